This is an optimization exercise on Yosys and OpenROAD, whose aim is small area, a short achievable clock period and few clock cycles per item, not a production implementation.
Only simulation tests tie the RTL to the original design; equivalence was not proved.
Runs are listed by start time; runs that overlapped did not see each other's results, and the first one shown may already differ from the original design.
Not every run is shown, and edits may drop behaviour that the tests do not exercise.
Power and IR drop assume default switching activity.

==> constraint.sdc <==
create_clock -name core_clock -period 5.0 [get_ports {clk}]
set_input_delay 1.0000 -clock core_clock [delete_from_list [all_inputs] [get_ports {clk}]]
set_output_delay 1.0000 -clock core_clock [all_outputs]
set_load 0.01 [all_outputs]
==> run.sh <==
#!/bin/bash
# synth_recipe.tcl (not shown) runs the flow's synth.tcl, then flattens the netlist and writes it again
# the make line also repeats each setting of config.mk as NAME=value (left out here)
make -C /OpenROAD-flow-scripts/flow DESIGN_CONFIG=/design/flow/config.mk WORK_HOME=/design/flow/orfs CLKGATE_MAP_FILE= SYNTH_SCRIPT=/design/flow/synth_recipe.tcl finish
==> design.v <==
package bse_pkg;
    localparam int DEPTH   = 32;
    localparam int DATA_W  = 32;
    localparam int IDX_W   = $clog2(DEPTH);
    localparam int CNT_W   = $clog2(DEPTH + 1);
    typedef enum logic [1:0] {
        ST_COLLECT,
        ST_SORT,
        ST_EMIT
    } state_t;
    typedef struct packed {
        logic             load_en;
        logic [IDX_W-1:0] load_idx;
        logic             sort_en;
        logic             odd_phase;
        logic [CNT_W-1:0] active_n;
        logic             shift_en;
    } dp_cmd_t;
endpackage
module bse_ctrl (
    input  logic              clk,
    input  logic              rst_n,
    input  logic              in_valid,
    input  logic              in_last,
    output logic              in_ready,
    output logic              out_valid,
    input  logic              out_ready,
    output logic              final_res,
    output logic              truncated,
    output bse_pkg::dp_cmd_t  cmd
);
    bse_pkg::state_t               state_reg, state_next;
    logic [bse_pkg::CNT_W-1:0]     fill_reg, fill_next;
    logic [bse_pkg::CNT_W-1:0]     phase_reg, phase_next;
    logic                          ovf_reg, ovf_next;
    logic                          in_beat;
    logic                          out_beat;
    logic                          has_room;
    always_ff @(posedge clk or negedge rst_n)
    begin
        if (!rst_n)
        begin
            state_reg <= bse_pkg::ST_COLLECT;
            fill_reg  <= '0;
            phase_reg <= '0;
            ovf_reg   <= 1'b0;
        end
        else
        begin
            state_reg <= state_next;
            fill_reg  <= fill_next;
            phase_reg <= phase_next;
            ovf_reg   <= ovf_next;
        end
    end
    assign in_ready  = (state_reg == bse_pkg::ST_COLLECT);
    assign out_valid = (state_reg == bse_pkg::ST_EMIT);
    assign in_beat   = in_valid && in_ready;
    assign out_beat  = out_valid && out_ready;
    assign has_room  = fill_reg < bse_pkg::CNT_W'(bse_pkg::DEPTH);
    always_comb
    begin
        state_next    = state_reg;
        fill_next     = fill_reg;
        phase_next    = phase_reg;
        ovf_next      = ovf_reg;
        final_res     = 1'b0;
        truncated     = ovf_reg;
        cmd.load_en   = 1'b0;
        cmd.load_idx  = fill_reg[bse_pkg::IDX_W-1:0];
        cmd.sort_en   = 1'b0;
        cmd.odd_phase = phase_reg[0];
        cmd.active_n  = fill_reg;
        cmd.shift_en  = 1'b0;
        case (state_reg)
            bse_pkg::ST_COLLECT:
            begin
                if (in_beat)
                begin
                    if (has_room)
                    begin
                        cmd.load_en = 1'b1;
                        fill_next   = fill_reg + 1'b1;
                    end
                    else
                    begin
                        ovf_next = 1'b1;
                    end
                    if (in_last)
                    begin
                        phase_next = '0;
                        state_next = bse_pkg::ST_SORT;
                    end
                end
            end
            bse_pkg::ST_SORT:
            begin
                cmd.sort_en = 1'b1;
                phase_next  = phase_reg + 1'b1;
                if (phase_reg == fill_reg - 1'b1)
                begin
                    state_next = bse_pkg::ST_EMIT;
                end
            end
            bse_pkg::ST_EMIT:
            begin
                final_res = (fill_reg == bse_pkg::CNT_W'(1));
                if (out_beat)
                begin
                    cmd.shift_en = 1'b1;
                    fill_next    = fill_reg - 1'b1;
                    if (final_res)
                    begin
                        ovf_next   = 1'b0;
                        state_next = bse_pkg::ST_COLLECT;
                    end
                end
            end
            default:
            begin
                state_next = bse_pkg::ST_COLLECT;
            end
        endcase
    end
endmodule
module bse_datapath (
    input  logic                                clk,
    input  bse_pkg::dp_cmd_t                    cmd,
    input  logic signed [bse_pkg::DATA_W-1:0]   value,
    output logic signed [bse_pkg::DATA_W-1:0]   head
);
    logic signed [bse_pkg::DATA_W-1:0] store_reg  [bse_pkg::DEPTH];
    logic signed [bse_pkg::DATA_W-1:0] store_next [bse_pkg::DEPTH];
    always_comb
    begin
        for (int k = 0; k < bse_pkg::DEPTH; k++)
        begin
            store_next[k] = store_reg[k];
        end
        if (cmd.load_en)
        begin
            store_next[cmd.load_idx] = value;
        end
        if (cmd.sort_en)
        begin
            for (int i = 0; i < bse_pkg::DEPTH - 1; i++)
            begin
                if ((1'(i) == cmd.odd_phase)
                    && ((bse_pkg::CNT_W'(i) + 1'b1) < cmd.active_n)
                    && (store_reg[i] > store_reg[i+1]))
                begin
                    store_next[i]   = store_reg[i+1];
                    store_next[i+1] = store_reg[i];
                end
            end
        end
        if (cmd.shift_en)
        begin
            for (int i = 0; i < bse_pkg::DEPTH - 1; i++)
            begin
                store_next[i] = store_reg[i+1];
            end
        end
    end
    always_ff @(posedge clk)
    begin
        for (int k = 0; k < bse_pkg::DEPTH; k++)
        begin
            store_reg[k] <= store_next[k];
        end
    end
    assign head = store_reg[0];
endmodule
module bubble_sort_engine_core (
    input  logic               clk,
    input  logic               rst_n,
    input  logic               in_valid,
    output logic               in_ready,
    input  logic signed [31:0] in_value,
    input  logic               in_last,
    output logic               out_valid,
    input  logic               out_ready,
    output logic signed [31:0] out_value,
    output logic               out_final,
    output logic               out_truncated
);
    bse_pkg::dp_cmd_t cmd;
    bse_ctrl u_ctrl (
        .clk       (clk),
        .rst_n     (rst_n),
        .in_valid  (in_valid),
        .in_last   (in_last),
        .in_ready  (in_ready),
        .out_valid (out_valid),
        .out_ready (out_ready),
        .final_res (out_final),
        .truncated (out_truncated),
        .cmd       (cmd)
    );
    bse_datapath u_dp (
        .clk   (clk),
        .cmd   (cmd),
        .value (in_value),
        .head  (out_value)
    );
endmodule
==> config.mk <==
export PLATFORM = sky130hd
export DESIGN_NAME = bubble_sort_engine_core
export DESIGN_NICKNAME = bubble_sort_engine_core
export VERILOG_FILES = /design/flow/design.v
export SDC_FILE = /design/flow/constraint.sdc
export NUM_CORES = 4
export LEC_CHECK = 0
export CAP_MARGIN = 20
export CORE_MARGIN = 2
export CORE_UTILIZATION = 40
export SLEW_MARGIN = 20
==> impl_metrics.yaml, run 1 <==
outcome:
  status: "complete, no violations"
pwr:
  ir_worst_vdd_v: 0.000472
  fin_total_pwr_w: 0.0715
  p_leak_nw: 42.3
  power.density_nw_per_um2: 815
critical_path:
  start_kind: "register"
  cpMostUsedCell: "mux2i_1"
  path_cells: "inv_1 -> ha_1 -> clkinv_1 -> o32ai_2 -> nor2_4 -> o311ai_2 -> or4_2 -> mux2i_1 -> mux2i_1 -> nor2_1 -> a221oi_1"
  worstPathRequired_ns: 5.70
  critical_path_class: "register to register"
  endpoint_kind: "register"
  max_stage_delay_ns: 0.95
  crit_arrival_ns: 5.35
  crit_fanout: 32
  worst_path_max_delay_cell: "or4_2"
floorplanning:
  die-area_um2: 203000
  ios: 73
  die_h_um: 451
  num_rows: 164
  core-area_um2: 199000
  die_w_um: 451
  start_util_pct: 40.1
route:
  wl_met1_um: 120000
  met2_length_um: 133000
  num_vias: 74800
  drt_first_pass_iters: 6
  drtAntennaViolNets: 0
  drt-initial-drc-count: 5608
  drc: 0
  top_layer: "met5"
  wl_met3_um: 14900
  viasPerCell: 6.10
  totalWireLength_um: 279000
  detail_route.wl_per_cell_um: 22.7
logic_synthesis:
  syn-instance-count: 9735
  syn-mean-instance-area_um2: 8.21
  synth_ff_type: "dfxtp_1"
  yosys_register_bits: 1039
  synth_warnings: 4
  ys_async_sr_fraction_pct: 1.44
  syn-num-nets: 10800
  seq_area_frac_synth_pct: 26.1
  ys_types: 108
  syn_area_um2: 79900
  synth_enable_flop_cells: 0
timing:
  fmax_ghz: 0.215
  hold_viol: 0
  slew_viol_final: 0
  rsz0062_at_grt: "false"
  fin_setup_tns_ns: 0
  finClkSkew_ns: 0.0293
  fin_ws_ns: 0.352
  post-route-period-util_pct: 93.0
  relSlewSlack_pct: 23.4
  finalSetupViolCount: 0
  worst_pin_slew_ns: 1.15
  fin_crit_ns: 4.65
cts:
  cts_tree: "built"
  clk_latency_ns: 0.83
  cts.path.max_buffers: 3
  postCtsSetupBuffers: 0
  root_buffer: "clkbuf_16"
  htreeDepth: 4
  cts_buffers: 133
  postCtsResizedCells: 0
  cts_sinks: 1039
  path_clk_slew_ns: 0.06
  cts_hold_buf: 0
placement:
  place_ws_ns: 0.459
  gp_congestion: 0.912
  dp_hpwl_um: 210000
  io_buffer_count: 72
global_route:
  antenna_found_initial: 6
  grt_pass1_vias: 72800
  grt_max_degree: 130
  grt_first_pass_wirelength_um: 429000
  overflow: 0
  grt_usage_pct: 26.3
cells_and_area:
  fin_nets: 10500
  area_growth_pct: 9.71
  largest_reg_flops: 1024
  layout-drive-gt1-share_pct: 9.68
  final_common_cell: "inv_1"
  final_cell_mix: "inv_1 (1044), dfxtp_1 (1024), mux2i_1 (1015), a21oi_1 (1001), ha_1 (1000)"
min_path:
  hp-class: "register to register"
flow_run:
  timing.max_cap.violations: 0
[routing by layer]
metal  vias up  track usage [%]
met2      2318             44.8
li1      35300                -
met5         -                0
met3       612             3.40
met1     36500             33.2
met4         2             10.8
[final timing paths]
kind / startpoint / endpoint / slack (ns) / cells after the start
worst max-delay path: u_ctrl.fill_reg[0]$_DFFE_PN0P_ / u_dp.store_reg[12][25]$_DFF_P_ / 0.35 / 11
worst min-delay path: u_dp.store_reg[31][8]$_DFF_P_ / u_dp.store_reg[30][8]$_DFF_P_ / 0.47 / 2
worst max register to register: u_ctrl.fill_reg[0]$_DFFE_PN0P_ / u_dp.store_reg[12][25]$_DFF_P_ / 0.35 / 11
worst min register to register: u_dp.store_reg[31][8]$_DFF_P_ / u_dp.store_reg[30][8]$_DFF_P_ / 0.47 / 2
max in group asynchronous: rst_n / u_ctrl.fill_reg[2]$_DFFE_PN0P_ / 3.68 / 1
min in group asynchronous: rst_n / u_ctrl.ovf_reg$_DFFE_PN0P_ / 0.69 / 1
[cell type report]
type                            instances  area (µm²)
Fill cell                           19300      112000
Multi-Input combinational cell       6996       52900
Sequential cell                      1039       20900
Inverter                             1046        3930
Clock buffer                          193        3890
Tap cell                             2656        3320
Timing Repair Buffer                  290        2330
Clock inverter                         47         463
Antenna cell                            4        10.0
[power by group]
group	leakage, nW	switching (W)	internal, W
clock network	2.15	0.00412	0.00572
registers	8.75	0.00589	0.0123
logic	31.4	0.0253	0.0181
total	42.3	0.0353	0.0361
[worst max-delay path, delay by kind of cell (launching register included)]
kind	cells	cell delay, ns
AOI/OAI and AO/OA	3	0.96
buffers and inverters	2	0.72
muxes	2	0.45
adders and majority gates	1	0.80
and+or+nand+nor	3	1.08
DFF	1	0.47
[cells in the mapped netlist, drive strengths merged (9+ instances only)]
library cell     n  area [µm²]
o21ai          437        2310
a2111oi         10        95.1
mux2i         1020       10200
and3             9        56.3
a211o           16         149
a31oi          113         707
o221ai          11        96.3
a21oi         1016        5110
o21a            20         150
xnor2           15         131
o211ai         105         788
and4            17         149
or3             12        75.1
nor2b           39         244
clkbuf         471        1770
a221o           10         100
nand2          771        2890
nor3            87         468
o31ai           18         145
nor2           425        1640
dfrtp           15         375
inv           1044        3920
a32oi           31         272
nand3           71         355
mux2           195        2200
a21o           118         886
or4             13         101
dfxtp         1024       20500
nand4          210        1320
a211oi          39         303
or2             10        65.1
and2            15        93.8
buf            183         986
o31a             9        78.8
a221oi         121        1090
o22ai          538        3370
a22oi          113         848
a21boi          16         120
nand2b          52         325
o221a          160        1800
nor4            48         313
ha            1000       12500
[through the flow]
stage / hold slack [ns] / util, % / area [µm²] / cells
finish: 0.465 / 44.0 / 87700 / 12300
CTS: 0.465 / 44.0 / 87700 / 12300
floorplan: 0.439 / - / 79900 / 9735
global route: 0.489 / 44.0 / 87700 / 12300
detailed placement: 0.458 / 41.8 / 83300 / 12000
global placement: 0.453 / 41.8 / 83300 / 12000
[cells by family after synthesis]
logic type | after synthesis | share of synthesized area (%)
AOI/OAI and AO/OA | 2957 | 23.7
and+or+nand+nor | 1803 | 10.4
buffers and inverters | 1700 | 8.36
muxes | 1215 | 15.5
DFF | 1039 | 26.1
adders and majority gates | 1000 | 15.7
xor gates and xnor gates | 21 | 0.230
Testbench counts, summed over its fixed seeds: cycles 20,472, items 6,824.
==> run 2: changes to the inputs <==
==> design.v (replaced) <==
package bse_pkg;
    localparam int DEPTH   = 32;
    localparam int DATA_W  = 32;
    localparam int IDX_W   = $clog2(DEPTH);
    localparam int CNT_W   = $clog2(DEPTH + 1);
endpackage
module bse_ctrl (
    input  logic                               clk,
    input  logic                               rst_n,
    input  logic                               in_valid,
    input  logic                               in_last,
    input  logic signed [bse_pkg::DATA_W-1:0]  in_value,
    output logic                               in_ready,
    input  logic                               pop,
    input  logic                               pop_final,
    output logic                               truncated,
    output logic signed [bse_pkg::DATA_W-1:0]  x_value,
    output logic                               y_ins,
    output logic                               y_close,
    output logic signed [bse_pkg::DATA_W-1:0]  y_value
);
    logic [bse_pkg::CNT_W-1:0] cnt_reg;    
    logic [bse_pkg::CNT_W-1:0] occ_reg;    
    logic                      trunc_reg;
    logic                      x_ins, x_close;
    logic                      in_beat, drop;
    assign drop     = (cnt_reg == bse_pkg::CNT_W'(bse_pkg::DEPTH));
    assign in_ready = (occ_reg != bse_pkg::CNT_W'(bse_pkg::DEPTH)) || drop;
    assign in_beat  = in_valid && in_ready;
    always_ff @(posedge clk or negedge rst_n)
    begin
        if (!rst_n)
        begin
            cnt_reg   <= '0;
            occ_reg   <= '0;
            trunc_reg <= 1'b0;
            x_ins     <= 1'b0;
            x_close   <= 1'b0;
            y_ins     <= 1'b0;
            y_close   <= 1'b0;
        end
        else
        begin
            if (in_beat)
            begin
                if (in_last)
                    cnt_reg <= '0;
                else if (!drop)
                    cnt_reg <= cnt_reg + 1'b1;
            end
            occ_reg <= occ_reg + bse_pkg::CNT_W'(in_beat && !drop) - bse_pkg::CNT_W'(pop);
            if (in_beat && drop)
                trunc_reg <= 1'b1;
            else if (pop && pop_final)
                trunc_reg <= 1'b0;
            x_ins   <= in_beat && !drop;
            x_close <= in_beat && in_last;
            y_ins   <= x_ins;
            y_close <= x_close;
        end
    end
    always_ff @(posedge clk)
    begin
        x_value <= in_value;
        y_value <= x_value;
    end
    assign truncated = trunc_reg;
endmodule
module bse_datapath (
    input  logic                               clk,
    input  logic                               rst_n,
    input  logic                               out_ready,
    input  logic signed [bse_pkg::DATA_W-1:0]  x_value,
    input  logic                               y_ins,
    input  logic                               y_close,
    input  logic signed [bse_pkg::DATA_W-1:0]  y_value,
    output logic                               pop,
    output logic                               head_valid,
    output logic                               head_final,
    output logic signed [bse_pkg::DATA_W-1:0]  head
);
    localparam int N = bse_pkg::DEPTH;
    logic signed [bse_pkg::DATA_W-1:0] d_reg [N];   
    logic [N-1:0] v_reg;      
    logic [N-1:0] k_reg;      
    logic [N-1:0] p_reg;      
    logic [N-1:0] c_reg;      
    logic         par_reg;    
    logic [N+1:0] ge;         
    logic [N:0]   cx;         
    logic         xy;         
    logic [1:0]   src [N];    
    localparam logic [1:0] S_HOLD = 2'd0, S_LEFT = 2'd1, S_RIGHT = 2'd2, S_NEW = 2'd3;
    assign head_valid = v_reg[0] && !k_reg[0];
    assign pop        = head_valid && out_ready;
    assign head_final = !v_reg[1] || (p_reg[1] != p_reg[0]);
    assign head       = d_reg[0];
    always_comb
    begin
        ge[0] = 1'b0;
        for (int j = 0; j < N; j++)
            ge[j+1] = y_ins && (!v_reg[j] || (k_reg[j] && c_reg[j]));
        ge[N+1] = y_ins;
        for (int j = 0; j < N; j++)
        begin
            if (!pop)
                src[j] = !ge[j+1] ? S_HOLD : (!ge[j] ? S_NEW : S_LEFT);
            else
                src[j] = !ge[j+2] ? S_RIGHT : (!ge[j+1] ? S_NEW : S_HOLD);
        end
        for (int j = 0; j < N; j++)
            cx[j] = x_value < d_reg[j];
        cx[N] = 1'b1;
        xy = x_value < y_value;
    end
    always_ff @(posedge clk or negedge rst_n)
    begin
        if (!rst_n)
        begin
            v_reg   <= '0;
            k_reg   <= '0;
            par_reg <= 1'b0;
        end
        else
        begin
            for (int j = 0; j < N; j++)
            begin
                case (src[j])
                    S_HOLD:  begin v_reg[j] <= v_reg[j];   k_reg[j] <= k_reg[j];   end
                    S_LEFT:  begin v_reg[j] <= v_reg[j-1]; k_reg[j] <= k_reg[j-1]; end
                    S_RIGHT: begin v_reg[j] <= (j < N-1) ? v_reg[j+1] : 1'b0;
                                   k_reg[j] <= (j < N-1) ? k_reg[j+1] : 1'b0; end
                    default: begin v_reg[j] <= 1'b1;       k_reg[j] <= 1'b1;       end
                endcase
                if (y_close)
                    k_reg[j] <= 1'b0;
            end
            if (y_close)
                par_reg <= !par_reg;
        end
    end
    always_ff @(posedge clk)
    begin
        for (int j = 0; j < N; j++)
        begin
            case (src[j])
                S_HOLD:  begin d_reg[j] <= d_reg[j];   p_reg[j] <= p_reg[j];   c_reg[j] <= cx[j];   end
                S_LEFT:  begin d_reg[j] <= d_reg[j-1]; p_reg[j] <= p_reg[j-1]; c_reg[j] <= cx[j-1]; end
                S_RIGHT: begin d_reg[j] <= (j < N-1) ? d_reg[j+1] : d_reg[j];
                               p_reg[j] <= (j < N-1) ? p_reg[j+1] : p_reg[j];
                               c_reg[j] <= cx[j+1]; end
                default: begin d_reg[j] <= y_value;    p_reg[j] <= par_reg;    c_reg[j] <= xy;      end
            endcase
        end
    end
endmodule
module bubble_sort_engine_core (
    input  logic               clk,
    input  logic               rst_n,
    input  logic               in_valid,
    output logic               in_ready,
    input  logic signed [31:0] in_value,
    input  logic               in_last,
    output logic               out_valid,
    input  logic               out_ready,
    output logic signed [31:0] out_value,
    output logic               out_final,
    output logic               out_truncated
);
    logic                                pop;
    logic signed [bse_pkg::DATA_W-1:0]   x_value;
    logic                                y_ins;
    logic                                y_close;
    logic signed [bse_pkg::DATA_W-1:0]   y_value;
    bse_ctrl u_ctrl (
        .clk       (clk),
        .rst_n     (rst_n),
        .in_valid  (in_valid),
        .in_last   (in_last),
        .in_value  (in_value),
        .in_ready  (in_ready),
        .pop       (pop),
        .pop_final (out_final),
        .truncated (out_truncated),
        .x_value   (x_value),
        .y_ins     (y_ins),
        .y_close   (y_close),
        .y_value   (y_value)
    );
    bse_datapath u_dp (
        .clk        (clk),
        .rst_n      (rst_n),
        .out_ready  (out_ready),
        .x_value    (x_value),
        .y_ins      (y_ins),
        .y_close    (y_close),
        .y_value    (y_value),
        .pop        (pop),
        .head_valid (out_valid),
        .head_final (out_final),
        .head       (out_value)
    );
endmodule
==> run 2 against run 1 <==
Effect of this change: setup slack better by 0.49 ns; global-route usage decreased by 2.1 points; wire length fell by 5.4%; count of clock-buffer cells in the layout shrank 9; first-iteration DRC count rose by 20%; register-to-register slack better by 0.49 ns; critical path depth stayed put; critical path type unchanged.
==> impl_metrics.yaml, run 2 <==
outcome:
  status: "complete, no violations"
timing:
  finalSetupViolCount: 0
  hold_viol: 0
  fin_crit_ns: 4.16
  fmax_ghz: 0.240
  fin_ws_ns: 0.840
  post-route-period-util_pct: 83.2
  fin_setup_tns_ns: 0
  finClkSkew_ns: 0.0350
  slew_viol_final: 0
  relSlewSlack_pct: 30.5
  worst_pin_slew_ns: 1.04
  rsz0062_at_grt: "false"
cts:
  root_buffer: "clkbuf_16"
  postCtsResizedCells: 0
  htreeDepth: 4
  postCtsSetupBuffers: 0
  cts_hold_buf: 0
  cts_sinks: 1234
  path_clk_slew_ns: 0.05
  clk_latency_ns: 0.80
  cts_tree: "built"
  cts_buffers: 143
  cts.path.max_buffers: 3
cells_and_area:
  final_common_cell: "inv_1"
  layout-drive-gt1-share_pct: 6.99
  fin_nets: 9658
  fin_cells: 11400
  largest_reg_flops: 1024
  final_cell_mix: "inv_1 (1134), ha_1 (1084), edfxtp_1 (1056), a21oi_1 (887), nand2_1 (876)"
  num_antenna_cells: 0
  area_growth_pct: 11.1
logic_synthesis:
  ys_types: 87
  synth_warnings: 8
  syn-instance-count: 8619
  syn_area_um2: 83600
  synth_enable_flop_cells: 1056
  synth-xor-area-share_pct: 0.126
  yosysMostFrequentCell: "inv_1"
  yosys.area_share.simple_pct: 9.59
  synthMuxAreaShare_pct: 0.341
  ys_async_sr_fraction_pct: 6.65
  synth_ff_type: "edfxtp_1"
  yosys.area.top_type: "edfxtp_1"
  yosys_register_bits: 1234
  synth_compound_area_share_pct: 23.0
  synth_comb_area_leader: "compound AO/OA/AOI/OAI gates"
  synth_common_cells: "inv_1 (1134), ha_1 (1101), edfxtp_1 (1056)"
  syn-num-nets: 9758
  synth_fa_ha_area_share_pct: 16.5
  syn-mean-instance-area_um2: 9.70
  seq_area_frac_synth_pct: 42.7
  synth_top_area_share_pct: 37.9
  synth.area.top_cells: "edfxtp_1 (38%), ha_1 (16%), a221oi_1 (6.1%)"
global_route:
  grt_pass1_vias: 68400
  grt_first_pass_wirelength_um: 401000
  antenna_found_initial: 6
  grt_max_degree: 69
  overflow: 0
  grt_usage_pct: 24.1
min_path:
  hp-class: "primary input to async pin"
route:
  detail_route.wl_per_cell_um: 23.1
  drt_first_pass_iters: 6
  drtAntennaViolNets: 0
  drt-initial-drc-count: 6711
  num_vias: 70100
  drc: 0
  viasPerCell: 6.13
  totalWireLength_um: 263000
floorplanning:
  die_h_um: 461
  ios: 73
  core-area_um2: 207000
  die-area_um2: 213000
  num_rows: 167
  die_w_um: 461
  start_util_pct: 40.3
flow_run:
  timing.max_cap.violations: 0
critical_path:
  critical_path_class: "register to register"
  crit_fanout: 28
  endpoint_kind: "register"
  worstPathRequired_ns: 5.70
  crit_arrival_ns: 4.86
  start_kind: "register"
pwr:
  ir_worst_vdd_v: 0.000674
  power.density_nw_per_um2: 734
  p_leak_nw: 40.5
placement:
  io_buffer_count: 72
  dp_cells: 11200
  gp_congestion: 0.919
  dp_hpwl_um: 209000
  place_ws_ns: 0.755
-- run 2: path summary, 6_finish.rpt --
check / startpoint / slack (ns) / depth (start not counted) / to
setup / recovery: u_ctrl.x_value[6]$_DFF_P_ / 0.84 / 11 / u_dp.c_reg[4]$_DFF_P_
hold / removal: rst_n / 0.26 / 1 / u_dp.k_reg[0]$_DFFE_PN0P_
setup reg to reg: u_ctrl.x_value[6]$_DFF_P_ / 0.84 / 11 / u_dp.c_reg[4]$_DFF_P_
hold reg to reg: u_ctrl.x_ins$_DFF_PN0_ / 0.34 / 0 / u_ctrl.y_ins$_DFF_PN0_
max in group asynchronous: rst_n / 3.66 / 2 / u_dp.v_reg[23]$_DFFE_PN0P_
min in group core_clock: u_ctrl.x_ins$_DFF_PN0_ / 0.34 / 0 / u_ctrl.y_ins$_DFF_PN0_
-- run 2: final cells by class --
cell class | count | area [µm²]
Fill cell | 19600 | 115000
Multi-Input combinational cell | 5672 | 41700
Sequential cell | 1234 | 35700
Inverter | 1136 | 4260
Clock buffer | 184 | 3930
Tap cell | 2788 | 3490
Timing Repair Buffer | 332 | 2910
Clock inverter | 78 | 906
-- run 2: stage by stage --
stage                     cell area (µm²)  util [%]  hold slack, ns  total power [W]
after floorplan                     83600         -           0.331           0.0464
after global placement              88100      42.4           0.335           0.0553
after detailed placement            88100      42.4           0.337           0.0569
after CTS                           92900      44.8           0.252           0.0681
after global routing                92900      44.8           0.294           0.0734
final                               92900      44.8           0.258           0.0682
-- run 2: per-layer routing --
metal	global-route usage [%]	share of wire, %
met1	31.5	42
met5	0	0.0030
met4	9.63	4.0
met3	2.77	6.2
met2	40.7	47
-- run 2: worst max-delay path, stage by stage (launching register included) --
cell	delay [ns]
dfxtp_2	0.97
buf_4	0.32
ha_1	0.26
nand2_1	0.07
o21a_1	0.12
o31ai_1	0.12
a2111oi_0	0.92
buf_4	0.26
nor4_1	0.05
o32ai_2	0.51
a221oi_1	0.18
a22oi_1	0.21
-- run 2: cell families after synthesis --
kind of cell	after synthesis
AO/OA/AOI/OAI	2764
XOR/XNOR	12
adder cells (fa/ha/maj)	1102
buffers and inverters	1713
flip-flops	1234
multiplexers	27
AND/OR/NAND/NOR	1767
-- run 2: power breakdown --
group,switching [W],internal (W)
sequential,0.00501,0.0199
combinational,0.0203,0.0120
clock,0.00460,0.00645
total,0.0299,0.0383
Testbench counts for the RTL of run 2, summed over its fixed seeds: cycles 7,169, items 6,824.
==> run 3: changes to the inputs <==
--- a/design.v
+++ b/design.v
@@ -89,8 +89,24 @@
     logic [N+1:0] ge;         
     logic [N:0]   cx;         
     logic         xy;         
-    logic [1:0]   src [N];    
-    localparam logic [1:0] S_HOLD = 2'd0, S_LEFT = 2'd1, S_RIGHT = 2'd2, S_NEW = 2'd3;
+    logic [N-1:0] s_hold, s_left, s_right, s_new;   
+    function automatic logic lt_s32(input logic [31:0] a, input logic [31:0] b);
+        logic [31:0] l0, e0;
+        logic [15:0] l1, e1;
+        logic [7:0]  l2, e2;
+        logic [3:0]  l3, e3;
+        logic [1:0]  l4, e4;
+        logic [31:0] au, bu;
+        au = {~a[31], a[30:0]};
+        bu = {~b[31], b[30:0]};
+        l0 = ~au & bu;
+        e0 = ~(au ^ bu);
+        for (int i = 0; i < 16; i++) begin l1[i] = l0[2*i+1] | (e0[2*i+1] & l0[2*i]); e1[i] = e0[2*i+1] & e0[2*i]; end
+        for (int i = 0; i < 8; i++)  begin l2[i] = l1[2*i+1] | (e1[2*i+1] & l1[2*i]); e2[i] = e1[2*i+1] & e1[2*i]; end
+        for (int i = 0; i < 4; i++)  begin l3[i] = l2[2*i+1] | (e2[2*i+1] & l2[2*i]); e3[i] = e2[2*i+1] & e2[2*i]; end
+        for (int i = 0; i < 2; i++)  begin l4[i] = l3[2*i+1] | (e3[2*i+1] & l3[2*i]); e4[i] = e3[2*i+1] & e3[2*i]; end
+        lt_s32 = l4[1] | (e4[1] & l4[0]);
+    endfunction
     assign head_valid = v_reg[0] && !k_reg[0];
     assign pop        = head_valid && out_ready;
     assign head_final = !v_reg[1] || (p_reg[1] != p_reg[0]);
@@ -103,15 +119,15 @@
         ge[N+1] = y_ins;
         for (int j = 0; j < N; j++)
         begin
-            if (!pop)
-                src[j] = !ge[j+1] ? S_HOLD : (!ge[j] ? S_NEW : S_LEFT);
-            else
-                src[j] = !ge[j+2] ? S_RIGHT : (!ge[j+1] ? S_NEW : S_HOLD);
-        end
-        for (int j = 0; j < N; j++)
-            cx[j] = x_value < d_reg[j];
+            s_hold[j]  = pop ? ge[j+1]                : !ge[j+1];
+            s_left[j]  = !pop && ge[j+1] && ge[j];
+            s_right[j] = pop && !ge[j+2];
+            s_new[j]   = pop ? (ge[j+2] && !ge[j+1]) : (ge[j+1] && !ge[j]);
+        end
+        for (int j = 0; j < N; j++)
+            cx[j] = lt_s32(x_value, d_reg[j]);
         cx[N] = 1'b1;
-        xy = x_value < y_value;
+        xy = lt_s32(x_value, y_value);
     end
     always_ff @(posedge clk or negedge rst_n)
     begin
@@ -125,15 +141,12 @@
         begin
             for (int j = 0; j < N; j++)
             begin
-                case (src[j])
-                    S_HOLD:  begin v_reg[j] <= v_reg[j];   k_reg[j] <= k_reg[j];   end
-                    S_LEFT:  begin v_reg[j] <= v_reg[j-1]; k_reg[j] <= k_reg[j-1]; end
-                    S_RIGHT: begin v_reg[j] <= (j < N-1) ? v_reg[j+1] : 1'b0;
-                                   k_reg[j] <= (j < N-1) ? k_reg[j+1] : 1'b0; end
-                    default: begin v_reg[j] <= 1'b1;       k_reg[j] <= 1'b1;       end
-                endcase
-                if (y_close)
-                    k_reg[j] <= 1'b0;
+                v_reg[j] <= (s_hold[j] & v_reg[j]) | (s_new[j])
+                          | ((j > 0) ? (s_left[j] & v_reg[j-1]) : 1'b0)
+                          | ((j < N-1) ? (s_right[j] & v_reg[j+1]) : 1'b0);
+                k_reg[j] <= !y_close & ((s_hold[j] & k_reg[j]) | (s_new[j])
+                          | ((j > 0) ? (s_left[j] & k_reg[j-1]) : 1'b0)
+                          | ((j < N-1) ? (s_right[j] & k_reg[j+1]) : 1'b0));
             end
             if (y_close)
                 par_reg <= !par_reg;
@@ -143,14 +156,16 @@
     begin
         for (int j = 0; j < N; j++)
         begin
-            case (src[j])
-                S_HOLD:  begin d_reg[j] <= d_reg[j];   p_reg[j] <= p_reg[j];   c_reg[j] <= cx[j];   end
-                S_LEFT:  begin d_reg[j] <= d_reg[j-1]; p_reg[j] <= p_reg[j-1]; c_reg[j] <= cx[j-1]; end
-                S_RIGHT: begin d_reg[j] <= (j < N-1) ? d_reg[j+1] : d_reg[j];
-                               p_reg[j] <= (j < N-1) ? p_reg[j+1] : p_reg[j];
-                               c_reg[j] <= cx[j+1]; end
-                default: begin d_reg[j] <= y_value;    p_reg[j] <= par_reg;    c_reg[j] <= xy;      end
-            endcase
+            d_reg[j] <= ({bse_pkg::DATA_W{s_hold[j]}} & d_reg[j])
+                      | ({bse_pkg::DATA_W{s_new[j]}} & y_value)
+                      | ((j > 0) ? ({bse_pkg::DATA_W{s_left[j]}} & d_reg[j-1]) : '0)
+                      | ((j < N-1) ? ({bse_pkg::DATA_W{s_right[j]}} & d_reg[j+1]) : '0);
+            p_reg[j] <= (s_hold[j] & p_reg[j]) | (s_new[j] & par_reg)
+                      | ((j > 0) ? (s_left[j] & p_reg[j-1]) : 1'b0)
+                      | ((j < N-1) ? (s_right[j] & p_reg[j+1]) : 1'b0);
+            c_reg[j] <= (s_hold[j] & cx[j]) | (s_new[j] & xy)
+                      | ((j > 0) ? (s_left[j] & cx[j-1]) : 1'b0)
+                      | (s_right[j] & cx[j+1]);
         end
     end
 endmodule
==> run 3 against run 2 <==
Effect of this change: still clean on timing, DRC and antenna; global-route usage grew 0.61 points; via count shrank 5.4%; clock skew shrank 0.013 ns; synthesized area shrank 14%; sequential share of layout area shrank 6.9 points; worst hold slack gained 0.053 ns; power shrank 30%; cell area shrank 14%; largest cell class unchanged; highest routed layer unchanged.
==> impl_metrics.yaml, run 3 <==
cts:
  clk_latency_ns: 0.79
  cts.path.max_buffers: 3
  cts_hold_buf: 0
  root_buffer: "clkbuf_16"
  htreeDepth: 4
  postCtsSetupBuffers: 0
  path_clk_slew_ns: 0.06
  cts_buffers: 141
  postCtsResizedCells: 0
  cts_sinks: 1234
  cts_tree: "built"
logic_synthesis:
  synth_warnings: 3
  synth_common_cells: "nand2_1 (2330), dfxtp_1 (1152), a222oi_1 (1116)"
  ys_types: 75
  syn-num-nets: 9410
  synth.area.top_cells: "dfxtp_1 (32%), ha_1 (19%), a222oi_1 (16%)"
  ys_async_sr_fraction_pct: 6.65
  syn_area_um2: 71900
  yosys_register_bits: 1234
  yosysMostFrequentCell: "nand2_1"
  syn-instance-count: 8277
  synth_top_area_share_pct: 32.1
  yosys.area.top_type: "dfxtp_1"
  synth_ff_type: "dfxtp_1"
  seq_area_frac_synth_pct: 34.9
  synth_enable_flop_cells: 0
  syn-mean-instance-area_um2: 8.69
route:
  drtAntennaViolNets: 0
  viasPerCell: 6.29
  totalWireLength_um: 237000
  drt-initial-drc-count: 10000
  num_vias: 66300
  detail_route.wl_per_cell_um: 22.4
  drc: 0
  drt_first_pass_iters: 14
critical_path:
  worst_path_max_delay_cell: "clkinv_1"
  crit_buf_inv: 3
  max_stage_delay_ns: 0.64
  path_cells: "clkinv_1 -> ha_1 -> nand4_1 -> nor2_1 -> a221o_1 -> a211oi_1 -> buf_4 -> nand3_2 -> buf_4 -> a32o_1 -> a2111o_1"
  crit_arrival_ns: 4.31
  worstPathRequired_ns: 5.67
  endpoint_kind: "register"
  crit_family: "compound AO/OA/AOI/OAI gates"
  cpMostUsedCell: "buf_4"
  start_kind: "register"
  critical_path_class: "register to register"
  crit_fanout: 32
min_path:
  hp-class: "primary input to async pin"
global_route:
  antenna_found_initial: 3
  grt_first_pass_wirelength_um: 371000
  grt_max_degree: 58
  overflow: 0
  grt_usage_pct: 24.7
  grt_pass1_vias: 65400
timing:
  slew_viol_final: 0
  hold_viol: 0
  rsz0062_at_grt: "false"
  worst_pin_slew_ns: 1.07
  relSlewSlack_pct: 28.6
  finalSetupViolCount: 0
  fmax_ghz: 0.275
  fin_setup_tns_ns: 0
  fin_crit_ns: 3.64
  post-route-period-util_pct: 72.8
  finClkSkew_ns: 0.0217
  fin_hold_ws_ns: 0.311
cells_and_area:
  fin_cells: 10500
  largest_reg_flops: 1024
  final_cell_mix: "nand2_1 (2329), dfxtp_1 (1136), a222oi_1 (1116), ha_1 (1076), a21oi_1 (410)"
  fin_area_um2: 79700
  area_growth_pct: 10.9
  register_area_um2: 25100
  final_common_cell: "nand2_1"
  multi_input_area_um2: 43500
  fillerInstances: 17000
  fin_nets: 9211
  layout-drive-gt1-share_pct: 6.10
pwr:
  power.density_nw_per_um2: 597
  p_leak_nw: 37.0
  ir_worst_vdd_v: 0.000355
  fin_total_pwr_w: 0.0476
placement:
  gp_congestion: 0.884
  dp_cells: 10300
  dpl_cell_area_um2: 74900
  io_buffer_count: 72
  dp_hpwl_um: 183000
floorplanning:
  die-area_um2: 183000
  start_util_pct: 40.3
  num_rows: 155
  die_w_um: 428
  core-area_um2: 179000
  die_h_um: 428
  ios: 73
flow_run:
  timing.max_cap.violations: 0
outcome:
  status: "complete, no violations"
run 3: cell types whose count changed after synthesis, moves of 216 or more:
cell      change
a221oi_1    -549
dfxtp_1    +1056
a21oi_1     -482
nand2_1    +1453
a22oi_1     -216
a222oi_1   +1114
edfxtp_1   -1056
inv_1       -882
run 3: where the power goes:
part,internal (W),total (W),switching [W]
clock,0.00645,0.0108,0.00439
sequential,0.0135,0.0178,0.00430
combinational,0.00799,0.0190,0.0110
total,0.0279,0.0476,0.0197
run 3: worst paths after layout:
path	from	to	slack, ns	cells after the start
worst max-delay path	u_ctrl.x_value[25]$_DFF_P_	u_dp.c_reg[28]$_DFF_P_	1.36	11
worst min-delay path	rst_n	u_dp.par_reg$_DFFE_PN0P_	0.31	1
worst max register to register	u_ctrl.x_value[25]$_DFF_P_	u_dp.c_reg[28]$_DFF_P_	1.36	11
worst min register to register	u_ctrl.x_close$_DFF_PN0_	u_ctrl.y_close$_DFF_PN0_	0.35	0
max in group asynchronous	rst_n	u_dp.v_reg[27]$_DFF_PN0_	3.68	2
min in group core_clock	u_ctrl.x_close$_DFF_PN0_	u_ctrl.y_close$_DFF_PN0_	0.35	0
run 3: routing by layer:
layer,vias up,wire length (µm),GRT usage [%],part of all wire (%)
met5,-,12,0,0.0051
li1,31500,-,-,-
met2,2551,115000,43.6,48
met1,31800,99300,30.6,42
met3,419,13900,2.99,5.9
met4,2,8830,9.80,3.7
run 3: kinds of logic after synthesis:
logic type | share of synthesized area, %
and+or+nand+nor | 17.3
AOI/OAI and AO/OA | 23.5
DFF | 34.9
adders and majority gates | 19.1
buffers and inverters | 4.75
muxes | 0.322
xor gates and xnor gates | 0.110
run 3: layout make-up:
| class | instances | area share [%] |
|---|---|---|
| sequential | 1234 | 31.5 |
| multi-input combinational | 6164 | 54.5 |
| clock buffer | 223 | 5.48 |
| inverter | 253 | 1.19 |
| antenna | 2 | 0.00628 |
| tap | 2355 | 3.70 |
| clock inverter | 34 | 0.529 |
| timing repair buffer | 284 | 3.04 |
run 3: metrics by stage:
stage	util [%]	setup slack, ns
floorplan	-	1.87
global placement	41.9	1.06
detailed placement	41.9	1.19
CTS	44.6	1.37
global route	44.6	1.24
finish	44.6	1.36
Testbench counts for the RTL of run 3, summed over its fixed seeds: cycles 7,169, items 6,824.
==> run 4: changes to the inputs <==
--- a/config.mk
+++ b/config.mk
@@ -8,4 +8,5 @@
 export CAP_MARGIN = 20
 export CORE_MARGIN = 2
 export CORE_UTILIZATION = 40
+export SETUP_SLACK_MARGIN = 2.4
 export SLEW_MARGIN = 20
==> run 4 against run 3 <==
Effect of this change: register-to-register slack improved by 0.86 ns; highest routed layer is now met4; sequential power about the same; non-clock buffer count increased by 225.
==> impl_metrics.yaml, run 4 <==
timing:
  fin_hold_ws_ns: 0.272
  finClkSkew_ns: 0.0423
  worst_pin_slew_ns: 1.00
  hold_viol: 0
  fin_setup_tns_ns: 0
  slew_viol_final: 0
  rsz0062_at_grt: "true"
  fin_crit_ns: 2.86
  finalSetupViolCount: 0
  fmax_ghz: 0.350
  relSlewSlack_pct: 33.3
  post-route-period-util_pct: 57.1
route:
  detail_route.wl_per_cell_um: 23.2
  drt_first_pass_iters: 15
  num_vias: 68300
  totalWireLength_um: 250000
  viasPerCell: 6.34
  drc: 0
  drt-initial-drc-count: 11000
  drtAntennaViolNets: 0
cts:
  htreeDepth: 4
  cts_sinks: 1234
  cts_buffers: 141
  cts.path.max_buffers: 3
  cts_tree: "built"
  cts_hold_buf: 0
  path_clk_slew_ns: 0.06
  root_buffer: "clkbuf_16"
  clk_latency_ns: 0.81
floorplanning:
  ios: 73
  start_util_pct: 40.3
  core-area_um2: 179000
  die-area_um2: 183000
  die_w_um: 428
  die_h_um: 428
  num_rows: 155
outcome:
  status: "complete, no violations"
critical_path:
  crit_fanout: 2
  path_cells: "nor4b_2 -> nand2_1 -> nand4_1 -> buf_2"
  worst_path_max_delay_cell: "dfrtp_1"
  reg2reg_from: "u_ctrl.x_value[25]$_DFF_P_"
  worstPathRequired_ns: 4.00
  critical_path_class: "register to output port"
  startpoint: "u_ctrl.cnt_reg[3]$_DFFE_PN0P_"
  start_kind: "register"
  crit_arrival_ns: 1.86
  max_stage_delay_ns: 0.39
  reg2reg_depth: 11
  endpoint_kind: "output port"
cells_and_area:
  layout-drive-gt1-share_pct: 14.2
  fin_area_um2: 85900
  largest_reg_flops: 1024
  final_common_cell: "nand2_1"
  area_growth_pct: 19.4
  fin_util_pct: 48.1
  fin_nets: 9445
  register_area_um2: 25200
  multi_input_area_um2: 46500
  fillerInstances: 16700
  final_cell_mix: "nand2_1 (2315), a222oi_1 (1116), dfxtp_1 (1091), ha_1 (967), a21oi_1 (363)"
logic_synthesis:
  ys_types: 75
  syn_area_um2: 71900
  syn-mean-instance-area_um2: 8.69
  seq_area_frac_synth_pct: 34.9
  syn-num-nets: 9410
  syn-instance-count: 8277
  synth_warnings: 3
  ys_async_sr_fraction_pct: 6.65
  synth_enable_flop_cells: 0
  yosysMostFrequentCell: "nand2_1"
  synth_common_cells: "nand2_1 (2330), dfxtp_1 (1152), a222oi_1 (1116)"
  synth_top_area_share_pct: 32.1
  yosys.area.top_type: "dfxtp_1"
  synth.area.top_cells: "dfxtp_1 (32%), ha_1 (19%), a222oi_1 (16%)"
  yosys_register_bits: 1234
  synth_ff_type: "dfxtp_1"
flow_run:
  timing.max_cap.violations: 0
pwr:
  p_leak_nw: 39.0
  ir_worst_vdd_v: 0.000350
  power.density_nw_per_um2: 579
global_route:
  grt_usage_pct: 26.1
  grt_pass1_vias: 67200
  overflow: 0
  grt_max_degree: 64
  antenna_found_initial: 5
  grt_first_pass_wirelength_um: 387000
placement:
  dp_hpwl_um: 182000
  io_buffer_count: 72
  dpl_cell_area_um2: 75500
  gp_congestion: 0.892
min_path:
  hp-class: "primary input to async pin"
-- run 4: cell counts after synthesis --
No cell type changed its count.
-- run 4: layer usage --
layer  global-route usage (%)  vias to the layer above  wire (µm)
met5                        0                        -          0
met4                     10.2                        0       9690
met3                     3.00                      445      17400
met2                     44.4                     2943     118000
met1                     33.6                    32900     105000
li1                         -                    32000          -
-- run 4: critical path, delay by kind of cell (launching register included) --
family | cells | cell delay [ns]
buffers and inverters | 1 | 0.14
and+or+nand+nor | 3 | 0.54
DFF | 1 | 0.39
-- run 4: layout make-up --
type / count / share of cell area [%]
Tap cell: 2355 / 3.43
Multi-Input combinational cell: 6164 / 54.2
Antenna cell: 5 / 0.0146
Sequential cell: 1234 / 29.4
Inverter: 253 / 1.26
Clock inverter: 50 / 0.695
Timing Repair Buffer: 509 / 5.97
Clock buffer: 204 / 4.97
Timing Repair inverter: 9 / 0.0831
-- run 4: repair_timing --
item,4_1_cts,5_1_grt
setup buffers,176,29
pin swaps,156,126
setup endpoints to repair,1090,450
gates resized for setup,560,173
hold endpoints to repair,0,0
cloned,17,1
-- run 4: path summary, 6_finish.rpt --
path | endpoint | slack, ns
worst max register to register | u_dp.c_reg[17]$_DFF_P_ | 2.22
worst max-delay path | in_ready | 2.14
min in group core_clock | u_ctrl.y_close$_DFF_PN0_ | 0.35
worst min-delay path | u_dp.v_reg[2]$_DFF_PN0_ | 0.27
worst min register to register | u_ctrl.y_close$_DFF_PN0_ | 0.35
max in group asynchronous | u_dp.k_reg[22]$_DFF_PN0_ | 3.62
-- run 4: where the power goes --
part           internal [W]  leakage [nW]  total [W]  switching [W]
clock               0.00655          2.42     0.0110        0.00448
combinational       0.00899          26.0     0.0208         0.0118
sequential           0.0135          10.6     0.0179        0.00437
-- run 4: cell families (layout without fill, tap and decap cells) --
kind of cell | count (synthesis) | after routing | share of synthesized area, %
AO/OA/AOI/OAI | 2063 | 2063 | 23.5
other | 0 | 5 | 0
AND/OR/NAND/NOR | 2973 | 2973 | 17.3
flip-flops | 1234 | 1234 | 34.9
multiplexers | 23 | 23 | 0.322
adder cells (fa/ha/maj) | 1096 | 1096 | 19.1
XOR/XNOR | 9 | 9 | 0.110
buffers and inverters | 879 | 1025 | 4.75
-- run 4: through the flow --
stage          setup slack, ns  instances  total power (W)
6_report                  2.14      10800           0.0497
5_1_grt                   2.05      10800           0.0531
3_3_place_gp              1.26      10300           0.0358
3_5_place_dp              1.27      10300           0.0367
4_1_cts                   2.11      10700           0.0488
2_1_floorplan             2.28       8277           0.0305
==> run 5: changes to the inputs <==
--- a/design.v
+++ b/design.v
@@ -24,15 +24,30 @@
     logic                      trunc_reg;
     logic                      x_ins, x_close;
     logic                      in_beat, drop;
+    logic [bse_pkg::CNT_W-1:0] cnt_nx, occ_nx;
+    logic                      ready_reg;   
     assign drop     = (cnt_reg == bse_pkg::CNT_W'(bse_pkg::DEPTH));
-    assign in_ready = (occ_reg != bse_pkg::CNT_W'(bse_pkg::DEPTH)) || drop;
+    assign in_ready = ready_reg;
     assign in_beat  = in_valid && in_ready;
+    always_comb
+    begin
+        cnt_nx = cnt_reg;
+        if (in_beat)
+        begin
+            if (in_last)
+                cnt_nx = '0;
+            else if (!drop)
+                cnt_nx = cnt_reg + 1'b1;
+        end
+        occ_nx = occ_reg + bse_pkg::CNT_W'(in_beat && !drop) - bse_pkg::CNT_W'(pop);
+    end
     always_ff @(posedge clk or negedge rst_n)
     begin
         if (!rst_n)
         begin
             cnt_reg   <= '0;
             occ_reg   <= '0;
+            ready_reg <= 1'b1;
             trunc_reg <= 1'b0;
             x_ins     <= 1'b0;
             x_close   <= 1'b0;
@@ -41,14 +56,10 @@
         end
         else
         begin
-            if (in_beat)
-            begin
-                if (in_last)
-                    cnt_reg <= '0;
-                else if (!drop)
-                    cnt_reg <= cnt_reg + 1'b1;
-            end
-            occ_reg <= occ_reg + bse_pkg::CNT_W'(in_beat && !drop) - bse_pkg::CNT_W'(pop);
+            cnt_reg   <= cnt_nx;
+            occ_reg   <= occ_nx;
+            ready_reg <= (occ_nx != bse_pkg::CNT_W'(bse_pkg::DEPTH))
+                      || (cnt_nx == bse_pkg::CNT_W'(bse_pkg::DEPTH));
             if (in_beat && drop)
                 trunc_reg <= 1'b1;
             else if (pop && pop_final)
@@ -107,9 +118,12 @@
         for (int i = 0; i < 2; i++)  begin l4[i] = l3[2*i+1] | (e3[2*i+1] & l3[2*i]); e4[i] = e3[2*i+1] & e3[2*i]; end
         lt_s32 = l4[1] | (e4[1] & l4[0]);
     endfunction
-    assign head_valid = v_reg[0] && !k_reg[0];
-    assign pop        = head_valid && out_ready;
-    assign head_final = !v_reg[1] || (p_reg[1] != p_reg[0]);
+    logic signed [bse_pkg::DATA_W-1:0] d_nx [N];
+    logic [N-1:0] v_nx, k_nx, p_nx, c_nx;
+    logic         hv_reg, hf_reg;    
+    assign head_valid = hv_reg;
+    assign pop        = hv_reg && out_ready;
+    assign head_final = hf_reg;
     assign head       = d_reg[0];
     always_comb
     begin
@@ -128,6 +142,25 @@
             cx[j] = lt_s32(x_value, d_reg[j]);
         cx[N] = 1'b1;
         xy = lt_s32(x_value, y_value);
+        for (int j = 0; j < N; j++)
+        begin
+            v_nx[j] = (s_hold[j] & v_reg[j]) | (s_new[j])
+                    | ((j > 0) ? (s_left[j] & v_reg[j-1]) : 1'b0)
+                    | ((j < N-1) ? (s_right[j] & v_reg[j+1]) : 1'b0);
+            k_nx[j] = !y_close & ((s_hold[j] & k_reg[j]) | (s_new[j])
+                    | ((j > 0) ? (s_left[j] & k_reg[j-1]) : 1'b0)
+                    | ((j < N-1) ? (s_right[j] & k_reg[j+1]) : 1'b0));
+            d_nx[j] = ({bse_pkg::DATA_W{s_hold[j]}} & d_reg[j])
+                    | ({bse_pkg::DATA_W{s_new[j]}} & y_value)
+                    | ((j > 0) ? ({bse_pkg::DATA_W{s_left[j]}} & d_reg[j-1]) : '0)
+                    | ((j < N-1) ? ({bse_pkg::DATA_W{s_right[j]}} & d_reg[j+1]) : '0);
+            p_nx[j] = (s_hold[j] & p_reg[j]) | (s_new[j] & par_reg)
+                    | ((j > 0) ? (s_left[j] & p_reg[j-1]) : 1'b0)
+                    | ((j < N-1) ? (s_right[j] & p_reg[j+1]) : 1'b0);
+            c_nx[j] = (s_hold[j] & cx[j]) | (s_new[j] & xy)
+                    | ((j > 0) ? (s_left[j] & cx[j-1]) : 1'b0)
+                    | (s_right[j] & cx[j+1]);
+        end
     end
     always_ff @(posedge clk or negedge rst_n)
     begin
@@ -136,37 +169,25 @@
             v_reg   <= '0;
             k_reg   <= '0;
             par_reg <= 1'b0;
+            hv_reg  <= 1'b0;
+            hf_reg  <= 1'b0;
         end
         else
         begin
-            for (int j = 0; j < N; j++)
-            begin
-                v_reg[j] <= (s_hold[j] & v_reg[j]) | (s_new[j])
-                          | ((j > 0) ? (s_left[j] & v_reg[j-1]) : 1'b0)
-                          | ((j < N-1) ? (s_right[j] & v_reg[j+1]) : 1'b0);
-                k_reg[j] <= !y_close & ((s_hold[j] & k_reg[j]) | (s_new[j])
-                          | ((j > 0) ? (s_left[j] & k_reg[j-1]) : 1'b0)
-                          | ((j < N-1) ? (s_right[j] & k_reg[j+1]) : 1'b0));
-            end
+            v_reg   <= v_nx;
+            k_reg   <= k_nx;
             if (y_close)
                 par_reg <= !par_reg;
+            hv_reg  <= v_nx[0] && !k_nx[0];
+            hf_reg  <= !v_nx[1] || (p_nx[1] != p_nx[0]);
         end
     end
     always_ff @(posedge clk)
     begin
         for (int j = 0; j < N; j++)
-        begin
-            d_reg[j] <= ({bse_pkg::DATA_W{s_hold[j]}} & d_reg[j])
-                      | ({bse_pkg::DATA_W{s_new[j]}} & y_value)
-                      | ((j > 0) ? ({bse_pkg::DATA_W{s_left[j]}} & d_reg[j-1]) : '0)
-                      | ((j < N-1) ? ({bse_pkg::DATA_W{s_right[j]}} & d_reg[j+1]) : '0);
-            p_reg[j] <= (s_hold[j] & p_reg[j]) | (s_new[j] & par_reg)
-                      | ((j > 0) ? (s_left[j] & p_reg[j-1]) : 1'b0)
-                      | ((j < N-1) ? (s_right[j] & p_reg[j+1]) : 1'b0);
-            c_reg[j] <= (s_hold[j] & cx[j]) | (s_new[j] & xy)
-                      | ((j > 0) ? (s_left[j] & cx[j-1]) : 1'b0)
-                      | (s_right[j] & cx[j+1]);
-        end
+            d_reg[j] <= d_nx[j];
+        p_reg <= p_nx;
+        c_reg <= c_nx;
     end
 endmodule
 module bubble_sort_engine_core (
--- a/config.mk
+++ b/config.mk
@@ -8,5 +8,5 @@
 export CAP_MARGIN = 20
 export CORE_MARGIN = 2
 export CORE_UTILIZATION = 40
-export SETUP_SLACK_MARGIN = 2.4
+export SETUP_SLACK_MARGIN = 2.6
 export SLEW_MARGIN = 20
==> run 5 against run 4 <==
Effect of this change: still clean; critical path depth increased by 6; global-route usage increased by 4.0 points; flip-flop and latch count increased by 3; sequential share of layout area increased by 0.48 points; critical endpoint is now u_dp.c_reg[5]$_DFF_P_; largest cell class unchanged; largest power group unchanged.
==> impl_metrics.yaml, run 5 <==
floorplanning:
  die_w_um: 427
  core-area_um2: 178000
  num_rows: 155
  start_util_pct: 40.2
  die-area_um2: 183000
  die_h_um: 427
  ios: 73
cts:
  cts_sinks: 1237
  cts.path.max_buffers: 3
  cts_buffers: 147
  root_buffer: "clkbuf_16"
  path_clk_slew_ns: 0.06
  clk_latency_ns: 0.82
  htreeDepth: 4
  cts_tree: "built"
pwr:
  seqPwrFrac_pct: 36.0
  power.share.switching_pct: 42.9
  power.density_nw_per_um2: 609
  ir_worst_vdd_v: 0.000370
  p_sw_w: 0.0222
  p_comb_share_pct: 42.4
  pwr-share-clk_pct: 21.6
  p_leak_nw: 38.6
  p_int_w: 0.0295
route:
  drtAntennaViolNets: 0
  drt-initial-drc-count: 13500
  num_vias: 71000
  drt_first_pass_iters: 17
  viasPerCell: 6.65
  totalWireLength_um: 285000
  drc: 0
  detail_route.wl_per_cell_um: 26.6
global_route:
  grt_first_pass_wirelength_um: 428000
  antenna_found_initial: 6
  grt_max_degree: 38
  grt_usage_pct: 30.1
  overflow: 0
  grt_pass1_vias: 68100
logic_synthesis:
  synth_enable_flop_cells: 0
  syn-mean-instance-area_um2: 8.68
  synth_warnings: 4
  ys_types: 72
  synth_ff_type: "dfxtp_1"
  syn_area_um2: 71700
  yosysMostFrequentCell: "nand2_1"
  synth.area.top_cells: "dfxtp_1 (32%), ha_1 (19%), a222oi_1 (16%)"
  yosys_register_bits: 1237
  syn-num-nets: 9391
  yosys.area.top_type: "dfxtp_1"
  ys_async_sr_fraction_pct: 6.87
  seq_area_frac_synth_pct: 35.2
  synth_common_cells: "nand2_1 (2336), dfxtp_1 (1152), a222oi_1 (1123)"
  synth_top_area_share_pct: 32.2
  syn-instance-count: 8260
timing:
  fin_crit_ns: 2.88
  fmax_ghz: 0.347
  slew_viol_final: 0
  worst_pin_slew_ns: 0.942
  hold_viol: 0
  rsz0062_at_grt: "true"
  finalSetupViolCount: 0
  finClkSkew_ns: 0.0369
  fin_hold_ws_ns: 0.126
  fin_setup_tns_ns: 0
  post-route-period-util_pct: 57.6
  relSlewSlack_pct: 37.2
min_path:
  hp-class: "primary input to async pin"
cells_and_area:
  fin_nets: 9346
  largest_reg_flops: 1024
  final_common_cell: "nand2_1"
  area_growth_pct: 18.5
  fillerInstances: 16700
  final_cell_mix: "nand2_1 (2321), a222oi_1 (1123), dfxtp_1 (1072), ha_1 (985), a21oi_1 (348)"
  layout-drive-gt1-share_pct: 13.7
critical_path:
  critical_path_class: "register to register"
  reg2reg_depth: 10
  r2r-end: "u_dp.c_reg[5]$_DFF_P_"
  endpoint_kind: "register"
  worstPathRequired_ns: 5.68
  crit_arrival_ns: 3.56
  reg2reg_setup_slack_ns: 2.12
  start_kind: "register"
  reg2reg_from: "u_ctrl.x_value[25]$_DFF_P_"
  startpoint: "u_ctrl.x_value[25]$_DFF_P_"
  crit_fanout: 16
  endpoint: "u_dp.c_reg[5]$_DFF_P_"
placement:
  gp_congestion: 0.909
  dp_hpwl_um: 205000
  io_buffer_count: 72
flow_run:
  timing.max_cap.violations: 0
outcome:
  status: "complete, no violations"
## run 5: changes by cell type after synthesis, moves of 14 or more
cell | previous run | this run
clkbuf_1 | 444 | 559
buf_2 | 83 | 14
nor2_1 | 113 | 182
buf_1 | 96 | 57
inv_1 | 252 | 220
o21ai_0 | 204 | 172
and4_1 | 40 | 15
o21a_1 | 7 | 32
nand4_1 | 143 | 163
and2_1 | 31 | 12
mux2i_1 | 22 | 5
a211oi_1 | 50 | 66
a21boi_0 | 21 | 7
a21oi_1 | 410 | 396
## run 5: logic make-up after synthesis
logic type | after synthesis | synth area share [%]
AO/OA/AOI/OAI | 2051 | 23.6
XOR/XNOR | 9 | 0.110
adder cells (fa/ha/maj) | 1094 | 19.1
buffers and inverters | 851 | 4.48
flip-flops | 1237 | 35.2
multiplexers | 5 | 0.0698
AND/OR/NAND/NOR | 3013 | 17.4
## run 5: per-layer routing
metal / routed length [µm] / share of wire (%) / GRT usage (%)
met5: 54 / 0.019 / 0
met4: 15900 / 5.6 / 15.8
met3: 27800 / 9.8 / 5.68
met2: 129000 / 45 / 48.8
met1: 112000 / 39 / 37.8
## run 5: power groups by stage
stage	Combinational [W]	Sequential, W	Clock (W)
after detailed placement	0.0199	0.0186	0
after global routing	0.0243	0.0189	0.0117
after global placement	0.0191	0.0185	0
after CTS	0.0210	0.0184	0.0113
final	0.0219	0.0186	0.0112
after floorplan	0.0157	0.0163	0
## run 5: critical path: stages (launching register included)
cell,delay [ns]
dfxtp_2,0.35
clkinvlp_4,0.23
buf_6,0.27
ha_1,0.34
nand4_1,0.26
a21oi_1,0.10
a211oi_2,0.34
o211ai_1,0.25
a31oi_4,0.25
o22ai_1,0.10
a221o_1,0.27
## run 5: stage by stage
| step | worst slack, ns | power [W] | area (µm²) | utilization [%] | instances |
|---|---|---|---|---|---|
| 5_1_grt | 2.06 | 0.0548 | 84900 | 47.7 | 10700 |
| 3_5_place_dp | 1.12 | 0.0384 | 75600 | 42.4 | 10300 |
| 3_3_place_gp | 1.17 | 0.0376 | 75600 | 42.4 | 10300 |
| 4_1_cts | 2.05 | 0.0507 | 84000 | 47.1 | 10700 |
| 6_report | 2.12 | 0.0518 | 84900 | 47.7 | 10700 |
| 2_1_floorplan | 2.18 | 0.0320 | 73500 | - | 8260 |
## run 5: how the worst min path moves through the flow
stage	startpoint	end	slack [ns]	depth (start not counted)
2_1_floorplan	u_ctrl.x_value[12]$_DFF_P_	u_ctrl.y_value[12]$_DFF_P_	0.33	0
3_3_place_gp	u_ctrl.x_close$_DFF_PN0_	u_ctrl.y_close$_DFF_PN0_	0.34	0
3_5_place_dp	u_ctrl.x_close$_DFF_PN0_	u_ctrl.y_close$_DFF_PN0_	0.34	0
4_1_cts	rst_n	u_dp.v_reg[1]$_DFF_PN0_	0.1	1
5_1_grt	rst_n	u_dp.v_reg[1]$_DFF_PN0_	0.13	1
6_report	rst_n	u_dp.v_reg[1]$_DFF_PN0_	0.13	1
## run 5: repair_timing
item	4_1_cts	5_1_grt
endpoints found under the setup margin	1164	348
resized for setup	642	155
setup buffers	138	21
endpoints found under the hold margin	0	0
pin swaps	168	94
hold buffers	0	0
gates cloned	8	1
## run 5: final cells by class
cell class / count / area, µm² / share of cell area, %
inverters: 221 / 967 / 1.14
diodes: 1 / 2.50 / 0.00295
multi-input cells: 6173 / 46200 / 54.4
repair inverters: 3 / 43.8 / 0.0516
clock inverters: 47 / 629 / 0.741
clock buffers: 217 / 4300 / 5.06
repair buffers: 432 / 4470 / 5.27
flip-flops and latches: 1237 / 25400 / 29.9
well taps: 2355 / 2950 / 3.47
Testbench counts for the RTL of run 5, summed over its fixed seeds: cycles 7,169, items 6,824.
==> run 6: changes to the inputs <==
--- a/config.mk
+++ b/config.mk
@@ -7,6 +7,6 @@
 export LEC_CHECK = 0
 export CAP_MARGIN = 20
 export CORE_MARGIN = 2
-export CORE_UTILIZATION = 40
+export CORE_UTILIZATION = 55
 export SETUP_SLACK_MARGIN = 2.6
 export SLEW_MARGIN = 20
==> run 6 against run 5 <==
Effect of this change: worst hold slack better by 0.030 ns; clock skew down 0.011 ns; first-iteration DRC count down 18%; final cell count down 6.6%; setup slack worse by 0.21 ns; sequential share of layout area up 1.1 points; fmax down 6.8%; utilization up 15 points.
==> impl_metrics.yaml, run 6 <==
cells_and_area:
  fin_area_um2: 81700
  largest_reg_flops: 1024
  final_common_cell: "nand2_1"
  area_growth_pct: 14.0
  final_cell_mix: "nand2_1 (2324), a222oi_1 (1123), dfxtp_1 (1100), ha_1 (1017), a21oi_1 (380)"
  multi_input_area_um2: 45200
  register_area_um2: 25300
  fin_util_pct: 63.1
  layout-drive-gt1-share_pct: 10.5
  fin_nets: 9250
  fillerInstances: 11000
  num_antenna_cells: 0
cts:
  cts_tree: "built"
  clk_latency_ns: 0.79
  htreeDepth: 4
  cts_hold_buf: 0
  cts.path.max_buffers: 3
  root_buffer: "clkbuf_16"
  path_clk_slew_ns: 0.06
  cts_buffers: 145
  cts_sinks: 1237
logic_synthesis:
  synth_common_cells: "nand2_1 (2336), dfxtp_1 (1152), a222oi_1 (1123)"
  syn-num-nets: 9391
  ys_async_sr_fraction_pct: 6.87
  syn-mean-instance-area_um2: 8.68
  yosys_register_bits: 1237
  ys_types: 72
  synth_enable_flop_cells: 0
  syn-instance-count: 8260
  yosysMostFrequentCell: "nand2_1"
  synth_top_area_share_pct: 32.2
  seq_area_frac_synth_pct: 35.2
  yosys.area.top_type: "dfxtp_1"
  synth.area.top_cells: "dfxtp_1 (32%), ha_1 (19%), a222oi_1 (16%)"
  synth_warnings: 4
  syn_area_um2: 71700
  synth_ff_type: "dfxtp_1"
timing:
  finalSetupViolCount: 0
  worst_pin_slew_ns: 0.909
  fin_crit_ns: 3.09
  hold_viol: 0
  fin_setup_tns_ns: 0
  post-route-period-util_pct: 61.8
  rsz0062_at_grt: "true"
  finClkSkew_ns: 0.0256
  relSlewSlack_pct: 38.8
  slew_viol_final: 0
  fmax_ghz: 0.323
flow_run:
  timing.max_cap.violations: 0
global_route:
  grt_max_degree: 44
  grt_usage_pct: 36.5
  grt_pass1_vias: 66500
  grt_first_pass_wirelength_um: 386000
  antenna_found_initial: 4
  overflow: 0
floorplanning:
  die-area_um2: 133000
  core-area_um2: 129000
  num_rows: 132
  die_h_um: 365
  die_w_um: 365
  ios: 73
  start_util_pct: 55.3
critical_path:
  worstPathRequired_ns: 5.66
  critical_path_class: "register to register"
  reg2reg_from: "u_ctrl.x_value[21]$_DFF_P_"
  start_kind: "register"
  worst_path_max_delay_cell: "a211oi_1"
  r2r-end: "u_dp.c_reg[5]$_DFF_P_"
  max_stage_delay_ns: 0.55
  path_cells: "clkinvlp_4 -> buf_12 -> buf_4 -> ha_1 -> a21o_1 -> nand3_1 -> a21oi_1 -> a211oi_1 -> o211ai_1 -> a31oi_2 -> o22ai_1 -> a221o_1"
  crit_arrival_ns: 3.75
  reg2reg_setup_slack_ns: 1.91
  endpoint_kind: "register"
  crit_fanout: 12
  reg2reg_depth: 12
  startpoint: "u_ctrl.x_value[21]$_DFF_P_"
route:
  top_layer: "met5"
  drtAntennaViolNets: 0
  drt-initial-drc-count: 11000
  num_vias: 68100
  drt_first_pass_iters: 13
  drc: 0
  wl_met3_um: 15700
  detail_route.wl_per_cell_um: 25.3
  totalWireLength_um: 253000
  met2_length_um: 122000
  viasPerCell: 6.83
  wl_met1_um: 97600
placement:
  gp_congestion: 0.908
  dp_hpwl_um: 186000
  io_buffer_count: 72
  dpl_cell_area_um2: 74500
min_path:
  hp-class: "primary input to async pin"
pwr:
  ir_worst_vdd_v: 0.000453
  p_leak_nw: 37.7
  power.density_nw_per_um2: 613
outcome:
  status: "complete, no violations"
==> run 6: cell counts after synthesis <==
Identical to the previous run, type by type.
==> run 6: final cells by class <==
| cell class | instances | area share (%) |
|---|---|---|
| Sequential cell | 1237 | 31.0 |
| Timing Repair inverter | 3 | 0.0475 |
| Inverter | 221 | 1.15 |
| Tap cell | 1742 | 2.67 |
| Clock buffer | 230 | 5.34 |
| Clock inverter | 33 | 0.394 |
| Timing Repair Buffer | 337 | 4.07 |
| Multi-Input combinational cell | 6174 | 55.3 |
==> run 6: worst max-delay path: cells and delay by family (launching register included) <==
kind / cells / cell delay (ns)
compound gates: 7 / 1.76
buf+inv: 3 / 0.44
flops: 1 / 0.35
fa+ha+maj: 1 / 0.33
simple gates: 1 / 0.08
==> run 6: what timing repair did <==
action	CTS	global route
pin swaps	76	33
setup buffers	64	18
resized for setup	429	103
cloned	7	4
endpoints found under the hold margin	0	0
setup endpoints to repair	1179	469
==> run 6: layer usage <==
layer  track usage (%)  vias up
met1              42.2    32800
met2              63.0     3037
met5                 0        -
met4              24.5        2
met3              4.63      696
li1                  -    31600
==> run 6: cells by family (layout without fill, tap and decap cells) <==
| kind of cell | Yosys count | count (layout) | share of synthesized area, % |
|---|---|---|---|
| AND/OR/NAND/NOR | 3013 | 3015 | 17.4 |
| flip-flops | 1237 | 1237 | 35.2 |
| buffers and inverters | 851 | 824 | 4.48 |
| multiplexers | 5 | 5 | 0.0698 |
| AO/OA/AOI/OAI | 2051 | 2051 | 23.6 |
| XOR/XNOR | 9 | 9 | 0.110 |
| adder cells (fa/ha/maj) | 1094 | 1094 | 19.1 |
==> run 6: worst max-delay path by stage <==
stage,endpoint,slack (ns),cells past startpoint
after global placement,u_dp.d_reg[29][22]$_DFF_P_,1.16,9
final,u_dp.c_reg[5]$_DFF_P_,1.91,12
after detailed placement,u_dp.d_reg[18][24]$_DFF_P_,1.09,7
after CTS,u_dp.c_reg[5]$_DFF_P_,1.94,10
after global routing,u_dp.c_reg[5]$_DFF_P_,1.84,11
after floorplan,u_ctrl.ready_reg$_DFF_PN1_,2.18,14
==> run 6: report_power, final <==
part / total (W) / switching (W) / internal (W)
clock: 0.0106 / 0.00444 / 0.00614
combinational: 0.0215 / 0.0125 / 0.00900
sequential: 0.0179 / 0.00431 / 0.0136
==> run 6: metrics by stage <==
stage | setup WS (ns) | power (W) | instances | hold slack [ns]
2_1_floorplan | 2.18 | 0.0320 | 8260 | 0.331
3_3_place_gp | 1.16 | 0.0373 | 9621 | 0.336
3_5_place_dp | 1.09 | 0.0381 | 9621 | 0.339
4_1_cts | 1.94 | 0.0493 | 9955 | 0.135
5_1_grt | 1.84 | 0.0532 | 9977 | 0.151
6_report | 1.91 | 0.0500 | 9977 | 0.156
==> run 7: changes to the inputs <==
--- a/design.v
+++ b/design.v
@@ -25,6 +25,7 @@
     logic                      x_ins, x_close;
     logic                      in_beat, drop;
     logic [bse_pkg::CNT_W-1:0] cnt_nx, occ_nx;
+    logic                      inc, full_nx, drop_nx;
     logic                      ready_reg;   
     assign drop     = (cnt_reg == bse_pkg::CNT_W'(bse_pkg::DEPTH));
     assign in_ready = ready_reg;
@@ -39,7 +40,16 @@
             else if (!drop)
                 cnt_nx = cnt_reg + 1'b1;
         end
-        occ_nx = occ_reg + bse_pkg::CNT_W'(in_beat && !drop) - bse_pkg::CNT_W'(pop);
+        inc = in_beat && !drop;
+        case ({inc, pop})
+            2'b10:   occ_nx = occ_reg + 1'b1;
+            2'b01:   occ_nx = occ_reg - 1'b1;
+            default: occ_nx = occ_reg;
+        endcase
+        full_nx = ((occ_reg == bse_pkg::CNT_W'(bse_pkg::DEPTH)) && (inc == pop))
+               || ((occ_reg == bse_pkg::CNT_W'(bse_pkg::DEPTH - 1)) && inc && !pop);
+        drop_nx = in_beat ? (!in_last && (drop || (cnt_reg == bse_pkg::CNT_W'(bse_pkg::DEPTH - 1))))
+                          : drop;
     end
     always_ff @(posedge clk or negedge rst_n)
     begin
@@ -58,8 +68,7 @@
         begin
             cnt_reg   <= cnt_nx;
             occ_reg   <= occ_nx;
-            ready_reg <= (occ_nx != bse_pkg::CNT_W'(bse_pkg::DEPTH))
-                      || (cnt_nx == bse_pkg::CNT_W'(bse_pkg::DEPTH));
+            ready_reg <= !full_nx || drop_nx;
             if (in_beat && drop)
                 trunc_reg <= 1'b1;
             else if (pop && pop_final)
@@ -95,31 +104,32 @@
     logic [N-1:0] v_reg;      
     logic [N-1:0] k_reg;      
     logic [N-1:0] p_reg;      
-    logic [N-1:0] c_reg;      
+    logic [N-1:0] cl_reg;     
+    logic [N-1:0] ce_reg;     
+    logic [N-1:0] cm_reg;     
     logic         par_reg;    
     logic [N+1:0] ge;         
-    logic [N:0]   cx;         
-    logic         xy;         
+    logic [N:0]   xl, xe, xm;    
+    logic         yl, ye, ym;    
+    logic         lo_eq;         
     logic [N-1:0] s_hold, s_left, s_right, s_new;   
-    function automatic logic lt_s32(input logic [31:0] a, input logic [31:0] b);
-        logic [31:0] l0, e0;
-        logic [15:0] l1, e1;
-        logic [7:0]  l2, e2;
-        logic [3:0]  l3, e3;
-        logic [1:0]  l4, e4;
-        logic [31:0] au, bu;
-        au = {~a[31], a[30:0]};
-        bu = {~b[31], b[30:0]};
+    function automatic logic [1:0] cmp16(input logic [15:0] a, input logic [15:0] b, input logic sgn);
+        logic [15:0] l0, e0;
+        logic [7:0]  l1, e1;
+        logic [3:0]  l2, e2;
+        logic [1:0]  l3, e3;
+        logic [15:0] au, bu;
+        au = {a[15] ^ sgn, a[14:0]};
+        bu = {b[15] ^ sgn, b[14:0]};
         l0 = ~au & bu;
         e0 = ~(au ^ bu);
-        for (int i = 0; i < 16; i++) begin l1[i] = l0[2*i+1] | (e0[2*i+1] & l0[2*i]); e1[i] = e0[2*i+1] & e0[2*i]; end
-        for (int i = 0; i < 8; i++)  begin l2[i] = l1[2*i+1] | (e1[2*i+1] & l1[2*i]); e2[i] = e1[2*i+1] & e1[2*i]; end
-        for (int i = 0; i < 4; i++)  begin l3[i] = l2[2*i+1] | (e2[2*i+1] & l2[2*i]); e3[i] = e2[2*i+1] & e2[2*i]; end
-        for (int i = 0; i < 2; i++)  begin l4[i] = l3[2*i+1] | (e3[2*i+1] & l3[2*i]); e4[i] = e3[2*i+1] & e3[2*i]; end
-        lt_s32 = l4[1] | (e4[1] & l4[0]);
+        for (int i = 0; i < 8; i++) begin l1[i] = l0[2*i+1] | (e0[2*i+1] & l0[2*i]); e1[i] = e0[2*i+1] & e0[2*i]; end
+        for (int i = 0; i < 4; i++) begin l2[i] = l1[2*i+1] | (e1[2*i+1] & l1[2*i]); e2[i] = e1[2*i+1] & e1[2*i]; end
+        for (int i = 0; i < 2; i++) begin l3[i] = l2[2*i+1] | (e2[2*i+1] & l2[2*i]); e3[i] = e2[2*i+1] & e2[2*i]; end
+        cmp16 = {l3[1] | (e3[1] & l3[0]), e3[1] & e3[0]};
     endfunction
     logic signed [bse_pkg::DATA_W-1:0] d_nx [N];
-    logic [N-1:0] v_nx, k_nx, p_nx, c_nx;
+    logic [N-1:0] v_nx, k_nx, p_nx, cl_nx, ce_nx, cm_nx;
     logic         hv_reg, hf_reg;    
     assign head_valid = hv_reg;
     assign pop        = hv_reg && out_ready;
@@ -129,7 +139,7 @@
     begin
         ge[0] = 1'b0;
         for (int j = 0; j < N; j++)
-            ge[j+1] = y_ins && (!v_reg[j] || (k_reg[j] && c_reg[j]));
+            ge[j+1] = y_ins && (!v_reg[j] || (k_reg[j] && (cl_reg[j] || (ce_reg[j] && cm_reg[j]))));
         ge[N+1] = y_ins;
         for (int j = 0; j < N; j++)
         begin
@@ -139,9 +149,15 @@
             s_new[j]   = pop ? (ge[j+2] && !ge[j+1]) : (ge[j+1] && !ge[j]);
         end
         for (int j = 0; j < N; j++)
-            cx[j] = lt_s32(x_value, d_reg[j]);
-        cx[N] = 1'b1;
-        xy = lt_s32(x_value, y_value);
+        begin
+            {xl[j], xe[j]} = cmp16(x_value[31:16], d_reg[j][31:16], 1'b1);
+            {xm[j], lo_eq} = cmp16(x_value[15:0], d_reg[j][15:0], 1'b0);
+        end
+        xl[N] = 1'b1;
+        xe[N] = 1'b1;
+        xm[N] = 1'b1;
+        {yl, ye} = cmp16(x_value[31:16], y_value[31:16], 1'b1);
+        {ym, lo_eq} = cmp16(x_value[15:0], y_value[15:0], 1'b0);
         for (int j = 0; j < N; j++)
         begin
             v_nx[j] = (s_hold[j] & v_reg[j]) | (s_new[j])
@@ -157,9 +173,15 @@
             p_nx[j] = (s_hold[j] & p_reg[j]) | (s_new[j] & par_reg)
                     | ((j > 0) ? (s_left[j] & p_reg[j-1]) : 1'b0)
                     | ((j < N-1) ? (s_right[j] & p_reg[j+1]) : 1'b0);
-            c_nx[j] = (s_hold[j] & cx[j]) | (s_new[j] & xy)
-                    | ((j > 0) ? (s_left[j] & cx[j-1]) : 1'b0)
-                    | (s_right[j] & cx[j+1]);
+            cl_nx[j] = (s_hold[j] & xl[j]) | (s_new[j] & yl)
+                     | ((j > 0) ? (s_left[j] & xl[j-1]) : 1'b0)
+                     | (s_right[j] & xl[j+1]);
+            ce_nx[j] = (s_hold[j] & xe[j]) | (s_new[j] & ye)
+                     | ((j > 0) ? (s_left[j] & xe[j-1]) : 1'b0)
+                     | (s_right[j] & xe[j+1]);
+            cm_nx[j] = (s_hold[j] & xm[j]) | (s_new[j] & ym)
+                     | ((j > 0) ? (s_left[j] & xm[j-1]) : 1'b0)
+                     | (s_right[j] & xm[j+1]);
         end
     end
     always_ff @(posedge clk or negedge rst_n)
@@ -187,7 +209,9 @@
         for (int j = 0; j < N; j++)
             d_reg[j] <= d_nx[j];
         p_reg <= p_nx;
-        c_reg <= c_nx;
+        cl_reg <= cl_nx;
+        ce_reg <= ce_nx;
+        cm_reg <= cm_nx;
     end
 endmodule
 module bubble_sort_engine_core (
==> run 7 against run 6 <==
Effect of this change: clock power increased by 8%; die area rose by 3.9%; critical endpoint is now u_dp.cl_reg[30]$_DFF_P_; non-clock buffer count increased by 270; power is 8.0% higher; highest routed layer is now met4; sequential power is 6% higher; still clean on timing, DRC and antenna; final cell count rose by 5.8%; wire length increased by 10%; largest cell class unchanged.
==> impl_metrics.yaml, run 7 <==
route:
  drc: 0
  viasPerCell: 6.89
  drt_first_pass_iters: 13
  totalWireLength_um: 278000
  num_vias: 72700
  drtAntennaViolNets: 0
  drt-initial-drc-count: 12600
  detail_route.wl_per_cell_um: 26.3
floorplanning:
  die_h_um: 372
  ios: 73
  core-area_um2: 135000
  num_rows: 135
  start_util_pct: 55.2
  die_w_um: 372
  die-area_um2: 138000
pwr:
  pwr-share-clk_pct: 21.4
  power.share.switching_pct: 42.1
  ir_worst_vdd_v: 0.000521
  p_int_w: 0.0313
  seqPwrFrac_pct: 35.2
  power.density_nw_per_um2: 594
  p_leak_nw: 40.8
  p_comb_share_pct: 43.5
  p_sw_w: 0.0227
logic_synthesis:
  synth_enable_flop_cells: 0
  yosys_register_bits: 1301
  yosysMostFrequentCell: "nand2_1"
  ys_types: 76
  synth_top_area_share_pct: 32.7
  seq_area_frac_synth_pct: 35.6
  synth.area.top_cells: "dfxtp_1 (33%), ha_1 (18%), a222oi_1 (16%)"
  yosys.area.top_type: "dfxtp_1"
  synth_ff_type: "dfxtp_1"
  syn-instance-count: 8462
  synth_warnings: 4
  synth_common_cells: "nand2_1 (2296), dfxtp_1 (1216), a222oi_1 (1168)"
  syn-mean-instance-area_um2: 8.80
  syn-num-nets: 9589
  ys_async_sr_fraction_pct: 6.53
  syn_area_um2: 74500
placement:
  dpl_cell_area_um2: 77900
  dp_cells: 9912
  place_ws_ns: 1.10
  gp_congestion: 0.906
  dp_hpwl_um: 187000
  io_buffer_count: 72
cts:
  path_clk_slew_ns: 0.06
  cts_tree: "built"
  cts.path.max_buffers: 3
  htreeDepth: 4
  cts_buffers: 149
  cts_hold_buf: 0
  cts_sinks: 1301
  clk_latency_ns: 0.80
  root_buffer: "clkbuf_16"
cells_and_area:
  final_common_cell: "nand2_1"
  fin_util_pct: 67.5
  fin_area_um2: 91100
  largest_reg_flops: 1024
  area_growth_pct: 22.4
  final_cell_mix: "nand2_1 (2273), a222oi_1 (1168), dfxtp_1 (1147), ha_1 (907), a21oi_1 (385)"
  fin_nets: 9775
  fin_cells: 10600
  layout-drive-gt1-share_pct: 17.4
  fillerInstances: 10700
global_route:
  antenna_found_initial: 7
  grt_pass1_vias: 71300
  grt_max_degree: 57
  grt_usage_pct: 37.9
  overflow: 0
  grt_first_pass_wirelength_um: 413000
critical_path:
  endpoint_kind: "register"
  critical_path_class: "register to register"
  crit_fanout: 7
  crit_arrival_ns: 3.36
  start_kind: "register"
  worstPathRequired_ns: 5.66
timing:
  finalSetupViolCount: 0
  post-route-period-util_pct: 53.9
  relSlewSlack_pct: 37.3
  rsz0062_at_grt: "true"
  hold_viol: 0
  slew_viol_final: 0
  worst_pin_slew_ns: 0.940
  finClkSkew_ns: 0.0303
  fin_setup_tns_ns: 0
  fin_crit_ns: 2.70
  fin_ws_ns: 2.30
  fmax_ghz: 0.371
min_path:
  hp-class: "primary input to async pin"
outcome:
  status: "complete, no violations"
flow_run:
  timing.max_cap.violations: 0
## run 7: power groups by stage
stage / sequential (W) / combinational [W] / clock (W)
global route: 0.0193 / 0.0258 / 0.0120
finish: 0.0190 / 0.0235 / 0.0115
floorplan: 0.0172 / 0.0155 / 0
CTS: 0.0187 / 0.0220 / 0.0116
global placement: 0.0187 / 0.0191 / 0
detailed placement: 0.0188 / 0.0199 / 0
## run 7: what timing repair did
item                                   in CTS  in global routing
endpoints found under the hold margin       0                  0
gates cloned                               45                 10
pin swaps                                 231                182
setup buffers                             213                 98
gates resized for setup                   742                283
setup endpoints to repair                1258                964
## run 7: metrics by stage
| step | hold WS (ns) | power [W] |
|---|---|---|
| after detailed placement | 0.336 | 0.0387 |
| after global placement | 0.331 | 0.0378 |
| after global routing | 0.340 | 0.0572 |
| after floorplan | 0.331 | 0.0327 |
| final | 0.292 | 0.0541 |
| after CTS | 0.302 | 0.0523 |
## run 7: path summary, 6_finish.rpt
kind / start / to / slack (ns) / cells past startpoint
worst min-delay path: rst_n / u_ctrl.trunc_reg$_DFFE_PN0P_ / 0.29 / 1
worst max-delay path: u_ctrl.y_value[31]$_DFF_P_ / u_dp.cl_reg[30]$_DFF_P_ / 2.30 / 13
worst min register to register: u_ctrl.x_value[18]$_DFF_P_ / u_ctrl.y_value[18]$_DFF_P_ / 0.35 / 0
min in group core_clock: u_ctrl.x_value[18]$_DFF_P_ / u_ctrl.y_value[18]$_DFF_P_ / 0.35 / 0
max in group asynchronous: rst_n / u_dp.k_reg[30]$_DFF_PN0_ / 3.68 / 2
worst max register to register: u_ctrl.y_value[31]$_DFF_P_ / u_dp.cl_reg[30]$_DFF_P_ / 2.30 / 13
## run 7: logic make-up (layout without fill, tap and decap cells)
group           after synthesis  count (layout)  synth area share (%)
buf+inv                     865            1137                  4.67
other cells                   0               2                     0
simple gates               2928            2952                  16.2
compound gates             2265            2275                  25.1
fa+ha+maj                  1090            1090                  18.3
xor+xnor                     12              12                 0.141
flops                      1301            1301                  35.6
mux                           1               1                0.0151
## run 7: cell type report
type	count	area, µm²	share of cell area [%]
antenna	2	5.00	0.00549
clock buffer	220	4430	4.86
clock inverter	51	688	0.755
inverter	257	1090	1.20
multi-input combinational	6330	49600	54.4
sequential	1301	26600	29.2
tap	1781	2230	2.45
timing repair buffer	607	6420	7.05
timing repair inverter	2	15.0	0.0165
## run 7: critical path, stage by stage, from the launching register on
cell and delay (ns):
dfxtp_1 0.37, buf_12 0.18, clkinvlp_4 0.19, ha_4 0.30, nand3_4 0.09, nor4_4 0.05, buf_4 0.15, a221oi_4 0.32
buf_12 0.18, buf_6 0.11, buf_12 0.13, o21ai_4 0.17, a22oi_1 0.23, nand2_1 0.08
## run 7: metal layers
layer	global-route usage [%]	share of wire (%)
met4	22.2	6.0
met3	6.01	7.5
met5	0	0
met1	44.2	38
met2	65.5	48
Testbench counts for the RTL of run 7, summed over its fixed seeds: cycles 7,169, items 6,824.
==> run 8: changes to the inputs <==
--- a/config.mk
+++ b/config.mk
@@ -7,6 +7,6 @@
 export LEC_CHECK = 0
 export CAP_MARGIN = 20
 export CORE_MARGIN = 2
-export CORE_UTILIZATION = 55
-export SETUP_SLACK_MARGIN = 2.6
+export CORE_UTILIZATION = 40
+export SETUP_SLACK_MARGIN = 2.5
 export SLEW_MARGIN = 20
==> run 8 against run 7 <==
Effect of this change: clock skew fell by 0.0068 ns; cell area fell by 3.0%; power fell by 3.9%; count of clock-buffer cells in the layout fell by 4; still clean; sequential power barely moved; combinational power fell by 6%.
==> impl_metrics.yaml, run 8 <==
outcome:
  status: "complete, no violations"
timing:
  fmax_ghz: 0.349
  finClkSkew_ns: 0.0235
  relSlewSlack_pct: 30.0
  hold_viol: 0
  slew_viol_final: 0
  rsz0062_at_grt: "true"
  finalSetupViolCount: 0
  post-route-period-util_pct: 57.3
  fin_ws_ns: 2.14
  fin_crit_ns: 2.86
  fin_setup_tns_ns: 0
  worst_pin_slew_ns: 1.05
cts:
  cts_hold_buf: 0
  clk_latency_ns: 0.80
  cts_sinks: 1301
  root_buffer: "clkbuf_16"
  cts_buffers: 146
  cts_tree: "built"
  cts.path.max_buffers: 3
  path_clk_slew_ns: 0.06
  htreeDepth: 4
pwr:
  p_leak_nw: 39.7
  ir_worst_vdd_v: 0.000549
  p_int_w: 0.0300
  seqPwrFrac_pct: 36.4
  power.density_nw_per_um2: 588
  power.share.switching_pct: 42.3
  p_sw_w: 0.0220
  pwr-share-clk_pct: 21.3
  p_comb_share_pct: 42.4
placement:
  place_ws_ns: 0.974
  dp_cells: 10600
  dp_hpwl_um: 185000
  gp_congestion: 0.861
  io_buffer_count: 72
critical_path:
  crit_arrival_ns: 3.58
  startpoint: "u_ctrl.x_value[21]$_DFF_P_"
  start_kind: "register"
  critical_path_class: "register to register"
  endpoint: "u_dp.cl_reg[18]$_DFF_P_"
  reg2reg_from: "u_ctrl.x_value[21]$_DFF_P_"
  reg2reg_setup_slack_ns: 2.14
  reg2reg_depth: 10
  endpoint_kind: "register"
  worstPathRequired_ns: 5.72
  crit_fanout: 6
  r2r-end: "u_dp.cl_reg[18]$_DFF_P_"
flow_run:
  timing.max_cap.violations: 0
global_route:
  overflow: 0
  grt_max_degree: 54
  grt_first_pass_wirelength_um: 404000
  grt_usage_pct: 26.4
  grt_pass1_vias: 69600
  antenna_found_initial: 3
min_path:
  hp-class: "primary input to async pin"
route:
  drt_first_pass_iters: 15
  drc: 0
  num_vias: 71200
  totalWireLength_um: 267000
  detail_route.wl_per_cell_um: 24.0
  viasPerCell: 6.42
  drt-initial-drc-count: 11600
  drtAntennaViolNets: 0
logic_synthesis:
  synth_fa_ha_area_share_pct: 18.3
  seq_area_frac_synth_pct: 35.6
  synth_compound_area_share_pct: 25.1
  ys_types: 76
  synth_common_cells: "nand2_1 (2296), dfxtp_1 (1216), a222oi_1 (1168)"
  yosys.area.top_type: "dfxtp_1"
  syn-num-nets: 9589
  synth_warnings: 4
  synth.area.top_cells: "dfxtp_1 (33%), ha_1 (18%), a222oi_1 (16%)"
  synth_comb_area_leader: "compound AO/OA/AOI/OAI gates"
  yosys_register_bits: 1301
  ys_async_sr_fraction_pct: 6.53
  syn-instance-count: 8462
  synth-xor-area-share_pct: 0.141
  syn_area_um2: 74500
  synth_ff_type: "dfxtp_1"
  synth_top_area_share_pct: 32.7
  synth_enable_flop_cells: 0
  yosys.area_share.simple_pct: 16.2
  yosysMostFrequentCell: "nand2_1"
  synthMuxAreaShare_pct: 0.0151
  syn-mean-instance-area_um2: 8.80
cells_and_area:
  area_growth_pct: 18.7
  fin_cells: 11100
  fillerInstances: 17300
  largest_reg_flops: 1024
  final_cell_mix: "nand2_1 (2284), a222oi_1 (1168), dfxtp_1 (1156), ha_1 (976), a21oi_1 (392)"
  fin_nets: 9621
  final_common_cell: "nand2_1"
  fin_util_pct: 47.7
  layout-drive-gt1-share_pct: 13.5
floorplanning:
  die_h_um: 435
  num_rows: 158
  die_w_um: 435
  die-area_um2: 190000
  ios: 73
  start_util_pct: 40.2
  core-area_um2: 185000
==> run 8: changes by cell type in the layout (fill, tap and decap cells not counted), moves of 16 or more <==
cell / delta
a22oi_1: +17
buf_12: -30
dfxtp_4: -21
ha_4: -79
ha_1: +69
o21ai_0: +38
o21ai_1: -59
buf_4: -109
o21ai_2: +22
and3_4: -20
buf_2: -16
a22oi_2: -17
==> run 8: area by class of cell <==
type	instances	area, µm²	share of cell area [%]
Multi-Input combinational cell	6326	47900	54.2
Sequential cell	1301	26600	30.1
Timing Repair Buffer	461	4930	5.58
Clock buffer	216	4340	4.92
Tap cell	2480	3100	3.51
Inverter	257	1060	1.20
Clock inverter	46	474	0.537
Timing Repair inverter	1	7.51	0.00850
Antenna cell	1	2.50	0.00283
==> run 8: through the flow <==
stage               total power, W  hold slack [ns]  instance area [µm²]
floorplan                   0.0324            0.331                76100
global placement            0.0373            0.333                78000
detailed placement          0.0383            0.336                78000
CTS                         0.0510            0.246                86800
global route                0.0553            0.286                88300
finish                      0.0520            0.245                88300
==> run 8: cell families after synthesis <==
kind of cell	after synthesis
AND/OR/NAND/NOR	2928
buffers and inverters	865
XOR/XNOR	12
multiplexers	1
AO/OA/AOI/OAI	2265
adder cells (fa/ha/maj)	1090
flip-flops	1301
==> run 8: metal layers <==
layer,wire (µm),up-vias,track usage (%)
met5,0,-,0
met4,10300,0,10.5
met3,18500,547,2.92
met2,127000,3119,45.4
met1,111000,34600,33.5
li1,-,33000,-
==> run 8: what timing repair did <==
| item | CTS | global route |
|---|---|---|
| pin swaps | 148 | 141 |
| endpoints found under the hold margin | 0 | 0 |
| setup buffers | 146 | 48 |
| setup endpoints to repair | 1256 | 793 |
| cloned | 44 | 7 |
| resized for setup | 507 | 193 |
==> run 8: critical path, cell delays in order, from the launching register on <==
cell,delay [ns]
dfxtp_2,0.36
clkinvlp_4,0.11
ha_4,0.28
nand4_1,0.57
nor4_2,0.43
buf_4,0.19
a221oi_4,0.08
buf_6,0.17
o21ai_2,0.25
a22oi_1,0.19
nand3_1,0.14
==> run 8: worst min-delay path by stage <==
stage,endpoint,start
4_1_cts,u_ctrl.trunc_reg$_DFFE_PN0P_,rst_n
3_5_place_dp,u_ctrl.y_close$_DFF_PN0_,u_ctrl.x_close$_DFF_PN0_
3_3_place_gp,u_ctrl.y_close$_DFF_PN0_,u_ctrl.x_close$_DFF_PN0_
5_1_grt,u_ctrl.trunc_reg$_DFFE_PN0P_,rst_n
2_1_floorplan,u_ctrl.y_value[10]$_DFF_P_,u_ctrl.x_value[10]$_DFF_P_
6_report,u_ctrl.trunc_reg$_DFFE_PN0P_,rst_n
==> run 8: power groups by stage <==
stage / clock (W) / combinational [W] / sequential, W
2_1_floorplan: 0 / 0.0153 / 0.0171
3_3_place_gp: 0 / 0.0186 / 0.0187
3_5_place_dp: 0 / 0.0195 / 0.0188
4_1_cts: 0.0112 / 0.0212 / 0.0186
5_1_grt: 0.0116 / 0.0245 / 0.0193
6_report: 0.0110 / 0.0220 / 0.0189
==> run 9: changes to the inputs <==
--- a/design.v
+++ b/design.v
@@ -104,32 +104,31 @@
     logic [N-1:0] v_reg;      
     logic [N-1:0] k_reg;      
     logic [N-1:0] p_reg;      
-    logic [N-1:0] cl_reg;     
-    logic [N-1:0] ce_reg;     
-    logic [N-1:0] cm_reg;     
+    logic [N-1:0] c_reg;      
     logic         par_reg;    
     logic [N+1:0] ge;         
-    logic [N:0]   xl, xe, xm;    
-    logic         yl, ye, ym;    
-    logic         lo_eq;         
+    logic [N:0]   cx;         
+    logic         xy;         
     logic [N-1:0] s_hold, s_left, s_right, s_new;   
-    function automatic logic [1:0] cmp16(input logic [15:0] a, input logic [15:0] b, input logic sgn);
-        logic [15:0] l0, e0;
-        logic [7:0]  l1, e1;
-        logic [3:0]  l2, e2;
-        logic [1:0]  l3, e3;
-        logic [15:0] au, bu;
-        au = {a[15] ^ sgn, a[14:0]};
-        bu = {b[15] ^ sgn, b[14:0]};
+    function automatic logic lt_s32(input logic [31:0] a, input logic [31:0] b);
+        logic [31:0] l0, e0;
+        logic [15:0] l1, e1;
+        logic [7:0]  l2, e2;
+        logic [3:0]  l3, e3;
+        logic [1:0]  l4, e4;
+        logic [31:0] au, bu;
+        au = {~a[31], a[30:0]};
+        bu = {~b[31], b[30:0]};
         l0 = ~au & bu;
         e0 = ~(au ^ bu);
-        for (int i = 0; i < 8; i++) begin l1[i] = l0[2*i+1] | (e0[2*i+1] & l0[2*i]); e1[i] = e0[2*i+1] & e0[2*i]; end
-        for (int i = 0; i < 4; i++) begin l2[i] = l1[2*i+1] | (e1[2*i+1] & l1[2*i]); e2[i] = e1[2*i+1] & e1[2*i]; end
-        for (int i = 0; i < 2; i++) begin l3[i] = l2[2*i+1] | (e2[2*i+1] & l2[2*i]); e3[i] = e2[2*i+1] & e2[2*i]; end
-        cmp16 = {l3[1] | (e3[1] & l3[0]), e3[1] & e3[0]};
+        for (int i = 0; i < 16; i++) begin l1[i] = l0[2*i+1] | (e0[2*i+1] & l0[2*i]); e1[i] = e0[2*i+1] & e0[2*i]; end
+        for (int i = 0; i < 8; i++)  begin l2[i] = l1[2*i+1] | (e1[2*i+1] & l1[2*i]); e2[i] = e1[2*i+1] & e1[2*i]; end
+        for (int i = 0; i < 4; i++)  begin l3[i] = l2[2*i+1] | (e2[2*i+1] & l2[2*i]); e3[i] = e2[2*i+1] & e2[2*i]; end
+        for (int i = 0; i < 2; i++)  begin l4[i] = l3[2*i+1] | (e3[2*i+1] & l3[2*i]); e4[i] = e3[2*i+1] & e3[2*i]; end
+        lt_s32 = l4[1] | (e4[1] & l4[0]);
     endfunction
     logic signed [bse_pkg::DATA_W-1:0] d_nx [N];
-    logic [N-1:0] v_nx, k_nx, p_nx, cl_nx, ce_nx, cm_nx;
+    logic [N-1:0] v_nx, k_nx, p_nx, c_nx;
     logic         hv_reg, hf_reg;    
     assign head_valid = hv_reg;
     assign pop        = hv_reg && out_ready;
@@ -139,7 +138,7 @@
     begin
         ge[0] = 1'b0;
         for (int j = 0; j < N; j++)
-            ge[j+1] = y_ins && (!v_reg[j] || (k_reg[j] && (cl_reg[j] || (ce_reg[j] && cm_reg[j]))));
+            ge[j+1] = y_ins && (!v_reg[j] || (k_reg[j] && c_reg[j]));
         ge[N+1] = y_ins;
         for (int j = 0; j < N; j++)
         begin
@@ -149,15 +148,9 @@
             s_new[j]   = pop ? (ge[j+2] && !ge[j+1]) : (ge[j+1] && !ge[j]);
         end
         for (int j = 0; j < N; j++)
-        begin
-            {xl[j], xe[j]} = cmp16(x_value[31:16], d_reg[j][31:16], 1'b1);
-            {xm[j], lo_eq} = cmp16(x_value[15:0], d_reg[j][15:0], 1'b0);
-        end
-        xl[N] = 1'b1;
-        xe[N] = 1'b1;
-        xm[N] = 1'b1;
-        {yl, ye} = cmp16(x_value[31:16], y_value[31:16], 1'b1);
-        {ym, lo_eq} = cmp16(x_value[15:0], y_value[15:0], 1'b0);
+            cx[j] = lt_s32(x_value, d_reg[j]);
+        cx[N] = 1'b1;
+        xy = lt_s32(x_value, y_value);
         for (int j = 0; j < N; j++)
         begin
             v_nx[j] = (s_hold[j] & v_reg[j]) | (s_new[j])
@@ -173,15 +166,9 @@
             p_nx[j] = (s_hold[j] & p_reg[j]) | (s_new[j] & par_reg)
                     | ((j > 0) ? (s_left[j] & p_reg[j-1]) : 1'b0)
                     | ((j < N-1) ? (s_right[j] & p_reg[j+1]) : 1'b0);
-            cl_nx[j] = (s_hold[j] & xl[j]) | (s_new[j] & yl)
-                     | ((j > 0) ? (s_left[j] & xl[j-1]) : 1'b0)
-                     | (s_right[j] & xl[j+1]);
-            ce_nx[j] = (s_hold[j] & xe[j]) | (s_new[j] & ye)
-                     | ((j > 0) ? (s_left[j] & xe[j-1]) : 1'b0)
-                     | (s_right[j] & xe[j+1]);
-            cm_nx[j] = (s_hold[j] & xm[j]) | (s_new[j] & ym)
-                     | ((j > 0) ? (s_left[j] & xm[j-1]) : 1'b0)
-                     | (s_right[j] & xm[j+1]);
+            c_nx[j] = (s_hold[j] & cx[j]) | (s_new[j] & xy)
+                    | ((j > 0) ? (s_left[j] & cx[j-1]) : 1'b0)
+                    | (s_right[j] & cx[j+1]);
         end
     end
     always_ff @(posedge clk or negedge rst_n)
@@ -209,9 +196,7 @@
         for (int j = 0; j < N; j++)
             d_reg[j] <= d_nx[j];
         p_reg <= p_nx;
-        cl_reg <= cl_nx;
-        ce_reg <= ce_nx;
-        cm_reg <= cm_nx;
+        c_reg <= c_nx;
     end
 endmodule
 module bubble_sort_engine_core (
--- a/config.mk
+++ b/config.mk
@@ -8,5 +8,5 @@
 export CAP_MARGIN = 20
 export CORE_MARGIN = 2
 export CORE_UTILIZATION = 40
-export SETUP_SLACK_MARGIN = 2.5
+export SETUP_SLACK_MARGIN = 2.4
 export SLEW_MARGIN = 20
==> run 9 against run 8 <==
Effect of this change: non-clock buffer count shrank 46; final cell count shrank 3.6%; flip-flop and latch count is 64 lower; count of clock-buffer cells in the layout is 2 higher; setup slack got worse by 0.13 ns; synthesized area shrank 3.1%; cell area shrank 4.8%; fmax shrank 4.2%; wire length is 8.2% higher; clock skew rose by 0.0097 ns; worst hold slack better by 0.020 ns; global-route usage is 3.0 points higher.
==> impl_metrics.yaml, run 9 <==
cells_and_area:
  largest_reg_flops: 1024
  layout-drive-gt1-share_pct: 11.4
  area_growth_pct: 16.6
  final_common_cell: "nand2_1"
  fin_area_um2: 84100
  multi_input_area_um2: 45700
  fin_nets: 9351
  register_area_um2: 25300
  fin_cells: 10700
  final_cell_mix: "nand2_1 (2313), a222oi_1 (1116), dfxtp_1 (1082), ha_1 (1021), a21oi_1 (358)"
  fillerInstances: 16800
timing:
  post-route-period-util_pct: 59.8
  finalSetupViolCount: 0
  relSlewSlack_pct: 37.6
  rsz0062_at_grt: "true"
  hold_viol: 0
  fin_crit_ns: 2.99
  finClkSkew_ns: 0.0332
  slew_viol_final: 0
  fin_setup_tns_ns: 0
  worst_pin_slew_ns: 0.937
  fmax_ghz: 0.334
route:
  drt_first_pass_iters: 17
  viasPerCell: 6.66
  totalWireLength_um: 289000
  drt-initial-drc-count: 12300
  drc: 0
  drtAntennaViolNets: 0
  detail_route.wl_per_cell_um: 27.0
  num_vias: 71200
placement:
  gp_congestion: 0.904
  dp_cells: 10300
  dp_hpwl_um: 197000
  dpl_cell_area_um2: 75500
  io_buffer_count: 72
cts:
  cts.path.max_buffers: 3
  cts_hold_buf: 0
  htreeDepth: 4
  path_clk_slew_ns: 0.06
  cts_tree: "built"
  root_buffer: "clkbuf_16"
  cts_sinks: 1237
  clk_latency_ns: 0.81
  cts_buffers: 146
floorplanning:
  core-area_um2: 179000
  ios: 73
  die-area_um2: 184000
  die_h_um: 429
  start_util_pct: 40.3
  num_rows: 155
  die_w_um: 429
logic_synthesis:
  synth_warnings: 4
  syn-num-nets: 9405
  syn-instance-count: 8275
  seq_area_frac_synth_pct: 34.9
  synth_common_cells: "nand2_1 (2320), dfxtp_1 (1152), a222oi_1 (1116)"
  ys_types: 76
  yosys.area.top_type: "dfxtp_1"
  synth_ff_type: "dfxtp_1"
  yosysMostFrequentCell: "nand2_1"
  yosys_register_bits: 1237
  synth.area.top_cells: "dfxtp_1 (32%), ha_1 (19%), a222oi_1 (15%)"
  synth_enable_flop_cells: 0
  synth_top_area_share_pct: 32.0
  ys_async_sr_fraction_pct: 6.87
  syn_area_um2: 72100
  syn-mean-instance-area_um2: 8.72
global_route:
  grt_first_pass_wirelength_um: 420000
  overflow: 0
  grt_max_degree: 58
  grt_usage_pct: 29.3
  grt_pass1_vias: 66600
  antenna_found_initial: 4
critical_path:
  crit_fanout: 7
  path_cells: "clkinvlp_4 -> buf_16 -> buf_4 -> ha_1 -> a21oi_1 -> a211oi_1 -> o311ai_2 -> o2111ai_2 -> a211oi_2 -> buf_4 -> nand2b_1 -> o2111ai_1"
  reg2reg_depth: 12
  startpoint: "u_ctrl.x_value[2]$_DFF_P_"
  worst_path_max_delay_cell: "o311ai_2"
  critical_path_class: "register to register"
  endpoint_kind: "register"
  crit_arrival_ns: 3.65
  start_kind: "register"
  endpoint: "u_dp.c_reg[1]$_DFF_P_"
  cpMostUsedCell: "buf_4"
  max_stage_delay_ns: 0.37
  worstPathRequired_ns: 5.66
  reg2reg_setup_slack_ns: 2.01
  r2r-end: "u_dp.c_reg[1]$_DFF_P_"
  reg2reg_from: "u_ctrl.x_value[2]$_DFF_P_"
min_path:
  hp-class: "primary input to async pin"
flow_run:
  timing.max_cap.violations: 0
pwr:
  power.density_nw_per_um2: 600
  ir_worst_vdd_v: 0.000503
  p_leak_nw: 38.8
outcome:
  status: "complete, no violations"
[run 9: where the power goes]
group          internal [W]  leakage [nW]  switching (W)  total [W]
logic               0.00865          25.7         0.0117     0.0204
clock network       0.00644          2.41        0.00460     0.0110
registers            0.0136          10.7        0.00541     0.0190
[run 9: repair_timing]
item	CTS	global route
setup buffers	72	52
pin swaps	82	121
gates cloned	5	2
endpoints found under the setup margin	1020	199
resized for setup	374	159
[run 9: cells by family after synthesis]
group	share of synthesized area, %
adders and majority gates	19.0
AOI/OAI and AO/OA	24.1
muxes	0.153
buffers and inverters	4.50
xor gates and xnor gates	0.134
DFF	34.9
and+or+nand+nor	17.2
[run 9: cell type report]
| class | count | area share [%] |
|---|---|---|
| Antenna cell | 1 | 0.00297 |
| Clock buffer | 218 | 5.17 |
| Clock inverter | 45 | 0.611 |
| Inverter | 243 | 1.23 |
| Multi-Input combinational cell | 6178 | 54.4 |
| Sequential cell | 1237 | 30.1 |
| Tap cell | 2355 | 3.50 |
| Timing Repair Buffer | 415 | 5.04 |
[run 9: per-layer routing]
metal / wire length, µm / up-vias / track usage [%]
li1: - / 32000 / -
met1: 110000 / 34500 / 35.9
met2: 134000 / 3908 / 48.7
met3: 29600 / 859 / 6.27
met4: 14800 / 0 / 14.4
met5: 0 / - / 0
[run 9: worst max-delay path: cells and delay by family (launching register included)]
kind / cells / cell delay, ns
buffers and inverters: 4 / 0.70
adder cells (fa/ha/maj): 1 / 0.31
flip-flops: 1 / 0.36
AND/OR/NAND/NOR: 1 / 0.10
AO/OA/AOI/OAI: 6 / 1.27
[run 9: metrics by stage]
stage / setup WS, ns / util [%] / total power (W) / hold slack, ns
4_1_cts: 2.05 / 46.2 / 0.0493 / 0.254
2_1_floorplan: 1.93 / - / 0.0310 / 0.331
6_report: 2.01 / 47.1 / 0.0504 / 0.264
3_5_place_dp: 1.03 / 42.2 / 0.0378 / 0.337
3_3_place_gp: 1.04 / 42.2 / 0.0368 / 0.338
5_1_grt: 1.95 / 47.1 / 0.0534 / 0.310
[run 9: how the worst min path moves through the flow]
stage / start / end / cells after the start
after global routing: rst_n / u_ctrl.cnt_reg[3]$_DFFE_PN0P_ / 1
final: rst_n / u_ctrl.cnt_reg[3]$_DFFE_PN0P_ / 1
after floorplan: u_ctrl.x_value[10]$_DFF_P_ / u_ctrl.y_value[10]$_DFF_P_ / 0
after CTS: rst_n / u_ctrl.cnt_reg[3]$_DFFE_PN0P_ / 1
after detailed placement: u_ctrl.x_ins$_DFF_PN0_ / u_ctrl.y_ins$_DFF_PN0_ / 0
after global placement: u_ctrl.x_ins$_DFF_PN0_ / u_ctrl.y_ins$_DFF_PN0_ / 0
Testbench counts for the RTL of run 9, summed over its fixed seeds: cycles 7,169, items 6,824.

-- what the ideal ports hide --
In the flow no input, the clock included, has a driving cell. The finished layouts below were timed again as built, in two steps.
Step 1, drivers: a clkbuf_16 drives clk and a buf_2 each remaining input, both assumed.
Step 2 moves the port delays by t, midway between the first and last clock arrival at a register: inputs arrive t later, outputs are due t later. That takes back most of the time a late clock gives input paths.
Slacks: ideal / step 1 / step 2; pairs: ideal / step 1.
| run | shift t [ns] | slack for setup (ns) | hold slack, ns | clock arrival spread, ns |
|---|---|---|---|---|
| run 1 | 0.896 | 0.352 / 0.282 / 0.352 | 0.465 / 0.465 / 0.465 | 0.031 / 0.030 |
| run 2 | 0.861 | 0.840 / 0.840 / 0.605 | 0.258 / 0.242 / 0.342 | 0.036 / 0.035 |
| run 3 | 0.857 | 1.362 / 1.362 / 1.173 | 0.311 / 0.257 / 0.345 | 0.027 / 0.027 |
| run 4 | 0.877 | 2.143 / 2.056 / 1.450 | 0.272 / 0.212 / 0.353 | 0.044 / 0.044 |
| run 5 | 0.882 | 2.120 / 2.120 / 1.790 | 0.126 / 0.069 / 0.355 | 0.041 / 0.042 |
| run 6 | 0.859 | 1.908 / 1.908 / 1.847 | 0.156 / 0.099 / 0.349 | 0.029 / 0.029 |
| run 7 | 0.857 | 2.303 / 2.303 / 1.824 | 0.292 / 0.241 / 0.346 | 0.033 / 0.033 |
| run 8 | 0.870 | 2.136 / 2.136 / 1.864 | 0.245 / 0.188 / 0.351 | 0.026 / 0.026 |
| run 9 | 0.882 | 2.009 / 2.009 / 1.371 | 0.264 / 0.208 / 0.349 | 0.038 / 0.038 |
After both steps setup and hold are still met in every run listed. For run 4, which loses most, drivers alone change the setup slack by -0.087 ns; drivers and shift together by -0.693 ns.
